This is an optimization exercise on Yosys and OpenROAD, whose aim is small area, a short achievable clock period and few clock cycles, not a production implementation. The RTL was checked by simulation tests, not by an equivalence proof against the original design. Order is by start time. A run may have started before the one above it ended, and the first run may already hold edits. Some runs may be left out. An edit can pass the tests and still lose a function that they never use.

`flow/run.sh`:
```
#!/bin/bash
# synth_recipe.tcl (not shown) runs the flow's synth.tcl, then flattens the netlist and writes it again
# the make line also repeats each setting of config.mk as NAME=value (left out here)
make -C /OpenROAD-flow-scripts/flow DESIGN_CONFIG=/design/flow/config.mk WORK_HOME=/design/flow/orfs CLKGATE_MAP_FILE= SYNTH_SCRIPT=/design/flow/synth_recipe.tcl finish
```
`flow/config.mk`:
```
export PLATFORM = sky130hd
export DESIGN_NAME = decoder_rrns
export DESIGN_NICKNAME = decoder_rrns
export VERILOG_FILES = /design/flow/design.v
export SDC_FILE = /design/flow/constraint.sdc
export NUM_CORES = 4
export LEC_CHECK = 0
export ABC_AREA = 1
export CAP_MARGIN = 30
export CORE_MARGIN = 2
export CORE_UTILIZATION = 40
export SLEW_MARGIN = 50
```
`flow/constraint.sdc`:
```
create_clock -name core_clock -period 130.0 [get_ports {clk}]
set_input_delay 26.0000 -clock core_clock [delete_from_list [all_inputs] [get_ports {clk}]]
set_output_delay 26.0000 -clock core_clock [all_outputs]
set_load 0.01 [all_outputs]
```
`flow/design.v`:
```
module decoder_rrns #(
    parameter int MAX_ERR = 3
) (
    input  logic        clk,
    input  logic        rst_n,
    input  logic        start,
    input  logic [5:0]  rem_64,
    input  logic [5:0]  rem_63,
    input  logic [6:0]  rem_65,
    input  logic [6:0]  rem_67,
    input  logic [6:0]  rem_71,
    input  logic [6:0]  rem_73,
    input  logic [6:0]  rem_79,
    input  logic [6:0]  rem_83,
    input  logic [6:0]  rem_89,
    output logic        busy,
    output logic [15:0] data_out,
    output logic [3:0]  err_count,
    output logic        uncorrectable,
    output logic        done
);
    typedef enum logic [2:0] {
        S_IDLE, S_LOAD, S_MRC1, S_MRC2, S_SCORE, S_UPDATE, S_FINISH
    } state_t;
    localparam logic [3:0] MIN_MATCH = 4'(9 - MAX_ERR);
    function automatic logic [6:0] m_of(input logic [3:0] c);
        case (c)
            4'd0:    m_of = 7'd64;
            4'd1:    m_of = 7'd63;
            4'd2:    m_of = 7'd65;
            4'd3:    m_of = 7'd67;
            4'd4:    m_of = 7'd71;
            4'd5:    m_of = 7'd73;
            4'd6:    m_of = 7'd79;
            4'd7:    m_of = 7'd83;
            default: m_of = 7'd89;
        endcase
    endfunction
    function automatic logic [6:0] mod_m(input logic [19:0] x, input logic [3:0] c);
        case (c)
            4'd0:    mod_m = 7'(x % 20'd64);
            4'd1:    mod_m = 7'(x % 20'd63);
            4'd2:    mod_m = 7'(x % 20'd65);
            4'd3:    mod_m = 7'(x % 20'd67);
            4'd4:    mod_m = 7'(x % 20'd71);
            4'd5:    mod_m = 7'(x % 20'd73);
            4'd6:    mod_m = 7'(x % 20'd79);
            4'd7:    mod_m = 7'(x % 20'd83);
            default: mod_m = 7'(x % 20'd89);
        endcase
    endfunction
    localparam logic [566:0] INV = {
        7'd0, 7'd14, 7'd8, 7'd32, 7'd4, 7'd64, 7'd19, 7'd17, 7'd41,
        7'd74, 7'd0, 7'd20, 7'd22, 7'd6, 7'd21, 7'd47, 7'd41, 7'd27,
        7'd80, 7'd62, 7'd0, 7'd61, 7'd9, 7'd28, 7'd14, 7'd4, 7'd47,
        7'd50, 7'd58, 7'd13, 7'd0, 7'd36, 7'd56, 7'd57, 7'd19, 7'd57,
        7'd84, 7'd76, 7'd69, 7'd36, 7'd0, 7'd17, 7'd11, 7'd8, 7'd55,
        7'd4, 7'd57, 7'd46, 7'd12, 7'd53, 7'd0, 7'd33, 7'd16, 7'd43,
        7'd63, 7'd23, 7'd62, 7'd9, 7'd59, 7'd33, 7'd0, 7'd32, 7'd1,
        7'd65, 7'd29, 7'd74, 7'd51, 7'd62, 7'd50, 7'd32, 7'd0, 7'd63,
        7'd32, 7'd48, 7'd21, 7'd8, 7'd10, 7'd22, 7'd64, 7'd1, 7'd0
    };
    state_t            r_state, w_state_nxt;
    logic [8:0][6:0]   r_res;
    logic [8:0]        r_valid;
    logic [3:0]        r_i, r_j, r_k;
    logic [6:0]        r_a1, r_a2;
    logic              r_skip;
    logic [19:0]       r_x;
    logic [3:0]        r_match;
    logic [3:0]        r_best_score;
    logic [15:0]       r_best_val;
    logic              r_found;
    logic [6:0]  w_ij, w_ik, w_jk;
    logic [6:0]  w_m_i, w_m_j, w_m_k;
    logic [6:0]  w_d1, w_a1, w_t, w_d2, w_inv2, w_a2;
    logic [19:0] w_x;
    logic [3:0]  w_match;
    logic        w_elig;
    assign w_ij  = 7'(r_i) * 7'd9 + 7'(r_j);
    assign w_ik  = 7'(r_i) * 7'd9 + 7'(r_k);
    assign w_jk  = 7'(r_j) * 7'd9 + 7'(r_k);
    assign w_m_i = m_of(r_i);
    assign w_m_j = m_of(r_j);
    assign w_m_k = m_of(r_k);
    assign w_d1 = mod_m(20'(r_res[r_j]) + 20'(w_m_j) - 20'(mod_m(20'(r_res[r_i]), r_j)), r_j);
    assign w_a1 = mod_m(20'(w_d1) * 20'(INV[7*w_ij +: 7]), r_j);
    assign w_t    = mod_m(20'(r_res[r_i]) + 20'(w_m_i) * 20'(r_a1), r_k);
    assign w_d2   = mod_m(20'(r_res[r_k]) + 20'(w_m_k) - 20'(w_t), r_k);
    assign w_inv2 = mod_m(20'(INV[7*w_ik +: 7]) * 20'(INV[7*w_jk +: 7]), r_k);
    assign w_a2   = mod_m(20'(w_d2) * 20'(w_inv2), r_k);
    assign w_x = 20'(r_res[r_i]) + 20'(w_m_i) * 20'(r_a1)
               + 20'(w_m_i) * 20'(w_m_j) * 20'(r_a2);
    always_comb begin
        w_match = '0;
        for (int c = 0; c < 9; c++)
            if (r_valid[c] && (mod_m(w_x, 4'(c)) == r_res[c]))
                w_match = w_match + 4'd1;
    end
    assign w_elig = !r_skip && (r_x <= 20'd65535) && (r_match > r_best_score);
    always_ff @(posedge clk or negedge rst_n) begin
        if (!rst_n) r_state <= S_IDLE;
        else        r_state <= w_state_nxt;
    end
    always_comb begin
        w_state_nxt = r_state;
        case (r_state)
            S_IDLE:   if (start) w_state_nxt = S_LOAD;
            S_LOAD:   w_state_nxt = S_MRC1;
            S_MRC1:   w_state_nxt = S_MRC2;
            S_MRC2:   w_state_nxt = S_SCORE;
            S_SCORE:  w_state_nxt = S_UPDATE;
            S_UPDATE: w_state_nxt = (r_i == 4'd6) ? S_FINISH : S_MRC1;
            S_FINISH: w_state_nxt = S_IDLE;
            default:  w_state_nxt = S_IDLE;
        endcase
    end
    always_ff @(posedge clk or negedge rst_n) begin
        if (!rst_n) begin
            r_res         <= '0;
            r_valid       <= '0;
            r_i           <= '0;
            r_j           <= '0;
            r_k           <= '0;
            r_a1          <= '0;
            r_a2          <= '0;
            r_skip        <= 1'b0;
            r_x           <= '0;
            r_match       <= '0;
            r_best_score  <= '0;
            r_best_val    <= '0;
            r_found       <= 1'b0;
            busy          <= 1'b0;
            done          <= 1'b0;
            data_out      <= '0;
            err_count     <= '0;
            uncorrectable <= 1'b0;
        end else begin
            done <= 1'b0;
            case (r_state)
                S_IDLE: if (start) begin
                    r_res        <= {rem_89, rem_83, rem_79, rem_73, rem_71, rem_67, rem_65,
                                     1'b0, rem_63, 1'b0, rem_64};
                    r_best_score <= '0;
                    r_best_val   <= '0;
                    r_found      <= 1'b0;
                    r_i          <= 4'd0;
                    r_j          <= 4'd1;
                    r_k          <= 4'd2;
                    busy         <= 1'b1;
                end
                S_LOAD:
                    for (int c = 0; c < 9; c++)
                        r_valid[c] <= (r_res[c] < m_of(4'(c)));
                S_MRC1: begin
                    r_a1   <= w_a1;
                    r_skip <= !(r_valid[r_i] && r_valid[r_j] && r_valid[r_k]);
                end
                S_MRC2:  r_a2 <= w_a2;
                S_SCORE: begin
                    r_x     <= w_x;
                    r_match <= w_match;
                end
                S_UPDATE: begin
                    if (w_elig) begin
                        r_best_val   <= r_x[15:0];
                        r_best_score <= r_match;
                        r_found      <= 1'b1;
                    end
                    if (r_k != 4'd8) begin
                        r_k <= r_k + 4'd1;
                    end else if (r_j != 4'd7) begin
                        r_j <= r_j + 4'd1;
                        r_k <= r_j + 4'd2;
                    end else begin
                        r_i <= r_i + 4'd1;
                        r_j <= r_i + 4'd2;
                        r_k <= r_i + 4'd3;
                    end
                end
                S_FINISH: begin
                    done          <= 1'b1;
                    busy          <= 1'b0;
                    data_out      <= r_found ? r_best_val : 16'd0;
                    err_count     <= r_found ? (4'd9 - r_best_score) : 4'd9;
                    uncorrectable <= !r_found || (r_best_score < MIN_MATCH);
                end
                default: ;
            endcase
        end
    end
endmodule
```
==> results of run 1 <==
==> layout by cell type (no fill, tap or decap), types with 20 or more instances in the layout <==
cell type                         synthesis  routed
sky130_fd_sc_hd__o21bai_1                37      37
sky130_fd_sc_hd__o22ai_1                 36      36
sky130_fd_sc_hd__o21ai_1                108     114
sky130_fd_sc_hd__nor2_4                  75      79
sky130_fd_sc_hd__ha_1                   842     842
sky130_fd_sc_hd__o21ai_2                 45      45
sky130_fd_sc_hd__a21oi_2                 21      25
sky130_fd_sc_hd__nand3_4                 23      23
sky130_fd_sc_hd__nand3_2                150     150
sky130_fd_sc_hd__nand2_4                179     179
sky130_fd_sc_hd__inv_1                 2157    2149
sky130_fd_sc_hd__xor2_2                  14      23
sky130_fd_sc_hd__conb_1                   1      20
sky130_fd_sc_hd__a31oi_1                 41      40
sky130_fd_sc_hd__or2_2                   90      90
sky130_fd_sc_hd__nand2_1               4144    4142
sky130_fd_sc_hd__o21ai_0                924     918
sky130_fd_sc_hd__nand4_1                273     273
sky130_fd_sc_hd__nand2_2                489     491
sky130_fd_sc_hd__o211ai_1                75      75
sky130_fd_sc_hd__buf_4                   13      86
sky130_fd_sc_hd__nor2_2                 148     153
sky130_fd_sc_hd__xnor2_1                356     354
sky130_fd_sc_hd__nand3b_1                64      64
sky130_fd_sc_hd__o31ai_1                 53      53
sky130_fd_sc_hd__clkinv_1                39      37
sky130_fd_sc_hd__nor3_1                  92      91
sky130_fd_sc_hd__inv_2                  132     137
sky130_fd_sc_hd__dfrtp_1                168     166
sky130_fd_sc_hd__xor2_1                 546     537
sky130_fd_sc_hd__a21oi_1                608     601
sky130_fd_sc_hd__nand3_1               1186    1186
sky130_fd_sc_hd__o221ai_1                35      35
sky130_fd_sc_hd__and2_1                  29      29
sky130_fd_sc_hd__clkdlybuf4s50_1          0      85
sky130_fd_sc_hd__fa_1                   231     230
sky130_fd_sc_hd__nor2_1                1214    1205
sky130_fd_sc_hd__a21oi_4                 49      52
sky130_fd_sc_hd__a21o_1                  55      55
==> layout make-up <==
type,instances,share of cell area
Antenna cell,2,0.0000527
Clock buffer,17,0.00448
Clock inverter,15,0.00220
Inverter,2343,0.0934
Multi-Input combinational cell,12485,0.800
Sequential cell,168,0.0443
Tap cell,2992,0.0394
Timing Repair Buffer,177,0.0166
==> per-stage QoR <==
step	instance area, µm²	hold slack [ns]	utilization	instances	setup slack (ns)
2_1_floorplan	90500	0.453	-	15242	41.72
3_3_place_gp	94200	0.467	0.419	18161	31.75
3_5_place_dp	94300	0.473	0.420	18162	30.80
4_1_cts	94900	0.491	0.423	18194	30.53
5_1_grt	95000	0.513	0.423	18197	18.19
6_report	95000	0.493	0.423	18199	30.71
==> sequential cells by signal, indices dropped and copies added, names as in the netlist <==
| name | cells |
|---|---|
| r_best_score | 4 |
| r_state | 3 |
| data_out | 16 |
| busy | 1 |
| r_match | 4 |
| r_a2 | 7 |
| r_best_val | 16 |
| r_found | 1 |
| r_x | 20 |
| r_a1 | 7 |
| uncorrectable | 1 |
| r_skip | 1 |
| r_res | 61 |
| r_j | 4 |
| done | 1 |
| r_k | 4 |
| err_count | 4 |
| r_i | 4 |
| r_valid | 9 |
==> per-layer routing <==
layer,share of wire,vias to the layer above
li1,-,49064
met1,0.49,41789
met2,0.44,1998
met4,0.023,2
met3,0.051,279
met5,0.000049,-
==> kinds of logic (layout without fill, tap and decap cells) <==
family	after synthesis	count (layout)
DFF	168	168
other	1	22
and+or+nand+nor	8258	8258
muxes	2	2
xor gates and xnor gates	918	918
buffers and inverters	2589	2552
adders and majority gates	1073	1073
AOI/OAI and AO/OA	2214	2214
==> summary.txt, run 1 <==
The flow ran to the end and the layout has no timing, DRC or antenna violations. The netlist area before placement is 0.0904 mm². Of all cell types, the one taking the most synthesized area is sky130_fd_sc_hd__nand2_1. Summing over every cut layer, the via total after detailed routing is 93132. The floorplan die area is 0.230 mm². The final weighted congestion in routability-driven placement came out at 0.952.

The clock tree buffer depth came out at 2. After filler insertion, the fill cell instance count of the layout stands at 24695. The peak-usage layer in the global routing report is met2. Data arrives at the worst endpoint at 99.74 ns. The final routed wirelength across all metal layers is 265 mm. Registers take 0.00421 mm². The layout-stage area growth over the synthesis result is 5.12%. The final number of setup-violating endpoints came out at 0.

The dominant combinational cell family by area after synthesis is simple AND/OR/NAND/NOR gates. Across all register-to-register paths, the minimum setup slack is 30.71 ns. The synthesis-stage register bit count came out at 168. Counting buffers and inverters, the worst setup path is 606 cells deep. Among all cell types in the netlist, the one instantiated most often is sky130_fd_sc_hd__nand2_1.

For this design the top-level I/O count stands at 87. The net count of the finished layout is 16329. The insertion delay to the later sink of the worst-skew pair came out at 0.55 ns.

The first global-routing pass estimated 438 mm of wire. The gate count of the mapped netlist came out at 15223. The final period demand of the worst path is 99.29 ns. The final-layout setup total negative slack is 0 ns. The buffers plus inverters on the worst setup path came out at 97. The peak per-stage delay on the critical path came out at 0.59 ns. For this run, the leading register cell type out of synthesis is sky130_fd_sc_hd__dfrtp_1. At the worst endpoint, the required time is 130.44 ns. Among cell families on the critical path, the largest total delay comes from simple AND/OR/NAND/NOR gates. The max-slew headroom at the worst pin came out at 0.506. The mean area per synthesized cell came out at 5.94 µm². Counting stages on the worst path, the most repeated cell is sky130_fd_sc_hd__nand2_1.

The count of distinct cell types in the synthesized netlist is 108. The average wire per cell in the routed design is 14.5 µm. The terminating pin of the worst hold path is r_x[12]$_DFFE_PN0P_. In this run, post-CTS hold repair placed 0 buffers. Across the run, the number of max-cap violations was 0. The met1 track demand over resource came out at 0.317. The core box area is 0.225 mm². The number of CTS-inserted buffers is 17. The initialized floorplan defines 174 standard-cell rows. In this run the worst setup path begins at r_i[0]$_DFFE_PN0P_.

The remaining routing DRC violations came out at 0. The multiplexer share of the synthesized area came out at 0.000235. The first detailed-routing pass took 6 iterations. The worst register-to-register path begins at r_i[0]$_DFFE_PN0P_.

The worst register-to-register path has a depth of 606. The total of cells resized after clock tree synthesis came out at 0. After synthesis, the share of flip-flops with an asynchronous set or reset is 1.00. The clock drives 168 sinks. The critical path's slowest cell is sky130_fd_sc_hd__dfrtp_1.

The detailed router's first-iteration violation count is 6424. The met3 global-route usage is 0.0227. Of the total synthesized cell area, the portion taken by full adders, half adders and majority gates is 0.168. The hold-critical path depth is 2.

The hold path startpoint is r_x[12]$_DFFE_PN0P_. The number of global-route vias before repair came out at 85961. In the routed layout, each cell is associated on average with a via count of 5.12. The number of H-tree levels came out at 4. The final number of max-transition violations came out at 0. The fraction of synthesized cell area taken by the top area cell type came out at 0.172.

The peak fanout along the critical path came out at 41. Setup repair after global routing left no endpoint under its margin. The TritonCTS clock tree is done. Clock tree synthesis selected as its root buffer the cell sky130_fd_sc_hd__clkbuf_16. The total overflow reported by the global router came out at 0. The worst setup path is captured at a register. The initial core utilization came out at 0.402.

In the final layout, the multi-input gates occupy 0.0760 mm². The setup clock skew after layout is 0.0341 ns. The critical path ends at r_a2[4]$_DFFE_PN0N_. The global-route met2 utilization is 0.372. Buffers added to address setup during post-CTS repair amount to 0.

Of the total synthesized cell area, the portion taken by AND, OR, NAND and NOR gates is 0.433. The tightest min-delay check is of the register to register type. STA classifies the critical path startpoint as a register. The actual slew at the worst max-slew pin came out at 0.734 ns. Input and output buffers added on the ports amount to 86. For this run, the total global-route usage over all layers was measured as 0.226.

The achievable clock frequency came out at 10.1 MHz. The hold violation total from the final report is 0. By count the netlist is led by 4144 x sky130_fd_sc_hd__nand2_1, 2157 x sky130_fd_sc_hd__inv_1, 1214 x sky130_fd_sc_hd__nor2_1. The number of enable flip-flop cells after synthesis came out at 0. The area fraction in compound gates after synthesis is 0.145. The pin count of the biggest net entering global routing is 84.

The initial antenna violation count is 3. Detailed placement finished with a half-perimeter wire length of 217 mm. The endpoint of the worst register-to-register path is r_a2[4]$_DFFE_PN0N_. For this run, the number of Yosys warnings is 1. In the finished design, the share of the clock period the worst path needs comes to 0.764.

After synthesis, the cell types taking the most area are sky130_fd_sc_hd__nand2_1 17%, sky130_fd_sc_hd__ha_1 12%, sky130_fd_sc_hd__inv_1 9.0%, sky130_fd_sc_hd__nand3_1 6.6%, sky130_fd_sc_hd__xor2_1 5.3%. The height of the chip is 479 µm. The clock-pin slew on the worst setup and hold paths is 0.09 ns. The number of routed nets with antenna violations came out at 0. The sequential area share after synthesis is 0.0465.

Of the cells placed in the final design, the portion with a size suffix greater than 1 is 0.110. The worst setup path is of the register to register kind. From left edge to right edge, the die measures 479 µm. Of the total synthesized cell area, the portion taken by XOR and XNOR cells is 0.0904.
Testbench counts, summed over its fixed seeds: cycles 130,176.
Power of run 1 is not shown: the default activity estimate is doubtful for this run.
## Run 2: large edit since run 1, in outline
flow/design.v: 192 -> 13707 lines; modules unchanged: 0
  decoder_rrns: edited, 192 -> 13707 lines, shown in part
==> module decoder_rrns as of run 2, first 92 of 13707 lines <==
module decoder_rrns(clk, rst_n, start, rem_64, rem_63, rem_65, rem_67, rem_71, rem_73, rem_79, rem_83, rem_89, busy, data_out, err_count, uncorrectable, done);
  input clk;
  wire clk;
  input rst_n;
  wire rst_n;
  input start;
  wire start;
  input [5:0] rem_64;
  wire [5:0] rem_64;
  input [5:0] rem_63;
  wire [5:0] rem_63;
  input [6:0] rem_65;
  wire [6:0] rem_65;
  input [6:0] rem_67;
  wire [6:0] rem_67;
  input [6:0] rem_71;
  wire [6:0] rem_71;
  input [6:0] rem_73;
  wire [6:0] rem_73;
  input [6:0] rem_79;
  wire [6:0] rem_79;
  input [6:0] rem_83;
  wire [6:0] rem_83;
  input [6:0] rem_89;
  wire [6:0] rem_89;
  output busy;
  reg busy;
  output [15:0] data_out;
  reg [15:0] data_out;
  output [3:0] err_count;
  reg [3:0] err_count;
  output uncorrectable;
  wire uncorrectable;
  output done;
  reg done;
  wire [9:0] _00000_;
  wire [19:0] _00001_;
  wire [25:0] _00002_;
  wire [11:0] _00003_;
  wire [23:0] _00004_;
  wire _00005_;
  wire _00006_;
  wire [6:0] _00007_;
  wire [6:0] _00008_;
  wire [6:0] _00009_;
  wire [6:0] _00010_;
  wire _00011_;
  wire _00012_;
  wire _00013_;
  wire _00014_;
  wire _00015_;
  wire _00016_;
  wire _00017_;
  wire _00018_;
  wire _00019_;
  wire _00020_;
  wire _00021_;
  wire _00022_;
  wire _00023_;
  wire _00024_;
  wire _00025_;
  wire _00026_;
  wire _00027_;
  wire _00028_;
  wire _00029_;
  wire _00030_;
  wire _00031_;
  wire _00032_;
  wire _00033_;
  wire _00034_;
  wire _00035_;
  wire _00036_;
  wire _00037_;
  wire _00038_;
  wire _00039_;
  wire _00040_;
  wire _00041_;
  wire _00042_;
  wire _00043_;
  wire _00044_;
  wire _00045_;
  wire _00046_;
  wire _00047_;
  wire _00048_;
  wire _00049_;
  wire _00050_;
  wire _00051_;
  wire _00052_;
  wire _00053_;
  wire _00054_;
  wire _00055_;
  wire _00056_;
--- a/flow/config.mk
+++ b/flow/config.mk
@@ -8,5 +8,5 @@
 export ABC_AREA = 1
 export CAP_MARGIN = 30
 export CORE_MARGIN = 2
-export CORE_UTILIZATION = 40
+export CORE_UTILIZATION = 30
 export SLEW_MARGIN = 50
==> summary.txt, run 2 <==
The height of the chip came out at 397 µm (-17%). The final weighted congestion in routability-driven placement came out at 1.02 (+6.9%). The average wire per cell in the routed design came to 19.8 µm (+36%). The number of global-route vias before repair is 43588 (-49%). The remaining routing DRC violations is 0 (unchanged). The detailed-route vias per instance is 5.12 (+0.15%). The detailed router's first-iteration violation count is 4097 (-36%). The floorplan die area came out at 0.158 mm² (-31%). The sequential area share after synthesis came to 0.137 (+0.0902).

The kind of end point of the critical path is a register. The startpoint kind of the worst setup timing path is a register. The count of distinct cell types in the synthesized netlist came out at 100 (-7.4%). The total via count in the routed design came to 44684 (-52%). The library cell used most frequently in the layout, excluding fill and tap cells, is sky130_fd_sc_hd__nand2_1. The initial core utilization came to 0.302 (-0.101). The number of enable flip-flop cells after synthesis is 152 (+152).

The flop-to-flop setup slack is 97.24 ns (+66.53 ns). The pin count of the biggest net entering global routing came to 69 (-18%). The number of placed cells counting well taps came out at 8653 (-52%).

The insertion delay to the later sink of the worst-skew pair was 0.60 ns (+0.05 ns). The post-cts hold buffer count is 0 (unchanged). The post-CTS setup buffer count is 0 (unchanged). The final number of setup-violating endpoints is 0 (unchanged). The number of top-level design ports came to 87 (unchanged). The gate count of the mapped netlist is 6622 (-57%). More flip-flops sit in one register than any other, and that register is data_out.

The cell that appears most often on the critical path is sky130_fd_sc_hd__fa_1. The final routed wirelength across all metal layers came out at 173 mm (-35%). Among all flip-flop cells after synthesis, the most frequent one is sky130_fd_sc_hd__edfxtp_1. The first-pass detailed-route iteration total came out at 14 (+8). The number of CTS-inserted buffers came out at 34 (+17). Counting instances in the post-synthesis netlist gives the leading cell types as 1489 x sky130_fd_sc_hd__nand2_1, 1247 x sky130_fd_sc_hd__inv_1, 509 x sky130_fd_sc_hd__nor2_1. The max-capacitance violation count is 0 (unchanged).

The layout-stage area growth over the synthesis result came out at 9.75%. The type of the tightest min-delay check is register to register. The final number of max-transition violations is 0 (unchanged). The peak per-stage delay on the critical path is 0.73 ns (+0.14 ns). The peak fanout along the critical path is 17 (-59%). On the critical path, the stage with the largest delay is an instance of sky130_fd_sc_hd__fa_1. The share of the clock period used by the worst path after layout is 0.252 (-0.512).

In this run the critical register-to-register path is launched from ck[0]$_DFF_P_. The worst register-to-register path ends at b_uk[5]$_DFFE_PP_. The max-slew headroom at the worst pin was 0.475 (-0.0313).

The hold violation total from the final report came out at 0 (unchanged). In the final layout, the registers with the most flip-flops are data_out x16, b_nkey x9, r_key x9. The clock-pin slew on the worst setup and hold paths is 0.06 ns (-0.03 ns). The largest total area in the synthesized netlist belongs to sky130_fd_sc_hd__fa_1. The initial antenna violation count is 12 (+9). Setup repair after global routing left no endpoint under its margin. The final period demand of the worst path came to 32.76 ns (-66.53 ns). The mean area per synthesized cell is 7.00 µm² (+18%). The fraction of layout instances using a drive strength above 1 is 0.0831 (-0.0274).

After synthesis, the cell types taking the most area are sky130_fd_sc_hd__fa_1 17%, sky130_fd_sc_hd__nand2_1 12%, sky130_fd_sc_hd__ha_1 11%, sky130_fd_sc_hd__inv_1 10%, sky130_fd_sc_hd__edfxtp_1 9.8%. The final-layout setup total negative slack came out at 0 ns (unchanged). The placed wire-length estimate came out at 141 mm (-35%).

The critical path is of the register to register type. The horizontal die dimension came out at 397 µm (-17%). The clock net sink count is 240 (+43%). The achievable clock frequency was 30.5 MHz (+200%). The cell depth of the worst flop-to-flop path was 144 (-76%). The synthesis-stage register bit count was 240 (+43%). The number of routed nets with antenna violations is 0 (unchanged). The overall track demand over capacity in global routing came out at 0.217 (-0.00913). The count of buffers from port buffering came out at 86 (unchanged).

The fraction of synthesized cell area taken by the top area cell type came out at 0.166 (-0.00582). The warning count from the yosys run was 1 (unchanged). The number of H-tree levels was 2 (-2). The TritonCTS clock tree is done.

The run finished with no timing, DRC or antenna violations. The post-layout instance count excluding filler cells is 8719 (-52%). The arrival time of the worst setup path was 33.10 ns (-66.64 ns). The actual slew at the worst max-slew pin came out at 0.785 ns (+0.0509 ns). The netlist area before placement came out at 0.0464 mm² (-49%). The site row count came out at 144 (-17%). The async set or reset register ratio after synthesis came out at 0.00833 (-0.992).

The worst hold path begins at b_q[4]$_DFF_P_. The setup clock skew after layout is 0.0377 ns (+0.00357 ns). The number of flip-flops under the largest register name was 16 (-74%). The total overflow reported by the global router came out at 0 (unchanged). The terminating pin of the worst hold path is b_q[4]$_DFF_P_. The core box area is 0.154 mm² (-32%). The total of cells resized after clock tree synthesis came out at 0 (unchanged). The data required time of the worst path came out at 130.34 ns (-0.10 ns).

The global-route wire length before repair came out at 265 mm (-40%). The most common cell in the synthesized netlist is sky130_fd_sc_hd__nand2_1. The net count of the finished layout is 7496 (-54%). The clock root buffer is sky130_fd_sc_hd__clkbuf_16. The hold-critical path depth was 2 (unchanged).

The top cell types in the final layout, fill and taps aside, are 1489 x sky130_fd_sc_hd__nand2_1, 1241 x sky130_fd_sc_hd__inv_1, 502 x sky130_fd_sc_hd__nor2_1, 400 x sky130_fd_sc_hd__ha_1, 385 x sky130_fd_sc_hd__fa_1. The clock tree buffer depth came out at 3 (+1).
## run 2: changes by cell type after synthesis, sizes merged, moves of 166 or more
cell,previous run,this run
a21oi,678,223
xnor2,357,71
nand3,1359,391
dfrtp,168,2
ha,842,400
inv,2295,1292
o21ai,1078,417
nor2,1438,529
xor2,561,177
nand4,293,43
nand2,4814,1664
## run 2: per-layer routing
layer	part of all wire	wire length, µm	vias up	GRT usage
met2	0.43	74700	1716	0.339
met5	0.00016	28	-	0
met3	0.077	13300	338	0.0343
li1	-	-	21242	-
met1	0.45	77800	21384	0.301
met4	0.041	7030	4	0.0792
## run 2: metrics by stage
stage	hold WS, ns	area [µm²]	util	setup slack [ns]
2_1_floorplan	0.464	46400	-	99.30
3_3_place_gp	0.481	49600	0.322	97.68
3_5_place_dp	0.515	49600	0.323	97.14
4_1_cts	0.530	50800	0.331	97.07
5_1_grt	0.559	50900	0.331	95.07
6_report	0.512	50900	0.331	97.24
## run 2: worst max-delay path by stage
stage	startpoint	end	slack [ns]	cells past startpoint
after floorplan	ck[0]$_DFF_P_	b_uk[5]$_DFFE_PP_	99.30	144
after global placement	ck[0]$_DFF_P_	b_uk[5]$_DFFE_PP_	97.68	144
after detailed placement	ck[0]$_DFF_P_	b_uk[5]$_DFFE_PP_	97.14	144
after CTS	ck[0]$_DFF_P_	b_uk[5]$_DFFE_PP_	97.07	144
after global routing	ck[0]$_DFF_P_	b_uk[5]$_DFFE_PP_	95.07	145
final	ck[0]$_DFF_P_	b_uk[5]$_DFFE_PP_	97.24	144
## run 2: logic make-up (layout without fill, tap and decap cells)
kind of cell               Yosys count  count (layout)  share of synthesized area
and+or+nand+nor                   2810            2810                      0.272
buffers and inverters             1479            1527                      0.123
AOI/OAI and AO/OA                 1022            1022                      0.137
adders and majority gates          785             785                      0.274
xor gates and xnor gates           248             248                     0.0483
DFF                                240             240                      0.137
muxes                               38              38                    0.00837
other                                0               5                          0
## run 2: critical path, delay by kind of cell (launching register included)
kind / cells / cell delay, ns
flops: 1 / 0.45
mux: 1 / 0.27
fa+ha+maj: 66 / 21.55
xor+xnor: 10 / 1.94
compound gates: 11 / 2.26
simple gates: 14 / 2.44
buf+inv: 42 / 3.56
## run 2: layout make-up
type	instances	area [µm²]
Fill cell	16482	103000
Multi-Input combinational cell	4903	34400
Sequential cell	240	6340
Inverter	1314	4950
Tap cell	2044	2560
Timing Repair Buffer	154	1400
Clock buffer	37	883
Clock inverter	22	320
Antenna cell	5	12.5
Testbench counts for the RTL of run 2, summed over its fixed seeds: cycles 1,663.
Power of run 2 is not shown: default switching activity piles up to over one toggle a cycle in this logic, so the estimate is an artifact.
## Run 3: large edit since run 2, in outline
flow/design.v: 13707 -> 6853 lines; modules unchanged: 0
  decoder_rrns: edited, 13707 -> 6853 lines, shown in part
==> module decoder_rrns as of run 3, first 52 of 6853 lines <==
module decoder_rrns(clk, rst_n, start, rem_64, rem_63, rem_65, rem_67, rem_71, rem_73, rem_79, rem_83, rem_89, busy, data_out, err_count, uncorrectable, done);
  input clk;
  wire clk;
  input rst_n;
  wire rst_n;
  input start;
  wire start;
  input [5:0] rem_64;
  wire [5:0] rem_64;
  input [5:0] rem_63;
  wire [5:0] rem_63;
  input [6:0] rem_65;
  wire [6:0] rem_65;
  input [6:0] rem_67;
  wire [6:0] rem_67;
  input [6:0] rem_71;
  wire [6:0] rem_71;
  input [6:0] rem_73;
  wire [6:0] rem_73;
  input [6:0] rem_79;
  wire [6:0] rem_79;
  input [6:0] rem_83;
  wire [6:0] rem_83;
  input [6:0] rem_89;
  wire [6:0] rem_89;
  output busy;
  reg busy;
  output [15:0] data_out;
  reg [15:0] data_out;
  output [3:0] err_count;
  reg [3:0] err_count;
  output uncorrectable;
  wire uncorrectable;
  output done;
  reg done;
  wire [9:0] n0;
  wire [19:0] n1;
  wire [25:0] n2;
  wire [11:0] n3;
  wire [23:0] n4;
  wire n5, n6, n7;
  wire [6:0] n8;
  wire [6:0] n9;
  wire [6:0] n10;
  wire n11, n12, n13, n14, n15, n16, n17, n18, n19, n20, n21, n22, n23, n24, n25, n26;
  wire n27, n28, n29, n30, n31, n32, n33, n34, n35, n36, n37, n38, n39, n40, n41, n42;
  wire n43, n44, n45, n46, n47, n48, n49, n50, n51, n52, n53, n54, n55, n56, n57, n58;
  wire n59, n60, n61, n62, n63, n64, n65, n66, n67, n68, n69, n70, n71, n72, n73, n74;
  wire n75, n76, n77, n78, n79, n80, n81, n82, n83, n84, n85, n86, n87, n88, n89, n90;
  wire n91, n92, n93, n94, n95, n96, n97, n98, n99, n100, n101, n102, n103, n104, n105, n106;
  wire n107, n108, n109, n110, n111, n112, n113, n114, n115, n116, n117, n118, n119, n120, n121, n122;
  wire n123, n124, n125, n126, n127, n128, n129, n130, n131, n132, n133, n134, n135, n136, n137, n138;
==> summary.txt, run 3 <==
The first-pass detailed-route iteration total is 8 (-6). The total via count in the routed design came out at 51401 (+15%). The library cell used most frequently in the layout, excluding fill and tap cells, is sky130_fd_sc_hd__nand2_1.

The run finished with no timing, DRC or antenna violations. The setup clock skew after layout came out at 0.0225 ns (-0.0152 ns). The core box area came out at 0.158 mm² (+2.8%).

In the synthesized netlist the dominant register cell turns out to be sky130_fd_sc_hd__dfxtp_1. The max-capacitance violation count is 0 (unchanged). The critical path goes through clkdlybuf4s50_1. The number of flip-flops under the largest register name came out at 16 (unchanged). The final routed wirelength across all metal layers was 210 mm (+21%). The placed wire-length estimate is 171 mm (+21%).

The final weighted congestion in routability-driven placement was 1.02 (unchanged). The final number of setup-violating endpoints is 0 (unchanged). The total of cells resized after clock tree synthesis is 0 (unchanged). The count of buffers from port buffering came out at 86 (unchanged). The fraction of synthesized cell area taken by the top area cell type came out at 0.137 (-0.0290).

In the final layout, the registers with the most flip-flops are data_out x16, b_nkey x9, r_key x9. The gate count of the mapped netlist came out at 7554 (+14%). The detailed router's first-iteration violation count came out at 5107 (+25%). The average wire per cell in the routed design came out at 21.6 µm (+9.0%). The net count of the finished layout came out at 8314 (+11%). The max-slew headroom at the worst pin is 0.447 (-0.0284). The achievable clock frequency came out at 35.8 MHz (+17%). TritonCTS built the clock tree. The number of enable flip-flop cells after synthesis is 61 (-60%). The pin count of the biggest net entering global routing is 52 (-25%).

The synthesis-stage register bit count is 233 (-2.9%). The share of the clock period used by the worst path after layout is 0.215 (-0.0370). The arrival time of the worst setup path is 1.95 ns (-31.15 ns). The async set or reset register ratio after synthesis is 0.00858 (+0.000250). The global-route wire length before repair is 312 mm (+18%). The post-CTS setup buffer count is 0 (unchanged).

The clock net sink count came out at 233 (-2.9%). The site row count came to 146 (+1.4%). The final period demand of the worst path was 27.95 ns (-4.81 ns). The floorplan die area was 0.162 mm² (+2.7%).

The total overflow reported by the global router came out at 0 (unchanged). The netlist area before placement came out at 0.0476 mm² (+2.8%). The initial antenna violation count came to 11 (-1). Setup repair after global routing left no endpoint under its margin. The count of distinct cell types in the synthesized netlist came out at 86 (-14%). The tree is rooted in a sky130_fd_sc_hd__clkbuf_16. The hold violation total from the final report was 0 (unchanged). The data required time of the worst path is 104.00 ns (-26.34 ns). The buffers plus inverters on the worst setup path was 1 (-98%). In the post-synthesis netlist, the biggest area contributors are sky130_fd_sc_hd__nand2_1 14%, sky130_fd_sc_hd__fa_1 13%, sky130_fd_sc_hd__inv_1 11%, sky130_fd_sc_hd__ha_1 9.2%, sky130_fd_sc_hd__dfxtp_1 7.1%. STA classifies the critical path startpoint as a register. The number of H-tree levels came out at 1 (-1).

The worst setup path is of the register to output pin kind. The most common cell in the synthesized netlist is sky130_fd_sc_hd__nand2_1. The fraction of layout instances using a drive strength above 1 is 0.0905 (+0.00746). The peak fanout along the critical path is 16 (-1). The kind of cell adding the most delay to the critical path is flip-flops. The horizontal die dimension came out at 403 µm (+1.4%).

The final number of max-transition violations is 0 (unchanged). The overall track demand over capacity in global routing came out at 0.253 (+0.0366). The actual slew at the worst max-slew pin is 0.821 ns (+0.0365 ns). The top cell type by total area after synthesis is sky130_fd_sc_hd__nand2_1. The initial core utilization came out at 0.302 (about the same). The peak per-stage delay on the critical path is 0.67 ns (-0.06 ns). The number of CTS-inserted buffers came out at 31 (-8.8%). The layout-stage area growth over the synthesis result is 9.81% (about the same). The number of top-level design ports came out at 87 (unchanged). The critical path's slowest cell is sky130_fd_sc_hd__dfrtp_2.

The height of the chip is 403 µm (+1.4%). The sequential area share after synthesis is 0.111 (-0.0257). The warning count from the yosys run is 1 (unchanged).

The final-layout setup total negative slack is 0 ns (unchanged). More flip-flops sit in one register than any other, and that register is data_out. The kind of end point of the critical path is an output pin. The detailed-route vias per instance was 5.30 (+3.4%). The post-cts hold buffer count came out at 0 (unchanged). Leaving out fill and tap cells, the most frequent cells in the layout are 1741 x sky130_fd_sc_hd__nand2_1, 1342 x sky130_fd_sc_hd__inv_1, 671 x sky130_fd_sc_hd__nor2_1, 530 x sky130_fd_sc_hd__nand3_1, 428 x sky130_fd_sc_hd__o21ai_0.

The clock tree buffer depth is 3 (unchanged). The number of routed nets with antenna violations came out at 0 (unchanged). The total of fill cells in the finished design is 17207 (+4.4%). The remaining routing DRC violations came out at 0 (unchanged). By count the netlist is led by 1742 x sky130_fd_sc_hd__nand2_1, 1346 x sky130_fd_sc_hd__inv_1, 686 x sky130_fd_sc_hd__nor2_1. The type of the tightest min-delay check is register to register.

The insertion delay to the later sink of the worst-skew pair is 0.65 ns (+0.05 ns). The mean area per synthesized cell came out at 6.31 µm² (-9.9%). The clock-pin slew on the worst setup and hold paths came to 0.07 ns (about the same).

The number of global-route vias before repair came out at 49234 (+13%).
[run 3: changes by cell type in the layout (fill, tap and decap cells not counted), sizes merged, moves of 21 or more]
| cell | previous run | this run |
|---|---|---|
| o21ai | 417 | 513 |
| buf | 68 | 106 |
| a21oi | 223 | 341 |
| edfxtp | 152 | 61 |
| nand4 | 43 | 87 |
| nand2 | 1664 | 1932 |
| dfxtp | 86 | 170 |
| nor2 | 529 | 739 |
| fa | 385 | 299 |
| inv | 1298 | 1417 |
| ha | 400 | 352 |
| o22ai | 32 | 53 |
| nand3 | 391 | 597 |
| mux2i | 32 | 3 |
[run 3: cell type report]
class                   instances  area (µm²)  area share
multi-input cells            5707       36200       0.693
inverters                    1434        5400       0.103
flip-flops and latches        233        5300       0.101
well taps                    2072        2590      0.0496
repair buffers                192        1730      0.0330
clock buffers                  36         847      0.0162
clock inverters                21         205     0.00392
diodes                          6        15.0    0.000287
[run 3: logic make-up after synthesis]
group / synth area share
AO/OA/AOI/OAI: 0.159
XOR/XNOR: 0.0452
adder cells (fa/ha/maj): 0.218
buffers and inverters: 0.134
AND/OR/NAND/NOR: 0.333
flip-flops: 0.111
multiplexers: 0.000630
[run 3: worst paths after layout]
| kind | start | to | slack [ns] | cells past startpoint |
|---|---|---|---|---|
| max in group asynchronous | rst_n | busy$_DFF_PN0_ | 104.35 | 1 |
| worst max-delay path | busy$_DFF_PN0_ | busy | 102.05 | 1 |
| worst min register to register | f_ri[2]$_DFF_P_ | b_ri[2]$_DFF_P_ | 0.43 | 0 |
| worst max register to register | ck[3]$_DFF_P_ | b_uk[0]$_DFF_P_ | 102.37 | 151 |
| min in group asynchronous | rst_n | done$_DFF_PN0_ | 25.52 | 1 |
| worst min-delay path | f_ri[2]$_DFF_P_ | b_ri[2]$_DFF_P_ | 0.43 | 0 |
[run 3: stage by stage]
stage | instance area, µm² | hold slack (ns) | utilization | setup WS [ns] | cells
floorplan | 47600 | 0.331 | - | 103.44 | 7554
global placement | 50900 | 0.414 | 0.322 | 102.74 | 9627
detailed placement | 51200 | 0.391 | 0.324 | 102.41 | 9634
CTS | 52200 | 0.416 | 0.331 | 102.03 | 9691
global route | 52300 | 0.426 | 0.331 | 99.39 | 9695
finish | 52300 | 0.427 | 0.331 | 102.05 | 9701
[run 3: layer usage]
layer / vias to the layer above / wire, µm / track usage
met5: - / 76 / 0
met4: 10 / 9560 / 0.0998
li1: 24331 / - / -
met2: 2175 / 85700 / 0.375
met3: 435 / 20300 / 0.0531
met1: 24450 / 94200 / 0.357
Testbench counts for the RTL of run 3, summed over its fixed seeds: cycles 1,663.
Power of run 3 is left out for the same reason.
## Run 4: large edit since run 3, in outline
flow/design.v: 6853 -> 7521 lines; modules unchanged: 0
  decoder_rrns: edited, 6853 -> 7521 lines, shown in part
==> module decoder_rrns, changes in run 4, first 32 of 13433 lines <==
@@ -33,364 +33,398 @@
   wire uncorrectable;
   output done;
   reg done;
-  wire [9:0] n0;
+  wire [24:0] n0;
   wire [19:0] n1;
   wire [25:0] n2;
-  wire [11:0] n3;
-  wire [23:0] n4;
-  wire n5, n6, n7;
+  wire [23:0] n3;
+  wire n4, n5, n6;
+  wire [6:0] n7;
   wire [6:0] n8;
   wire [6:0] n9;
-  wire [6:0] n10;
-  wire n11, n12, n13, n14, n15, n16, n17, n18, n19, n20, n21, n22, n23, n24, n25, n26;
-  wire n27, n28, n29, n30, n31, n32, n33, n34, n35, n36, n37, n38, n39, n40, n41, n42;
-  wire n43, n44, n45, n46, n47, n48, n49, n50, n51, n52, n53, n54, n55, n56, n57, n58;
-  wire n59, n60, n61, n62, n63, n64, n65, n66, n67, n68, n69, n70, n71, n72, n73, n74;
-  wire n75, n76, n77, n78, n79, n80, n81, n82, n83, n84, n85, n86, n87, n88, n89, n90;
-  wire n91, n92, n93, n94, n95, n96, n97, n98, n99, n100, n101, n102, n103, n104, n105, n106;
-  wire n107, n108, n109, n110, n111, n112, n113, n114, n115, n116, n117, n118, n119, n120, n121, n122;
-  wire n123, n124, n125, n126, n127, n128, n129, n130, n131, n132, n133, n134, n135, n136, n137, n138;
-  wire n139, n140, n141, n142, n143, n144, n145, n146, n147, n148, n149, n150, n151, n152, n153, n154;
-  wire n155, n156, n157, n158, n159, n160, n161, n162, n163, n164, n165, n166, n167, n168, n169, n170;
-  wire n171, n172, n173, n174, n175, n176, n177, n178, n179, n180, n181, n182, n183, n184, n185, n186;
-  wire n187, n188, n189, n190, n191, n192, n193, n194, n195, n196, n197, n198, n199, n200, n201, n202;
-  wire n203, n204, n205, n206, n207, n208, n209, n210, n211, n212, n213, n214, n215, n216, n217, n218;
-  wire n219, n220, n221, n222, n223, n224, n225, n226, n227, n228, n229, n230, n231, n232, n233, n234;
-  wire n235, n236, n237, n238, n239, n240, n241, n242, n243, n244, n245, n246, n247, n248, n249, n250;
==> summary.txt, run 4 <==
The hold-critical path depth was 2 (+2). After synthesis, the cell types taking the most area are sky130_fd_sc_hd__nand2_1 14%, sky130_fd_sc_hd__fa_1 12%, sky130_fd_sc_hd__inv_1 11%, sky130_fd_sc_hd__ha_1 8.5%, sky130_fd_sc_hd__nor2_1 6.8%. The final number of max-transition violations is 0 (unchanged). The dominant register cell in the synthesized netlist is sky130_fd_sc_hd__dfxtp_1. The cell depth of the worst flop-to-flop path came out at 150 (-0.66%). The number of top-level design ports is 87 (unchanged).

The final number of setup-violating endpoints came to 0 (unchanged). The number of H-tree levels is 2 (+1). The signal on the critical path passes through clkdlybuf4s50_1. Setup repair after global routing left no endpoint under its margin. The fraction of layout instances using a drive strength above 1 came out at 0.0848 (-0.00573). The depth of the critical timing path with buffers and inverters included is 1 (unchanged). The number of routed nets with antenna violations came to 0 (unchanged). The sequential area share after synthesis came out at 0.104 (-0.00698). The register name with the most flops is data_out. The largest total area in the synthesized netlist belongs to sky130_fd_sc_hd__nand2_1. The layout-stage area growth over the synthesis result is 9.81% (about the same). The slowest stage of the critical path is the sky130_fd_sc_hd__dfrtp_2 cell. The detailed-route vias per instance is 5.34 (+0.77%). The total of cells resized after clock tree synthesis is 0 (unchanged). The synthesis-stage register bit count came out at 236 (+1.3%). In the final layout, the registers with the most flip-flops are data_out x16, r_key x9, s_k3 x9. The async set or reset register ratio after synthesis is 0.00847 (-0.000109). The max-slew headroom at the worst pin is 0.395 (-0.0514).

The number of CTS-inserted buffers came out at 38 (+23%). The average wire per cell in the routed design was 20.9 µm (-3.4%). The setup clock skew after layout is 0.0975 ns (+0.0750 ns). The number of global-route vias before repair is 53882 (+9.4%). The overall track demand over capacity in global routing came out at 0.248 (-0.00521). The worst setup path is captured at an output pin.

The arrival time of the worst setup path came out at 2.04 ns (+0.09 ns). The number of enable flip-flop cells after synthesis was 61 (unchanged). The post-CTS setup buffer count came to 0 (unchanged). The kind of cell adding the most delay to the critical path is flip-flops. The clock-pin slew on the worst setup and hold paths came out at 0.06 ns (about the same). The final-layout setup total negative slack came out at 0 ns (unchanged). The number of flip-flops under the largest register name is 16 (unchanged).

The share of the clock period used by the worst path after layout is 0.216 (+0.000700). The placed wire-length estimate came out at 181 mm (+5.7%). The count of distinct cell types in the synthesized netlist is 96 (+12%). The final weighted congestion in routability-driven placement is 1.03 (+0.77%). The start-to-end type of the worst setup path is register to output pin.

The initial core utilization came out at 0.303 (+0.00124). The detailed router's first-iteration violation count came out at 6125 (+20%). The endpoint identified for the worst register-to-register timing path is done$_DFF_PN0_. The clock net sink count is 236 (+1.3%). The post-cts hold buffer count was 0 (unchanged).

The mean area per synthesized cell is 6.13 µm² (-2.8%). The site row count came out at 151 (+3.4%). The library cells used most frequently in the layout, excluding fill and tap cells, are 1880 x sky130_fd_sc_hd__nand2_1, 1536 x sky130_fd_sc_hd__inv_1, 913 x sky130_fd_sc_hd__nor2_1, 598 x sky130_fd_sc_hd__nand3_1, 430 x sky130_fd_sc_hd__o21ai_0. The warning count from the yosys run came out at 1 (unchanged).

The insertion delay to the later sink of the worst-skew pair is 0.65 ns (about the same). The gate count of the mapped netlist is 8386 (+11%). The floorplan die area is 0.175 mm² (+7.8%). The peak per-stage delay on the critical path came out at 0.70 ns (+0.03 ns). Ranked by instance count, the synthesized netlist is headed by 1881 x sky130_fd_sc_hd__nand2_1, 1542 x sky130_fd_sc_hd__inv_1, 929 x sky130_fd_sc_hd__nor2_1. The actual slew at the worst max-slew pin is 0.898 ns (+0.0766 ns). The total via count in the routed design is 56961 (+11%). The pin count of the biggest net entering global routing is 60 (+15%).

The core box area came out at 0.170 mm² (+7.5%). TritonCTS built the clock tree. The tightest min-delay check is of the register to register type. The peak fanout along the critical path came out at 19 (+3).

The fraction of synthesized cell area taken by the top area cell type came out at 0.137 (about the same). The run finished with no timing, DRC or antenna violations. The net count of the finished layout is 9124 (+9.7%). The final routed wirelength across all metal layers is 223 mm (+6.3%). The netlist area before placement came out at 0.0514 mm² (+7.9%). The global-route wire length before repair is 334 mm (+7.2%).

The final period demand of the worst path is 28.04 ns (+0.0910 ns). The hold path startpoint is data_out[8]$_SDFFE_PN0N_. The total overflow reported by the global router is 0 (unchanged). The path with the worst hold slack has its endpoint at data_out[8]$_SDFFE_PN0N_. In this run the clock root is driven by a sky130_fd_sc_hd__clkbuf_16. The horizontal die dimension is 418 µm (+3.9%). In the post-synthesis netlist, the cell with the most instances is sky130_fd_sc_hd__nand2_1. The height of the chip was 418 µm (+3.9%). The worst register-to-register path begins at b_uk[4]$_DFF_P_. The buffers plus inverters on the worst setup path came out at 1 (unchanged).

The first-pass detailed-route iteration total is 9 (+1). The hold violation total from the final report is 0 (unchanged). The data required time of the worst path came out at 104.00 ns (about the same). The clock tree buffer depth came to 3 (unchanged). The leading cell type in the layout, fill and taps excluded is sky130_fd_sc_hd__nand2_1.

The worst setup path is launched from a register. The max-capacitance violation count is 0 (unchanged). The remaining routing DRC violations was 0 (unchanged).

The count of buffers from port buffering came out at 86 (unchanged). The achievable clock frequency is 35.7 MHz (-0.32%). The initial antenna violation count is 11 (unchanged).

The flop-to-flop setup slack is 102.35 ns (-0.02 ns).
[run 4: cell types whose count changed after synthesis, sizes merged, moves of 12 or more]
cell,previous run,this run
nor2,739,973
inv,1408,1608
nand2,1932,2098
nand3,597,665
a21oi,341,279
nor3,99,145
nand4,87,128
nor4,15,43
xor2,158,179
a211oi,22,39
o21ai,513,528
o31ai,27,13
a21boi,11,24
nand3b,21,33
[run 4: worst max-delay path by stage]
stage                       startpoint             end  slack [ns]
2_1_floorplan  err_count[2]$_SDFF_PN0_   uncorrectable      103.44
3_3_place_gp           b_uk[2]$_DFF_P_  done$_DFF_PN0_      102.19
3_5_place_dp           b_uk[0]$_DFF_P_  done$_DFF_PN0_      102.36
4_1_cts                 busy$_DFF_PN0_            busy      101.91
5_1_grt                b_uk[0]$_DFF_P_  done$_DFF_PN0_       99.81
6_report                busy$_DFF_PN0_            busy      101.96
[run 4: cell type report]
cell class              count  area (µm²)
fillers                 18563      113000
multi-input cells        6335       39300
inverters                1630        6130
flip-flops and latches    236        5360
well taps                2218        2780
repair buffers            174        1540
clock buffers              44        1000
clock inverters            26         304
diodes                      5        12.5
[run 4: per-layer routing]
metal  vias up  wire length [µm]  GRT usage
li1      26973                 -          -
met1     26715             97100      0.339
met2      2652             93100      0.374
met3       615             18000     0.0329
met4         6             14700      0.141
met5         -                45          0
[run 4: metrics by stage]
step | setup WS [ns] | hold WS (ns) | area (µm²) | std cells | utilization
floorplan | 103.44 | 0.355 | 51400 | 8386 | -
global placement | 102.19 | 0.499 | 54900 | 10591 | 0.323
detailed placement | 102.36 | 0.497 | 55100 | 10592 | 0.324
CTS | 101.91 | 0.506 | 56400 | 10662 | 0.332
global route | 99.81 | 0.530 | 56500 | 10664 | 0.332
finish | 101.96 | 0.502 | 56500 | 10668 | 0.332
[run 4: logic make-up (layout without fill, tap and decap cells)]
family	Yosys count	after routing	synth area share
compound gates	1264	1264	0.150
xor+xnor	261	261	0.0464
fa+ha+maj	646	646	0.200
buf+inv	1815	1874	0.136
flops	236	236	0.104
mux	4	4	0.000803
other cells	0	5	0
simple gates	4160	4160	0.363
Testbench counts for the RTL of run 4, summed over its fixed seeds: cycles 1,392.
Power of run 4 is left out for the same reason.
==> run 5: too many edits to list; what changed since run 4 <==
flow/design.v: 7521 -> 7155 lines; modules unchanged: 0
  decoder_rrns: edited, 7521 -> 7155 lines, shown in part
==> module decoder_rrns as of run 5, first 51 of 7155 lines <==
module decoder_rrns(clk, rst_n, start, rem_64, rem_63, rem_65, rem_67, rem_71, rem_73, rem_79, rem_83, rem_89, busy, data_out, err_count, uncorrectable, done);
  input clk;
  wire clk;
  input rst_n;
  wire rst_n;
  input start;
  wire start;
  input [5:0] rem_64;
  wire [5:0] rem_64;
  input [5:0] rem_63;
  wire [5:0] rem_63;
  input [6:0] rem_65;
  wire [6:0] rem_65;
  input [6:0] rem_67;
  wire [6:0] rem_67;
  input [6:0] rem_71;
  wire [6:0] rem_71;
  input [6:0] rem_73;
  wire [6:0] rem_73;
  input [6:0] rem_79;
  wire [6:0] rem_79;
  input [6:0] rem_83;
  wire [6:0] rem_83;
  input [6:0] rem_89;
  wire [6:0] rem_89;
  output busy;
  reg busy;
  output [15:0] data_out;
  reg [15:0] data_out;
  output [3:0] err_count;
  reg [3:0] err_count;
  output uncorrectable;
  wire uncorrectable;
  output done;
  reg done;
  wire [24:0] n0;
  wire [19:0] n1;
  wire [25:0] n2;
  wire [23:0] n3;
  wire n4, n5, n6;
  wire [6:0] n7;
  wire [6:0] n8;
  wire [6:0] n9;
  wire n10, n11, n12, n13, n14, n15, n16, n17, n18, n19, n20, n21, n22, n23, n24, n25;
  wire n26, n27, n28, n29, n30, n31, n32, n33, n34, n35, n36, n37, n38, n39, n40, n41;
  wire n42, n43, n44, n45, n46, n47, n48, n49, n50, n51, n52, n53, n54, n55, n56, n57;
  wire n58, n59, n60, n61, n62, n63, n64, n65, n66, n67, n68, n69, n70, n71, n72, n73;
  wire n74, n75, n76, n77, n78, n79, n80, n81, n82, n83, n84, n85, n86, n87, n88, n89;
  wire n90, n91, n92, n93, n94, n95, n96, n97, n98, n99, n100, n101, n102, n103, n104, n105;
  wire n106, n107, n108, n109, n110, n111, n112, n113, n114, n115, n116, n117, n118, n119, n120, n121;
  wire n122, n123, n124, n125, n126, n127, n128, n129, n130, n131, n132, n133, n134, n135, n136, n137;
==> summary.txt, run 5 <==
The site row count came out at 145 (-4.0%). In the layout the commonest cells are 1447 x sky130_fd_sc_hd__nand2_1, 1443 x sky130_fd_sc_hd__inv_1, 815 x sky130_fd_sc_hd__nor2_1, 425 x sky130_fd_sc_hd__o21ai_0, 382 x sky130_fd_sc_hd__nand3_1. The clock-pin slew on the worst setup and hold paths came to 0.07 ns (about the same). The buffers plus inverters on the worst setup path is 24 (+23). The final period demand of the worst path is 27.84 ns (-0.200 ns). The post-cts hold buffer count came to 0 (unchanged). The arrival time of the worst setup path was 28.34 ns (+26.30 ns). The number of routed nets with antenna violations came out at 0 (unchanged). Leaving out fill and tap cells, the most frequent cell in the layout is sky130_fd_sc_hd__nand2_1. The placed wire-length estimate was 174 mm (-3.9%). The sequential area share after synthesis is 0.113 (+0.00955).

The final number of max-transition violations is 0 (unchanged). The slowest stage of the critical path belongs to the cell sky130_fd_sc_hd__dfxtp_1. Sorting the synthesized cells by how often they occur yields 1449 x sky130_fd_sc_hd__inv_1, 1448 x sky130_fd_sc_hd__nand2_1, 828 x sky130_fd_sc_hd__nor2_1.

The initial core utilization is 0.302 (-0.000906). Grouping stages by cell kind, the critical path spends the most delay in adder cells. The tightest min-delay check is of the register to register type. The layout-stage area growth over the synthesis result is 10.2%. The insertion delay to the later sink of the worst-skew pair came out at 0.60 ns (-0.05 ns). The max-slew headroom at the worst pin is 0.491 (+0.0960). The total of cells resized after clock tree synthesis came to 0 (unchanged). In the final layout, the registers with the most flip-flops are data_out x16, r_key x9, s_k3 x9. The mean area per synthesized cell came to 6.42 µm² (+4.8%). The worst hold slack across all endpoints is 0.424 ns (-0.0785 ns). The number of top-level design ports is 87 (unchanged). The peak per-stage delay on the critical path is 0.76 ns (+0.06 ns). The final number of setup-violating endpoints came out at 0 (unchanged). The launching point of the worst reg2reg path is ej_reg_0$_DFF_P_. The floorplan die area came to 0.160 mm² (-8.3%). The data required time of the worst path was 130.50 ns (+26.50 ns). The post-CTS setup buffer count came out at 0 (unchanged). The total via count in the routed design came out at 50855 (-11%).

The number of CTS-inserted buffers is 34 (-11%). The final weighted congestion in routability-driven placement is 1.04 (+1.9%). The warning count from the yosys run is 1 (unchanged). The total overflow reported by the global router is 0 (unchanged). The pin count of the biggest net entering global routing came out at 58 (-3.3%). The most common cell in the synthesized netlist is sky130_fd_sc_hd__inv_1. The height of the chip came out at 400 µm (-4.3%). The final-layout setup total negative slack is 0 ns (unchanged). Summed over all instances, the cell type with the most area after synthesis is sky130_fd_sc_hd__fa_1.

The gate count of the mapped netlist was 7331 (-13%). The total of fill cells in the finished design is 17056 (-8.1%). The count of buffers from port buffering was 86 (unchanged). The number of flip-flops under the largest register name is 16 (unchanged). The synthesis-stage register bit count is 236 (unchanged). The worst hold path begins at f_ri[0]$_DFF_P_.

The final routed wirelength across all metal layers is 213 mm (-4.4%). The fraction of synthesized cell area taken by the top area cell type came out at 0.140 (+0.00297). The peak fanout along the critical path came out at 35 (+16).

The number of global-route vias before repair is 49039 (-9.0%). The run finished with no timing, DRC or antenna violations. The count of distinct cell types in the synthesized netlist is 95 (-1.0%).

The hold violation total from the final report came out at 0 (unchanged). The actual slew at the worst max-slew pin is 0.763 ns (-0.135 ns). The achievable clock frequency is 35.9 MHz (+0.72%).

The max-capacitance violation count came out at 0 (unchanged). The most repeated library cell on the critical path is sky130_fd_sc_hd__nand2_1. The netlist area before placement came out at 0.0471 mm² (-8.4%). The detailed-route vias per instance came out at 5.36 (+0.38%). The horizontal die dimension is 400 µm (-4.3%). The initial antenna violation count came out at 10 (-1).

The start-to-end type of the worst setup path is register to register. The worst setup path is captured at a register. The clock tree buffer depth is 3 (unchanged). The remaining routing DRC violations came out at 0 (unchanged). The number of enable flip-flop cells after synthesis is 61 (unchanged). The tree is rooted in a sky130_fd_sc_hd__clkbuf_16. The fraction of layout instances using a drive strength above 1 is 0.0771 (-0.00764). The clock net sink count is 236 (unchanged). Setup repair after global routing left no endpoint under its margin. The average wire per cell in the routed design came to 22.5 µm (+7.5%). The share of the clock period used by the worst path after layout is 0.214 (-0.00154). The global-route wire length before repair came out at 314 mm (-6.1%). For this run, the leading register cell type out of synthesis is sky130_fd_sc_hd__dfxtp_1. In the post-synthesis netlist, the biggest area contributors are sky130_fd_sc_hd__fa_1 14%, sky130_fd_sc_hd__inv_1 12%, sky130_fd_sc_hd__nand2_1 12%, sky130_fd_sc_hd__ha_1 8.8%, sky130_fd_sc_hd__dfxtp_1 7.4%. The async set or reset register ratio after synthesis is 0.00847 (unchanged).

The net count of the finished layout is 8130 (-11%). The register name with the most flops is data_out. The setup clock skew after layout is 0.0446 ns (-0.0529 ns). The first-pass detailed-route iteration total came out at 8 (-1). TritonCTS built the clock tree. The detailed router's first-iteration violation count is 5401 (-12%). STA classifies the critical path startpoint as a register.

The number of H-tree levels came to 2 (unchanged). The overall track demand over capacity in global routing came out at 0.258 (+0.00950). The core box area came out at 0.156 mm² (-8.1%). The launching instance or port of the critical path is ej_reg_0$_DFF_P_.
[run 5: cell count changes after synthesis, sizes merged, moves of 15 or more]
cell    delta
a21boi    -15
buf       -23
fa        +33
ha        -15
inv      -133
nand2    -496
nand3    -233
nand4     -42
nor2     -107
nor3      +15
o21ai     -41
or2       -19
[run 5: kinds of logic after synthesis]
family / count (synthesis) / share of synthesized area
AOI/OAI and AO/OA: 1220 / 0.159
xor gates and xnor gates: 263 / 0.0494
adders and majority gates: 665 / 0.229
buffers and inverters: 1657 / 0.136
DFF: 236 / 0.113
muxes: 7 / 0.00151
and+or+nand+nor: 3283 / 0.312
[run 5: routing by layer]
metal	vias to the layer above	track usage	routed length, µm
li1	23654	-	-
met1	24177	0.343	90000
met2	2427	0.396	90600
met3	583	0.0508	20000
met4	14	0.128	12300
met5	-	0	99
[run 5: worst paths after layout]
check	endpoint	slack [ns]	cells past startpoint
max	busy$_DFF_PN0_	102.16	143
min	b_ri[0]$_DFF_P_	0.42	0
max reg2reg	busy$_DFF_PN0_	102.16	143
min reg2reg	b_ri[0]$_DFF_P_	0.42	0
max in group asynchronous	busy$_DFF_PN0_	104.27	1
min in group asynchronous	done$_DFF_PN0_	25.59	1
[run 5: metrics by stage]
stage,setup WS [ns],cells,area (µm²),util
3_3_place_gp,102.65,9422,50600,0.324
5_1_grt,100.15,9487,51900,0.332
3_5_place_dp,102.76,9424,50700,0.325
4_1_cts,102.17,9485,51800,0.332
2_1_floorplan,103.43,7331,47100,-
6_report,102.16,9488,51900,0.333
[run 5: worst reg2reg max path: cells and delay by family (launching register included)]
family	cells	cell delay, ns
adder cells (fa/ha/maj)	32	11.27
XOR/XNOR	4	0.85
flip-flops	1	0.76
AND/OR/NAND/NOR	74	10.35
buffers and inverters	24	2.49
AO/OA/AOI/OAI	9	2.03
[run 5: final cells by class]
class                      count  area, µm²  share of cell area
clock inverter                18        146             0.00282
tap                         2058       2570              0.0496
multi-input combinational   5438      35500               0.685
timing repair buffer         198       1700              0.0328
clock buffer                  43        946              0.0182
antenna                        2       5.00           0.0000965
sequential                   236       5360               0.103
inverter                    1495       5620               0.108
Testbench counts for the RTL of run 5, summed over its fixed seeds: cycles 1,392.
Power of run 5 is left out for the same reason.
==> run 6: too many edits to list; what changed since run 5 <==
flow/design.v: 7155 -> 7126 lines; modules unchanged: 0
  decoder_rrns: edited, 7155 -> 7126 lines, shown in part
==> module decoder_rrns, changes in run 6, first 32 of 13289 lines <==
@@ -33,377 +33,380 @@
   wire uncorrectable;
   output done;
   reg done;
-  wire [24:0] n0;
-  wire [19:0] n1;
-  wire [25:0] n2;
-  wire [23:0] n3;
-  wire n4, n5, n6;
+  wire [19:0] n0;
+  wire [25:0] n1;
+  wire [23:0] n2;
+  wire n3, n4, n5;
+  wire [6:0] n6;
   wire [6:0] n7;
   wire [6:0] n8;
-  wire [6:0] n9;
-  wire n10, n11, n12, n13, n14, n15, n16, n17, n18, n19, n20, n21, n22, n23, n24, n25;
-  wire n26, n27, n28, n29, n30, n31, n32, n33, n34, n35, n36, n37, n38, n39, n40, n41;
-  wire n42, n43, n44, n45, n46, n47, n48, n49, n50, n51, n52, n53, n54, n55, n56, n57;
-  wire n58, n59, n60, n61, n62, n63, n64, n65, n66, n67, n68, n69, n70, n71, n72, n73;
-  wire n74, n75, n76, n77, n78, n79, n80, n81, n82, n83, n84, n85, n86, n87, n88, n89;
-  wire n90, n91, n92, n93, n94, n95, n96, n97, n98, n99, n100, n101, n102, n103, n104, n105;
-  wire n106, n107, n108, n109, n110, n111, n112, n113, n114, n115, n116, n117, n118, n119, n120, n121;
-  wire n122, n123, n124, n125, n126, n127, n128, n129, n130, n131, n132, n133, n134, n135, n136, n137;
-  wire n138, n139, n140, n141, n142, n143, n144, n145, n146, n147, n148, n149, n150, n151, n152, n153;
-  wire n154, n155, n156, n157, n158, n159, n160, n161, n162, n163, n164, n165, n166, n167, n168, n169;
-  wire n170, n171, n172, n173, n174, n175, n176, n177, n178, n179, n180, n181, n182, n183, n184, n185;
-  wire n186, n187, n188, n189, n190, n191, n192, n193, n194, n195, n196, n197, n198, n199, n200, n201;
-  wire n202, n203, n204, n205, n206, n207, n208, n209, n210, n211, n212, n213, n214, n215, n216, n217;
-  wire n218, n219, n220, n221, n222, n223, n224, n225, n226, n227, n228, n229, n230, n231, n232, n233;
-  wire n234, n235, n236, n237, n238, n239, n240, n241, n242, n243, n244, n245, n246, n247, n248, n249;
--- a/flow/config.mk
+++ b/flow/config.mk
@@ -8,5 +8,5 @@
 export ABC_AREA = 1
 export CAP_MARGIN = 30
 export CORE_MARGIN = 2
-export CORE_UTILIZATION = 30
+export CORE_UTILIZATION = 55
 export SLEW_MARGIN = 50
==> summary.txt, run 6 <==
The max-slew headroom at the worst pin came to 0.455 (-0.0363). The number of antenna cells inserted is 0 (-2). The post-cts hold buffer count came out at 0 (unchanged). The site row count is 106 (-27%). The number of placed cells counting well taps is 8519 (-9.6%).

The most critical setup path has its startpoint at busy$_DFF_PN0_. The area growth from synthesis to layout is 7.04%. The initial antenna violation count came out at 3 (-7). The clock-pin slew on the worst setup and hold paths is 0.06 ns (about the same). Setup repair after global routing left no endpoint under its margin.

The average wire per cell in the routed design is 22.2 µm (-1.4%). The number of H-tree levels was 1 (-1). The core box area came to 0.0838 mm² (-46%). Ranked by instance count, the synthesized netlist is headed by 1470 x sky130_fd_sc_hd__nand2_1, 1427 x sky130_fd_sc_hd__inv_1, 873 x sky130_fd_sc_hd__nor2_1. The run finished with no timing, DRC or antenna violations. The top cell type by total area after synthesis is sky130_fd_sc_hd__fa_1. The global-route wire length before repair is 286 mm (-8.9%). The data required time of the worst path was 104.00 ns (-26.50 ns). The gate count of the mapped netlist was 7370 (+0.53%). The clock root buffer is sky130_fd_sc_hd__clkbuf_16. The synthesis-stage register bit count came to 218 (-7.6%). The hold violation total from the final report came to 0 (unchanged). The final cell utilization of the core was 0.595 (+0.262).

The sequential area share after synthesis came out at 0.107 (-0.00649). The dominant register cell in the synthesized netlist is sky130_fd_sc_hd__dfxtp_1. The worst hold slack across all endpoints is 0.383 ns (-0.0409 ns).

The insertion delay to the later sink of the worst-skew pair came out at 0.62 ns (+0.02 ns). The number of CTS-inserted buffers came out at 29 (-15%). The mean area per synthesized cell is 6.32 µm² (-1.6%). The critical path's slowest cell is sky130_fd_sc_hd__clkdlybuf4s50_1. The final period demand of the worst path came out at 28.18 ns (+0.334 ns). STA classifies the critical path startpoint as a register.

The fraction of synthesized cell area taken by the top area cell type came out at 0.141 (+0.000252). The detailed-route vias per instance came out at 6.05 (+13%). The placed wire-length estimate came out at 153 mm (-12%). The worst setup path is captured at an output pin. The leading cell type in the layout, fill and taps excluded is sky130_fd_sc_hd__nand2_1. The height of the chip is 295 µm (-26%). The total overflow reported by the global router came out at 0 (unchanged). The max-capacitance violation count is 0 (unchanged). The peak fanout along the critical path came out at 54 (+54%).

The number of routed nets with antenna violations is 0 (unchanged). The overall track demand over capacity in global routing is 0.427 (+0.170). The clock tree buffer depth came to 3 (unchanged). The total of cells resized after clock tree synthesis came out at 0 (unchanged).

Leaving out fill and tap cells, the most frequent cells in the layout are 1465 x sky130_fd_sc_hd__nand2_1, 1425 x sky130_fd_sc_hd__inv_1, 870 x sky130_fd_sc_hd__nor2_1, 470 x sky130_fd_sc_hd__o21ai_0, 370 x sky130_fd_sc_hd__nand3_1. The warning count from the yosys run was 1 (unchanged). The final number of setup-violating endpoints was 0 (unchanged). data_out holds more flip-flops than any other register. The worst register-to-register path begins at ej_reg_0$_DFF_P_.

The final weighted congestion in routability-driven placement is 1.09 (+4.6%). The largest registers in the layout are data_out x16, r_key x9. The type of the tightest min-delay check is register to register. The actual slew at the worst max-slew pin is 0.810 ns (+0.0469 ns).

Among all cell types in the netlist, the one instantiated most often is sky130_fd_sc_hd__nand2_1. The pin count of the biggest net entering global routing is 55 (-5.2%). The number of top-level design ports is 87 (unchanged). The async set or reset register ratio after synthesis is 0.00917 (+0.000700).

The peak per-stage delay on the critical path came to 0.67 ns (-0.09 ns). The setup clock skew after layout is 0.0375 ns (-0.00709 ns). By area the synthesized netlist is led by sky130_fd_sc_hd__fa_1 14%, sky130_fd_sc_hd__nand2_1 12%, sky130_fd_sc_hd__inv_1 11%, sky130_fd_sc_hd__ha_1 8.2%, sky130_fd_sc_hd__nor2_1 7.0%. The netlist area before placement was 0.0466 mm² (-1.1%). The achievable clock frequency is 35.5 MHz (-1.2%). The number of flip-flops under the largest register name is 16 (unchanged). The detailed router's first-iteration violation count came out at 6909 (+28%). The final-layout setup total negative slack came to 0 ns (unchanged). The arrival time of the worst setup path is 2.18 ns (-26.16 ns). Routed signal wires occupy layers up through met5.

The number of global-route vias before repair was 48491 (-1.1%). The total of fill cells in the finished design came out at 8032 (-53%). The signal on the critical path passes through buf_4 -> clkdlybuf4s50_1.

The remaining routing DRC violations was 0 (unchanged). The number of enable flip-flop cells after synthesis came out at 61 (unchanged). The count of distinct cell types in the synthesized netlist is 96 (+1.1%). The final number of max-transition violations came out at 0 (unchanged).

The total via count in the routed design came out at 51892 (+2.0%). The initial core utilization is 0.556 (+0.254). The floorplan die area is 0.0870 mm² (-46%). The first-pass detailed-route iteration total came out at 7 (-1). The fraction of layout instances using a drive strength above 1 came out at 0.0689 (-0.00820). In this run the most critical hold path is launched from r_q[6]$_SDFF_PN0_. The sum of met3 wire segment lengths after detailed routing came out at 25.4 mm (+27%).

The horizontal die dimension is 295 µm (-26%). The count of buffers from port buffering is 86 (unchanged). The post-layout instance count excluding filler cells was 8575 (-9.6%).

The length of routed wiring on met1 was 75.6 mm (-16%). The sum of met2 wire segment lengths after detailed routing is 78.0 mm (-14%). The net count of the finished layout came out at 8116 (-0.17%). TritonCTS built the clock tree. The final routed wirelength across all metal layers was 190 mm (-11%). The share of the clock period used by the worst path after layout came out at 0.217 (+0.00257). The worst setup path is of the register to output pin kind.

The post-CTS setup buffer count came out at 0 (unchanged). The clock net sink count is 218 (-7.6%).
run 6: cell count changes after synthesis, sizes merged, moves of 11 or more:
cell   change
dfxtp     -18
o21ai     +46
o22ai     +11
ha        -26
or2       +22
nor2      +35
run 6: worst paths after layout:
path / to / slack, ns / depth (start not counted)
hold reg to reg: b_q[6]$_DFF_P_ / 0.38 / 0
setup reg to reg: busy$_DFF_PN0_ / 101.92 / 142
setup / recovery: busy / 101.82 / 2
hold / removal: b_q[6]$_DFF_P_ / 0.38 / 0
max in group asynchronous: busy$_DFF_PN0_ / 104.34 / 1
min in group asynchronous: done$_DFF_PN0_ / 25.53 / 1
run 6: logic make-up after synthesis:
logic type / share of synthesized area
AND/OR/NAND/NOR: 0.315
adder cells (fa/ha/maj): 0.223
flip-flops: 0.107
multiplexers: 0.000430
AO/OA/AOI/OAI: 0.167
buffers and inverters: 0.136
XOR/XNOR: 0.0508
run 6: worst max-delay path: cells and delay by family, from the launching register on:
| kind | cells | cell delay, ns |
|---|---|---|
| buffers and inverters | 2 | 1.22 |
| DFF | 1 | 0.34 |
run 6: layout make-up:
class | count | area, µm² | area share
multi-input cells | 5511 | 35400 | 0.710
clock inverters | 22 | 250 | 0.00502
well taps | 1134 | 1420 | 0.0285
repair buffers | 166 | 1460 | 0.0293
clock buffers | 32 | 737 | 0.0148
flip-flops and latches | 218 | 4990 | 0.100
inverters | 1492 | 5620 | 0.113
run 6: per-stage QoR:
step,area (µm²),setup slack [ns]
4_1_cts,49800,101.84
3_5_place_dp,48800,102.49
6_report,49900,101.82
2_1_floorplan,46600,103.43
5_1_grt,49900,100.04
3_3_place_gp,48700,102.49
run 6: layer usage:
layer,global-route usage,vias up
li1,-,23793
met1,0.572,23894
met2,0.640,3493
met3,0.115,706
met4,0.199,6
met5,0.00554,-
Testbench counts for the RTL of run 6, summed over its fixed seeds: cycles 1,392.
Power of run 6 is left out for the same reason.
==> run 7: too many edits to list; what changed since run 6 <==
flow/design.v: 7126 -> 7183 lines; modules unchanged: 0
  decoder_rrns: edited, 7126 -> 7183 lines, shown in part
==> module decoder_rrns, changes in run 7, first 48 of 12376 lines <==
@@ -405,7 +405,10 @@
   wire n5801, n5802, n5803, n5804, n5805, n5806, n5807, n5808, n5809, n5810, n5811, n5812, n5813, n5814, n5815, n5816;
   wire n5817, n5818, n5819, n5820, n5821, n5822, n5823, n5824, n5825, n5826, n5827, n5828, n5829, n5830, n5831, n5832;
   wire n5833, n5834, n5835, n5836, n5837, n5838, n5839, n5840, n5841, n5842, n5843, n5844, n5845, n5846, n5847, n5848;
-  wire n5849, n5850, n5851, n5852, n5853;
+  wire n5849, n5850, n5851, n5852, n5853, n5854, n5855, n5856, n5857, n5858, n5859, n5860, n5861, n5862, n5863, n5864;
+  wire n5865, n5866, n5867, n5868, n5869, n5870, n5871, n5872, n5873, n5874, n5875, n5876, n5877, n5878, n5879, n5880;
+  wire n5881, n5882, n5883, n5884, n5885, n5886, n5887, n5888, n5889, n5890, n5891, n5892, n5893, n5894, n5895, n5896;
+  wire n5897, n5898, n5899, n5900, n5901, n5902, n5903;
   reg [6:0] b_q;
   reg [6:0] b_ri;
   reg b_tv;
@@ -420,8 +423,6 @@
   reg [6:0] f_rj;
   reg [6:0] f_rk;
   wire [19:0] mm;
-  wire [3:0] n_err;
-  wire [8:0] n_key;
   wire [6:0] nq;
   reg r_first;
   reg [8:0] r_key;
@@ -429,5997 +430,6148 @@
   wire [62:0] r_res;
   wire [6:0] uj;
   wire [6:0] uk;
+  wire w_better;
+  wire [3:0] w_err;
+  wire [8:0] w_hit;
+  wire [8:0] w_key;
   reg [6:0] wj;
   reg [6:0] wk;
   wire [15:0] x;
-  assign n2670 = (~r_res[2]);
-  assign n2680 = (~r_first);
-  assign n2691 = (~r_res[3]);
-  assign n2701 = (~r_res[5]);
-  assign n2711 = (~r_res[4]);
-  assign n2721 = (~r_res[11]);
-  assign n2731 = (~r_res[1]);
-  assign n2742 = (~r_res[8]);
-  assign n2752 = (~r_res[20]);
-  assign n2762 = (~r_res[19]);
-  assign n2772 = (~r_res[50]);
-  assign n2782 = (~r_res[52]);
-  assign n2791 = (~r_res[21]);
-  assign n2801 = (~r_res[27]);
-  assign n2811 = (~r_key[4]);
-  assign n2820 = (~r_key[1]);
==> summary.txt, run 7 <==
For this run, the leading register cell type out of synthesis is sky130_fd_sc_hd__dfxtp_1. The number of routed nets with antenna violations is 0 (unchanged). The final-layout setup total negative slack is 0 ns (unchanged).

The total of fill cells in the finished design came out at 8373 (+4.2%). The total of cells resized after clock tree synthesis came out at 0 (unchanged). The total overflow reported by the global router is 0 (unchanged). The max-capacitance violation count is 0 (unchanged). The overall track demand over capacity in global routing came out at 0.427 (about the same). The horizontal die dimension is 296 µm (+0.36%). The synthesis-stage register bit count came out at 218 (unchanged).

The share of the clock period used by the worst path after layout came to 0.214 (-0.00257). The commonest cells after synthesis are 1622 x sky130_fd_sc_hd__nand2_1, 1484 x sky130_fd_sc_hd__inv_1, 831 x sky130_fd_sc_hd__nor2_1. The final routed wirelength across all metal layers was 192 mm (+0.84%). The number of enable flip-flop cells after synthesis is 61 (unchanged).

The initial core utilization is 0.553 (-0.00292). The actual slew at the worst max-slew pin was 0.784 ns (-0.0261 ns). The library cell used most frequently in the layout, excluding fill and tap cells, is sky130_fd_sc_hd__nand2_1. The first-pass detailed-route iteration total was 9 (+2). The path class of the tightest hold or removal check is register to register. Ranked by flip-flop count, first place goes to data_out.

The clock-pin slew on the worst setup and hold paths came out at 0.07 ns (about the same). The remaining routing DRC violations came out at 0 (unchanged). Compared with the post-synthesis result, the final layout area differs by 6.91%. The post-CTS setup buffer count is 0 (unchanged). The clock root buffer is sky130_fd_sc_hd__clkbuf_16.

The post-cts hold buffer count came to 0 (unchanged). The final number of max-transition violations is 0 (unchanged). The initial antenna violation count came out at 11 (+8). The final number of setup-violating endpoints was 0 (unchanged). The core box area came out at 0.0849 mm² (+1.3%).

The peak per-stage delay on the critical path came out at 0.56 ns (-0.11 ns). The startpoint kind of the worst setup timing path is a register. The setup clock skew after layout came out at 0.0607 ns (+0.0232 ns). Traced cell by cell, the critical path runs through inv_1 -> nand2_1 -> clkdlybuf4s50_1. The netlist area before placement came out at 0.0469 mm² (+0.73%). The sequential area share after synthesis is 0.106 (-0.000776). The achievable clock frequency came out at 35.9 MHz (+1.2%). The placed wire-length estimate came out at 153 mm (about the same). The final period demand of the worst path came out at 27.84 ns (-0.334 ns). The max-slew headroom at the worst pin came out at 0.472 (+0.0169). In the layout the commonest cells are 1618 x sky130_fd_sc_hd__nand2_1, 1480 x sky130_fd_sc_hd__inv_1, 820 x sky130_fd_sc_hd__nor2_1, 455 x sky130_fd_sc_hd__o21ai_0, 446 x sky130_fd_sc_hd__nand3_1.

The worst setup path is of the register to output pin kind. The number of global-route vias before repair was 49191 (+1.4%). The async set or reset register ratio after synthesis came out at 0.00917 (unchanged). The detailed-route vias per instance came out at 6.03 (-0.30%). The insertion delay to the later sink of the worst-skew pair is 0.66 ns (+0.04 ns). By area the synthesized netlist is led by sky130_fd_sc_hd__fa_1 14%, sky130_fd_sc_hd__nand2_1 13%, sky130_fd_sc_hd__inv_1 12%, sky130_fd_sc_hd__ha_1 8.7%, sky130_fd_sc_hd__nor2_1 6.6%. The hold violation total from the final report came to 0 (unchanged). The arrival time of the worst setup path is 1.84 ns (-0.34 ns). The clock net sink count was 218 (unchanged).

The average wire per cell in the routed design came out at 21.9 µm (-1.2%). The detailed router's first-iteration violation count is 6502 (-5.9%). The number of H-tree levels is 1 (unchanged). The number of flip-flops under the largest register name is 16 (unchanged).

The fraction of layout instances using a drive strength above 1 is 0.0587 (-0.0103). The leading cell type by number of instances after synthesis is sky130_fd_sc_hd__nand2_1. The count of buffers from port buffering is 86 (unchanged).

The floorplan die area was 0.0877 mm² (+0.72%). The count of distinct cell types in the synthesized netlist is 91 (-5.2%). In the final layout, the registers with the most flip-flops are data_out x16, r_key x9. The height of the chip is 296 µm (+0.36%). The clock tree buffer depth is 3 (unchanged). The net count of the finished layout is 8292 (+2.2%). The flow ran to the end and the layout has no timing, DRC or antenna violations. The warning count from the yosys run came out at 1 (unchanged).

The data required time of the worst path is 104.00 ns (about the same). The number of top-level design ports is 87 (unchanged). The peak fanout along the critical path came to 4 (-93%). The number of CTS-inserted buffers came to 30 (+3.4%). The worst setup path is captured at an output pin. The fraction of synthesized cell area taken by the top area cell type is 0.137 (-0.00315).

The gate count of the mapped netlist came out at 7560 (+2.6%). The final weighted congestion in routability-driven placement came to 1.14 (+4.6%). The site row count came to 107 (+0.94%). The total via count in the routed design came to 52808 (+1.8%). Setup repair after global routing left no endpoint under its margin.

The largest individual stage delay along the critical path comes from the cell sky130_fd_sc_hd__clkdlybuf4s50_1. The pin count of the biggest net entering global routing came out at 75 (+36%). TritonCTS built the clock tree. The largest total area in the synthesized netlist belongs to sky130_fd_sc_hd__fa_1. The global-route wire length before repair came out at 287 mm (+0.45%). The mean area per synthesized cell is 6.21 µm² (-1.8%).
-- run 7: area by class of cell --
cell class,instances,area [µm²],area share
Clock buffer,36,803,0.0160
Timing Repair Buffer,149,1340,0.0267
Tap cell,1144,1430,0.0285
Sequential cell,218,5000,0.0996
Antenna cell,7,17.5,0.000349
Multi-Input combinational cell,5618,35500,0.708
Inverter,1561,5880,0.117
Clock inverter,20,190,0.00379
-- run 7: layer usage --
layer / global-route usage / part of all wire
met1: 0.558 / 0.40
met5: 0 / 0.00036
met2: 0.647 / 0.42
met3: 0.122 / 0.13
met4: 0.206 / 0.058
-- run 7: logic make-up (layout without fill, tap and decap cells) --
group           count (synthesis)  after routing  share of synthesized area
compound gates               1287           1287                      0.164
xor+xnor                      233            233                     0.0444
other cells                     0              7                          0
flops                         218            218                      0.106
fa+ha+maj                     652            652                      0.225
simple gates                 3443           3443                      0.319
buf+inv                      1724           1766                      0.141
mux                             3              3                   0.000640
-- run 7: worst paths after layout --
path	from	to	slack, ns	cells after the start
setup reg to reg	ck[3]$_DFF_P_	b_uk[0]$_DFF_P_	102.19	151
setup / recovery	err_count[3]$_SDFFE_PN1N_	uncorrectable	102.16	3
min in group asynchronous	rst_n	done$_DFF_PN0_	25.51	1
hold reg to reg	r_q[2]$_SDFF_PN0_	b_q[2]$_DFF_P_	0.36	0
hold / removal	r_q[2]$_SDFF_PN0_	b_q[2]$_DFF_P_	0.36	0
max in group asynchronous	rst_n	busy$_DFF_PN0_	104.36	1
-- run 7: through the flow --
step,hold WS (ns),utilization,instance area [µm²],std cells,setup WS (ns)
floorplan,0.329,-,46900,7560,103.41
global placement,0.344,0.577,49000,8688,102.91
detailed placement,0.357,0.578,49100,8688,102.33
CTS,0.364,0.590,50100,8744,102.15
global route,0.376,0.591,50200,8748,99.60
finish,0.364,0.591,50200,8753,102.16
-- run 7: worst max-delay path, delay by kind of cell (launching register included) --
family	cells	cell delay (ns)
and+or+nand+nor	1	0.15
DFF	1	0.38
buffers and inverters	2	0.65
Testbench counts for the RTL of run 7, summed over its fixed seeds: cycles 1,392.
Power of run 7 is left out for the same reason.
==> inputs of run 8 (changes only) <==
--- a/flow/config.mk
+++ b/flow/config.mk
@@ -9,4 +9,6 @@
 export CAP_MARGIN = 30
 export CORE_MARGIN = 2
 export CORE_UTILIZATION = 55
+export CTS_CLUSTER_DIAMETER = 150
+export CTS_CLUSTER_SIZE = 24
 export SLEW_MARGIN = 50
==> summary.txt, run 8 <==
The run finished with no timing, DRC or antenna violations. The mean area per synthesized cell came out at 6.21 µm² (unchanged). The number of top-level design ports is 87 (unchanged). The fraction of the mapped netlist area in adder cells is 0.225 (unchanged). The total area of multi-input combinational cells was 0.0355 mm² (about the same).

The area fraction in compound gates after synthesis came to 0.164 (unchanged). The dominant combinational cell family by area after synthesis is simple AND/OR/NAND/NOR gates. The final weighted congestion in routability-driven placement came out at 1.14 (unchanged). The sum of met3 wire segment lengths after detailed routing came out at 25.0 mm (+3.4%). Leaving out fill and tap cells, the most frequent cell in the layout is sky130_fd_sc_hd__nand2_1. The detailed router's first-iteration violation count is 6571 (+1.1%).

The final period demand of the worst path came out at 27.80 ns (-0.0460 ns). The data required time of the worst path is 130.46 ns (+26.46 ns). The floorplan die area is 0.0877 mm² (unchanged). The synthesis-stage register bit count came out at 218 (unchanged).

The cell depth of the worst flop-to-flop path is 151 (unchanged). The remaining routing DRC violations came out at 0 (unchanged). The uppermost signal routing layer after detailed routing is met5. The most repeated library cell on the critical path is sky130_fd_sc_hd__inv_1.

The fraction of synthesized cell area taken by the top area cell type came to 0.137 (unchanged). The overall track demand over capacity in global routing came out at 0.426 (-0.00139). The hold violation total from the final report is 0 (unchanged).

The arrival time of the worst setup path is 28.25 ns (+26.41 ns). The endpoint identified for the worst register-to-register timing path is b_uk[0]$_DFF_P_. The sequential cell area in the final layout came out at 0.00499 mm² (about the same).

The peak fanout along the critical path came to 13 (+9). The height of the chip came out at 296 µm (unchanged). The placed wire-length estimate is 153 mm (unchanged). The first-pass detailed-route iteration total came out at 9 (unchanged). The post-cts hold buffer count was 0 (unchanged). The setup clock skew after layout is 0.0361 ns (-0.0246 ns).

The total overflow reported by the global router is 0 (unchanged). The worst setup path is launched from a register. The achievable clock frequency is 36.0 MHz (+0.16%).

The initial core utilization came to 0.553 (unchanged). The leading cell type by number of instances after synthesis is sky130_fd_sc_hd__nand2_1. The share of the clock period used by the worst path after layout came out at 0.214 (-0.000354). The post-CTS setup buffer count was 0 (unchanged).

The length of routed wiring on met1 came out at 75.1 mm (-1.1%). The average wire per cell in the routed design is 21.9 µm (about the same). Counting instances in the post-synthesis netlist gives the leading cell types as 1622 x sky130_fd_sc_hd__nand2_1, 1484 x sky130_fd_sc_hd__inv_1, 831 x sky130_fd_sc_hd__nor2_1. The final number of max-transition violations came out at 0 (unchanged). The max-slew headroom at the worst pin came out at 0.471 (-0.00118). The warning count from the yosys run is 1 (unchanged). The sum of met2 wire segment lengths after detailed routing came to 79.8 mm (-0.55%).

Of all cell types, the one taking the most synthesized area is sky130_fd_sc_hd__fa_1. The peak per-stage delay on the critical path came out at 0.46 ns (-0.10 ns). The number of routed nets with antenna violations is 0 (unchanged).

The max-capacitance violation count came out at 0 (unchanged). The initial antenna violation count came to 11 (unchanged). In the layout the commonest cells are 1618 x sky130_fd_sc_hd__nand2_1, 1480 x sky130_fd_sc_hd__inv_1, 823 x sky130_fd_sc_hd__nor2_1, 454 x sky130_fd_sc_hd__o21ai_0, 446 x sky130_fd_sc_hd__nand3_1.

The final number of setup-violating endpoints is 0 (unchanged). The detailed-route vias per instance came out at 6.02 (-0.16%). The launching point of the worst reg2reg path is ck[3]$_DFF_P_.

The total of cells resized after clock tree synthesis came to 0 (unchanged). The clock tree buffer depth came out at 3 (unchanged). The flop-to-flop setup slack is 102.20 ns (about the same). The worst hold path terminates at b_q[2]$_DFF_P_. Counting flops per register, the top entry is data_out. The netlist area before placement is 0.0469 mm² (unchanged). The insertion delay to the later sink of the worst-skew pair is 0.56 ns (-0.10 ns). Setup repair after global routing left no endpoint under its margin. The global-route wire length before repair came to 286 mm (-0.34%).

The fraction of layout instances using a drive strength above 1 came to 0.0546 (-0.00411). The pin count of the biggest net entering global routing is 75 (unchanged). The core box area came to 0.0849 mm² (unchanged). The hold-critical path depth is 0 (unchanged). The post-synthesis share of cell area spent on xor and xnor gates came out at 0.0444 (unchanged). The final routed wirelength across all metal layers is 191 mm (-0.34%).

The async set or reset register ratio after synthesis is 0.00917 (unchanged). The number of H-tree levels was 1 (unchanged). CTS placed an instance of sky130_fd_sc_hd__clkbuf_16 at the clock tree root.

The site row count came out at 107 (unchanged). The sequential area share after synthesis came out at 0.106 (unchanged). The area share of and/or/nand/nor cells after synthesis is 0.319 (unchanged).

The total via count in the routed design is 52526 (-0.53%). The count of buffers from port buffering is 86 (unchanged). The multiplexer share of the synthesized area came out at 0.000640 (unchanged). The total of fill cells in the finished design came to 8427 (+0.64%). The number of flip-flops under the largest register name came out at 16 (unchanged). TritonCTS built the clock tree. By area the synthesized netlist is led by sky130_fd_sc_hd__fa_1 14%, sky130_fd_sc_hd__nand2_1 13%, sky130_fd_sc_hd__inv_1 12%, sky130_fd_sc_hd__ha_1 8.7%, sky130_fd_sc_hd__nor2_1 6.6%. The gate count of the mapped netlist is 7560 (unchanged). The buffers plus inverters on the worst setup path is 34 (+32). The final-layout setup total negative slack came out at 0 ns (unchanged). Compared with the post-synthesis result, the final layout area differs by 5.85%. The net count of the finished layout is 8276 (-0.19%). The clock-pin slew on the worst setup and hold paths came out at 0.12 ns (+0.05 ns). The worst setup path is captured at a register. The number of enable flip-flop cells after synthesis is 61 (unchanged). Among all stages on the critical path, the largest delay is contributed by sky130_fd_sc_hd__fa_1. The clock net sink count is 218 (unchanged). In this run the most critical hold path is launched from r_q[2]$_SDFF_PN0_. The number of CTS-inserted buffers was 15 (-50%). In the final layout, the registers with the most flip-flops are data_out x16, r_key x9.

The horizontal die dimension is 296 µm (unchanged). The actual slew at the worst max-slew pin was 0.788 ns (+0.00399 ns). The dominant register cell in the synthesized netlist is sky130_fd_sc_hd__dfxtp_1. The type of the tightest min-delay check is register to register. The count of distinct cell types in the synthesized netlist is 91 (unchanged). The kind of cell adding the most delay to the critical path is adder cells. The number of global-route vias before repair came out at 48904 (-0.58%). The start-to-end type of the worst setup path is register to register.
-- run 8: how the worst max path moves through the flow --
| stage | slack (ns) | cells past startpoint | startpoint | end |
|---|---|---|---|---|
| 5_1_grt | 99.59 | 153 | ck[3]$_DFF_P_ | b_uk[0]$_DFF_P_ |
| 3_5_place_dp | 102.33 | 153 | ck[3]$_DFF_P_ | b_uk[0]$_DFF_P_ |
| 6_report | 102.20 | 151 | ck[3]$_DFF_P_ | b_uk[0]$_DFF_P_ |
| 4_1_cts | 102.28 | 3 | err_count[3]$_SDFFE_PN1N_ | uncorrectable |
| 3_3_place_gp | 102.91 | 3 | err_count[3]$_SDFFE_PN1N_ | uncorrectable |
| 2_1_floorplan | 103.41 | 2 | err_count[3]$_SDFFE_PN1N_ | uncorrectable |
-- run 8: logic make-up (layout without fill, tap and decap cells) --
family / count (synthesis) / count (layout)
XOR/XNOR: 233 / 233
buffers and inverters: 1724 / 1734
flip-flops: 218 / 218
other: 0 / 6
AO/OA/AOI/OAI: 1287 / 1287
AND/OR/NAND/NOR: 3443 / 3443
multiplexers: 3 / 3
adder cells (fa/ha/maj): 652 / 652
-- run 8: layout make-up --
| type | count | area share |
|---|---|---|
| clock inverters | 6 | 0.00217 |
| flip-flops and latches | 218 | 0.101 |
| multi-input cells | 5618 | 0.715 |
| diodes | 6 | 0.000302 |
| clock buffers | 19 | 0.00806 |
| repair buffers | 148 | 0.0269 |
| well taps | 1144 | 0.0288 |
| inverters | 1561 | 0.118 |
-- run 8: metal layers --
layer	global-route usage	vias up
li1	-	24219
met1	0.555	24271
met2	0.647	3310
met3	0.124	716
met4	0.198	10
met5	0	-
-- run 8: worst register-to-register path: cells and delay by family, from the launching register on --
family | cells | cell delay, ns
compound gates | 27 | 4.73
xor+xnor | 6 | 1.44
fa+ha+maj | 34 | 11.05
buf+inv | 34 | 3.32
flops | 1 | 0.38
mux | 1 | 0.10
simple gates | 49 | 6.74
-- run 8: stage by stage --
| step | hold WS (ns) | util | instance area, µm² | worst slack (ns) | std cells |
|---|---|---|---|---|---|
| global route | 0.385 | 0.585 | 49700 | 99.59 | 8717 |
| floorplan | 0.329 | - | 46900 | 103.41 | 7560 |
| global placement | 0.344 | 0.577 | 49000 | 102.91 | 8688 |
| finish | 0.375 | 0.585 | 49700 | 102.20 | 8720 |
| CTS | 0.373 | 0.584 | 49600 | 102.28 | 8713 |
| detailed placement | 0.357 | 0.578 | 49100 | 102.33 | 8688 |
Power of run 8 is left out for the same reason.

==> afterwards: timing with drivers on the ports <==
No port has a modelled driver above. Below, the same layouts with a new extraction and two added sets of constraints.
Step 1: set_driving_cell puts a clkbuf_16 on clk and a buf_2 on each other input, an assumption about the parent block.
Step 2 moves the port delays by t, midway between the first and last clock arrival at a register: inputs arrive t later, outputs are due t later. That takes back most of the time a late clock gives input paths.
Three values: ideal, step 1, step 2; two values: the first two.
| run | t (ns) | slack for setup (ns) | hold slack, ns | pins driven straight from the clock port |
|---|---|---|---|---|
| run 1 | 0.598 | 30.706 / 30.706 / 30.706 | 0.493 / 0.493 / 0.493 | 1 |
| run 2 | 0.661 | 97.240 / 97.240 / 97.240 | 0.512 / 0.512 / 0.512 | 1 |
| run 3 | 0.710 | 102.049 / 101.981 / 102.369 | 0.427 / 0.427 / 0.427 | 1 |
| run 4 | 0.681 | 101.958 / 101.882 / 102.355 | 0.502 / 0.502 / 0.502 | 1 |
| run 5 | 0.662 | 102.158 / 102.098 / 102.158 | 0.424 / 0.424 / 0.424 | 1 |
| run 6 | 0.674 | 101.824 / 101.752 / 101.923 | 0.383 / 0.383 / 0.383 | 1 |
| run 7 | 0.698 | 102.158 / 102.086 / 102.190 | 0.364 / 0.364 / 0.364 | 1 |
| run 8 | 0.615 | 102.204 / 102.204 / 102.204 | 0.375 / 0.375 / 0.375 | 1 |
After both steps every run listed still meets setup and hold.
